Background: an optimization exercise with open tools, aiming at small area, a short achievable clock period and few clock cycles per item. Do not read the settings as production practice. Where RTL was checked, it was by simulation tests only, not by an equivalence proof against the original. The runs stand in the order in which they began. Some may have run side by side, so a run need not build on the results above it, and the first need not be the original design. Some runs may be left out. An edit can pass the tests and still lose a function that they never use. Function not checked in run 1: the RTL went through the layout flow alone. Power is estimated from default activity; no workload was simulated.

--- flow/constraint.sdc ---
create_clock -name core_clock -period 7.0 [get_ports {clk}]
set_input_delay 1.4000 -clock core_clock [delete_from_list [all_inputs] [get_ports {clk}]]
set_output_delay 1.4000 -clock core_clock [all_outputs]
set_load 0.01 [all_outputs]
--- flow/design.v ---
package dhcp_pkg;
    localparam int BUF_ADDR_W = 9;                  
    localparam int BUF_BANK_W = 2;                  
    typedef logic [BUF_ADDR_W-1:0] buf_addr_t;
    typedef logic [7:0]            byte_t;
    typedef logic [31:0]           ip_addr_t;
    typedef logic [47:0]           mac_addr_t;
    localparam buf_addr_t PARTIAL_THRESHOLD = 9'd8;   
    localparam buf_addr_t XID_OFFSET        = 9'd4;   
    localparam logic [15:0] DHCP_SERVER_PORT = 16'd67;
    localparam ip_addr_t    BROADCAST_IP     = 32'hFFFF_FFFF;
    localparam int CTRL_ACCEPT_BIT    = 0;          
    localparam int CTRL_TRANSMIT_BIT  = 4;          
    localparam int CTRL_IP_TOGGLE_BIT = 7;          
    typedef enum logic [4:0] {
        REG_CONTROL   = 5'd0,
        REG_BANK      = 5'd1,
        REG_TX_LEN_LO = 5'd2,
        REG_TX_LEN_HI = 5'd3,
        REG_IP0       = 5'd4,
        REG_IP1       = 5'd5,
        REG_IP2       = 5'd6,
        REG_IP3       = 5'd7,
        REG_MAC0      = 5'd8,
        REG_MAC1      = 5'd9,
        REG_MAC2      = 5'd10,
        REG_MAC3      = 5'd11,
        REG_MAC4      = 5'd12,
        REG_MAC5      = 5'd13,
        REG_XID0      = 5'd16,
        REG_XID1      = 5'd17,
        REG_XID2      = 5'd18,
        REG_XID3      = 5'd19
    } reg_addr_e;
    typedef enum logic [1:0] {
        TX_RESULT_NONE     = 2'd0,
        TX_RESULT_ACCEPTED = 2'd1
    } tx_result_e;
    typedef struct packed {
        logic  write_strobe;
        byte_t port_id;                             
        byte_t data;
    } host_bus_t;
    typedef struct packed {
        logic  start;
        byte_t data;
        logic  valid;
        logic  last;
    } udp_rx_t;
    typedef struct packed {
        logic        start;
        byte_t       data;
        logic        valid;
        logic        last;
        buf_addr_t   length;
        ip_addr_t    dst_ip;
        logic [15:0] dst_port;
    } udp_tx_t;
    typedef struct packed {
        logic     accepting;
        logic     partial_done;
        ip_addr_t xid;                              
    } rx_status_t;
endpackage
`timescale 1ns/10ps
module udp_rx_capture (
    input  logic                  clk,
    input  logic                  reset,
    input  dhcp_pkg::udp_rx_t     rx_in,
    input  logic                  accept_cmd,
    input  logic                  transmitting,
    output dhcp_pkg::rx_status_t  rx_status,
    output dhcp_pkg::buf_addr_t   rx_addr,
    output logic                  rx_write,
    output logic                  rx_active,
    output logic                  armed
);
    logic                start_q;           
    logic                start_edge;
    logic                going_to_accept;   
    logic                accepting;
    logic                partial_done;
    dhcp_pkg::ip_addr_t  xid;
    dhcp_pkg::buf_addr_t xid_idx;
    logic                xid_byte;
    assign start_edge      = rx_in.start && !start_q;
    assign going_to_accept = armed && start_edge && !transmitting;
    assign rx_active       = going_to_accept || accepting;
    assign rx_write        = rx_active && rx_in.valid;    
    assign xid_idx  = rx_addr - dhcp_pkg::XID_OFFSET;
    assign xid_byte = (rx_addr >= dhcp_pkg::XID_OFFSET) &&
                      (rx_addr < dhcp_pkg::XID_OFFSET + 9'd4);
    always_ff @(posedge clk) begin
        if (reset) begin
            start_q      <= 1'b0;
            armed        <= 1'b0;
            accepting    <= 1'b0;
            partial_done <= 1'b0;
            rx_addr      <= '0;
            xid          <= '0;
        end else begin
            start_q <= rx_in.start;
            if (accept_cmd)
                armed <= 1'b1;
            else if (start_edge && !transmitting)
                armed <= 1'b0;
            if (going_to_accept && !rx_in.last)
                accepting <= 1'b1;
            else if (accepting && rx_in.last && rx_in.valid)
                accepting <= 1'b0;
            if (!accepting || armed)
                partial_done <= 1'b0;
            else if (rx_addr == dhcp_pkg::PARTIAL_THRESHOLD && rx_in.valid)
                partial_done <= 1'b1;
            if (!rx_active)
                rx_addr <= '0;                             
            else if (rx_in.valid)
                rx_addr <= rx_addr + 9'd1;
            if (rx_write && xid_byte)
                xid[xid_idx[1:0]*8 +: 8] <= rx_in.data;    
        end
    end
    always_comb begin
        rx_status.accepting    = accepting;
        rx_status.partial_done = partial_done;
        rx_status.xid          = xid;
    end
endmodule
`timescale 1ns/10ps
module packet_buffer (
    input  logic                               clk,
    input  dhcp_pkg::host_bus_t                host,
    input  logic [dhcp_pkg::BUF_BANK_W-1:0]    bank,
    input  logic                               rx_active,
    input  dhcp_pkg::buf_addr_t                rx_addr,
    input  logic                               rx_write,
    input  dhcp_pkg::byte_t                    rx_data,
    input  logic                               transmitting,
    input  dhcp_pkg::buf_addr_t                tx_addr,
    output dhcp_pkg::byte_t                    rd_data
);
    localparam int DEPTH = 1 << dhcp_pkg::BUF_ADDR_W;
    dhcp_pkg::byte_t     mem [DEPTH];
    dhcp_pkg::buf_addr_t addr;
    dhcp_pkg::buf_addr_t host_addr;
    logic                host_write;
    logic                wr_en;
    dhcp_pkg::byte_t     wr_data;
    assign host_addr = {bank, host.port_id[6:0]};
    always_comb begin
        if (rx_active)
            addr = rx_addr;
        else if (transmitting)
            addr = tx_addr;
        else
            addr = host_addr;
    end
    assign host_write = host.write_strobe && host.port_id[7] && !rx_active && !transmitting;
    assign wr_en      = rx_write || host_write;
    assign wr_data    = rx_active ? rx_data : host.data;
    always_ff @(posedge clk) begin
        if (wr_en)
            mem[addr] <= wr_data;
        rd_data <= mem[addr];       
    end
endmodule
`timescale 1ns/10ps
module host_regs (
    input  logic                               clk,
    input  logic                               reset,
    input  dhcp_pkg::host_bus_t                host,
    input  dhcp_pkg::mac_addr_t                mac_address,
    input  logic                               do_dhcp,
    input  dhcp_pkg::rx_status_t               rx_status,
    input  logic                               armed,
    input  logic                               transmitting,
    input  dhcp_pkg::byte_t                    buf_rd_data,
    output logic                               accept_cmd,
    output logic                               transmit_cmd,
    output dhcp_pkg::buf_addr_t                tx_length,
    output logic [dhcp_pkg::BUF_BANK_W-1:0]    bank,
    output dhcp_pkg::ip_addr_t                 ip_address,
    output logic                               ip_address_valid,
    output dhcp_pkg::byte_t                    rd_data
);
    logic            reg_write;
    logic [4:0]      reg_sel;
    logic            control_write;
    logic            dhcp_seen;        
    dhcp_pkg::byte_t status;
    dhcp_pkg::byte_t reg_mux;
    dhcp_pkg::byte_t reg_rd_q;
    logic            buf_sel_q;        
    assign reg_write     = host.write_strobe && !host.port_id[7];
    assign reg_sel       = host.port_id[4:0];     
    assign control_write = reg_write && (reg_sel == dhcp_pkg::REG_CONTROL);
    assign accept_cmd   = control_write && host.data[dhcp_pkg::CTRL_ACCEPT_BIT];
    assign transmit_cmd = control_write && host.data[dhcp_pkg::CTRL_TRANSMIT_BIT];
    assign status = {ip_address_valid, dhcp_seen, 1'b0, transmitting,
                     1'b0, rx_status.partial_done, rx_status.accepting, armed};
    always_ff @(posedge clk) begin
        if (reset) begin
            tx_length        <= '0;
            bank             <= '0;
            ip_address       <= '0;
            ip_address_valid <= 1'b0;
            dhcp_seen        <= 1'b0;
        end else begin
            if (do_dhcp)
                dhcp_seen <= 1'b1;
            if (control_write && host.data[dhcp_pkg::CTRL_IP_TOGGLE_BIT])
                ip_address_valid <= ~ip_address_valid;
            if (reg_write) begin
                case (reg_sel)
                    dhcp_pkg::REG_BANK:      bank           <= host.data[dhcp_pkg::BUF_BANK_W-1:0];
                    dhcp_pkg::REG_TX_LEN_LO: tx_length[7:0] <= host.data;
                    dhcp_pkg::REG_TX_LEN_HI: tx_length[8]   <= host.data[0];    
                    dhcp_pkg::REG_IP0:       ip_address[7:0]   <= host.data;
                    dhcp_pkg::REG_IP1:       ip_address[15:8]  <= host.data;
                    dhcp_pkg::REG_IP2:       ip_address[23:16] <= host.data;
                    dhcp_pkg::REG_IP3:       ip_address[31:24] <= host.data;
                    default: ;                                
                endcase
            end
        end
    end
    always_comb begin
        case (reg_sel)
            dhcp_pkg::REG_CONTROL:   reg_mux = status;
            dhcp_pkg::REG_BANK:      reg_mux = {{(8-dhcp_pkg::BUF_BANK_W){1'b0}}, bank};
            dhcp_pkg::REG_TX_LEN_LO: reg_mux = tx_length[7:0];
            dhcp_pkg::REG_TX_LEN_HI: reg_mux = {7'd0, tx_length[8]};
            dhcp_pkg::REG_IP0:       reg_mux = ip_address[7:0];
            dhcp_pkg::REG_IP1:       reg_mux = ip_address[15:8];
            dhcp_pkg::REG_IP2:       reg_mux = ip_address[23:16];
            dhcp_pkg::REG_IP3:       reg_mux = ip_address[31:24];
            dhcp_pkg::REG_MAC0:      reg_mux = mac_address[47:40];
            dhcp_pkg::REG_MAC1:      reg_mux = mac_address[39:32];
            dhcp_pkg::REG_MAC2:      reg_mux = mac_address[31:24];
            dhcp_pkg::REG_MAC3:      reg_mux = mac_address[23:16];
            dhcp_pkg::REG_MAC4:      reg_mux = mac_address[15:8];
            dhcp_pkg::REG_MAC5:      reg_mux = mac_address[7:0];
            dhcp_pkg::REG_XID0:      reg_mux = rx_status.xid[7:0];
            dhcp_pkg::REG_XID1:      reg_mux = rx_status.xid[15:8];
            dhcp_pkg::REG_XID2:      reg_mux = rx_status.xid[23:16];
            dhcp_pkg::REG_XID3:      reg_mux = rx_status.xid[31:24];
            default:                 reg_mux = 8'h00;     
        endcase
    end
    always_ff @(posedge clk) begin
        reg_rd_q  <= reg_mux;
        buf_sel_q <= host.port_id[7];
    end
    assign rd_data = buf_sel_q ? buf_rd_data : reg_rd_q;
endmodule
`timescale 1ns/10ps
module udp_tx_stream (
    input  logic                  clk,
    input  logic                  reset,
    input  logic                  transmit_cmd,
    input  dhcp_pkg::buf_addr_t   tx_length,      
    input  dhcp_pkg::tx_result_e  tx_result,
    input  logic                  ready,
    input  dhcp_pkg::byte_t       buf_rd_data,
    output dhcp_pkg::udp_tx_t     tx_out,
    output dhcp_pkg::buf_addr_t   tx_addr,
    output logic                  transmitting
);
    logic start_req;    
    logic valid;
    logic accepted;     
    logic last_byte;
    assign accepted  = transmitting && valid && ready;
    assign last_byte = transmitting && (tx_addr == tx_length);
    always_ff @(posedge clk) begin
        if (reset) begin
            start_req    <= 1'b0;
            transmitting <= 1'b0;
            valid        <= 1'b0;
            tx_addr      <= '0;
        end else begin
            if (transmit_cmd)
                start_req <= 1'b1;
            else if (start_req && tx_result == dhcp_pkg::TX_RESULT_ACCEPTED)
                start_req <= 1'b0;
            if (transmit_cmd)
                transmitting <= 1'b1;
            else if (accepted && last_byte)
                transmitting <= 1'b0;    
            if (!transmitting)
                valid <= 1'b0;
            else if (!valid)
                valid <= 1'b1;
            else if (ready)
                valid <= 1'b0;
            if (!transmitting)
                tx_addr <= '0;
            else if (accepted)
                tx_addr <= tx_addr + 9'd1;
        end
    end
    always_comb begin
        tx_out.start    = start_req;
        tx_out.data     = buf_rd_data;                
        tx_out.valid    = valid;
        tx_out.last     = last_byte;
        tx_out.length   = tx_length + 9'd1;
        tx_out.dst_ip   = dhcp_pkg::BROADCAST_IP;
        tx_out.dst_port = dhcp_pkg::DHCP_SERVER_PORT;
    end
endmodule
`timescale 1ns/10ps
module dhcp_top (
    input  logic         clk,
    input  logic         reset,
    input  logic         udp_in_start,
    input  logic [7:0]   udp_in_data,
    input  logic         udp_in_valid,
    input  logic         udp_in_last,
    input  logic         udp_out_ready,
    input  logic [1:0]   udp_out_result,
    output logic         udp_out_start,
    output logic [7:0]   udp_out_data,
    output logic         udp_out_valid,
    output logic         udp_out_last,
    output logic [8:0]   udp_out_length,
    output logic [31:0]  udp_out_dst_ip,
    output logic [15:0]  udp_out_dst_port,
    input  logic         host_write_strobe,
    input  logic [7:0]   host_port_id,
    input  logic [7:0]   host_data,
    output logic [7:0]   host_rd_data,
    input  logic [47:0]  mac_address,
    input  logic         do_dhcp,
    output logic [31:0]  ip_address,
    output logic         ip_address_valid
);
    dhcp_pkg::udp_rx_t                 udp_in;
    dhcp_pkg::udp_tx_t                 udp_out;
    dhcp_pkg::host_bus_t               host;
    dhcp_pkg::tx_result_e              udp_result;
    logic                              accept_cmd;
    logic                              transmit_cmd;
    dhcp_pkg::buf_addr_t               tx_length;
    logic [dhcp_pkg::BUF_BANK_W-1:0]   bank;
    dhcp_pkg::rx_status_t              rx_status;
    dhcp_pkg::buf_addr_t               rx_addr;
    logic                              rx_write;
    logic                              rx_active;
    logic                              armed;
    dhcp_pkg::buf_addr_t               tx_addr;
    logic                              transmitting;
    dhcp_pkg::byte_t                   buf_rd_data;    
    assign udp_in.start      = udp_in_start;
    assign udp_in.data       = udp_in_data;
    assign udp_in.valid      = udp_in_valid;
    assign udp_in.last       = udp_in_last;
    assign host.write_strobe = host_write_strobe;
    assign host.port_id      = host_port_id;
    assign host.data         = host_data;
    assign udp_result        = dhcp_pkg::tx_result_e'(udp_out_result);
    assign udp_out_start     = udp_out.start;
    assign udp_out_data      = udp_out.data;
    assign udp_out_valid     = udp_out.valid;
    assign udp_out_last      = udp_out.last;
    assign udp_out_length    = udp_out.length;
    assign udp_out_dst_ip    = udp_out.dst_ip;
    assign udp_out_dst_port  = udp_out.dst_port;
    udp_rx_capture rx_capture_inst (
        .clk          (clk),
        .reset        (reset),
        .rx_in        (udp_in),
        .accept_cmd   (accept_cmd),
        .transmitting (transmitting),
        .rx_status    (rx_status),
        .rx_addr      (rx_addr),
        .rx_write     (rx_write),
        .rx_active    (rx_active),
        .armed        (armed)
    );
    packet_buffer packet_buffer_inst (
        .clk          (clk),
        .host         (host),
        .bank         (bank),
        .rx_active    (rx_active),
        .rx_addr      (rx_addr),
        .rx_write     (rx_write),
        .rx_data      (udp_in.data),
        .transmitting (transmitting),
        .tx_addr      (tx_addr),
        .rd_data      (buf_rd_data)
    );
    host_regs host_regs_inst (
        .clk              (clk),
        .reset            (reset),
        .host             (host),
        .mac_address      (mac_address),
        .do_dhcp          (do_dhcp),
        .rx_status        (rx_status),
        .armed            (armed),
        .transmitting     (transmitting),
        .buf_rd_data      (buf_rd_data),
        .accept_cmd       (accept_cmd),
        .transmit_cmd     (transmit_cmd),
        .tx_length        (tx_length),
        .bank             (bank),
        .ip_address       (ip_address),
        .ip_address_valid (ip_address_valid),
        .rd_data          (host_rd_data)
    );
    udp_tx_stream tx_stream_inst (
        .clk          (clk),
        .reset        (reset),
        .transmit_cmd (transmit_cmd),
        .tx_length    (tx_length),
        .tx_result    (udp_result),
        .ready        (udp_out_ready),
        .buf_rd_data  (buf_rd_data),
        .tx_out       (udp_out),
        .tx_addr      (tx_addr),
        .transmitting (transmitting)
    );
endmodule
--- flow/run.sh ---
#!/bin/bash
# synth_recipe.tcl (not shown) runs the flow's synth.tcl, then flattens the netlist and writes it again
# the make line also repeats each setting of config.mk as NAME=value (left out here)
make -C /OpenROAD-flow-scripts/flow DESIGN_CONFIG=/design/flow/config.mk WORK_HOME=/design/flow/orfs CLKGATE_MAP_FILE= SYNTH_SCRIPT=/design/flow/synth_recipe.tcl finish
--- flow/config.mk ---
export PLATFORM = sky130hd
export DESIGN_NAME = dhcp_top
export DESIGN_NICKNAME = dhcp_top
export VERILOG_FILES = /design/flow/design.v
export SDC_FILE = /design/flow/constraint.sdc
export NUM_CORES = 4
export LEC_CHECK = 0
export CAP_MARGIN = 20
export CORE_MARGIN = 2
export CORE_UTILIZATION = 50
export PLACE_DENSITY = 0.6
export SLEW_MARGIN = 20
export SYNTH_MEMORY_MAX_BITS = 8192
==> results.json, run 1 <==
{
  "total_power_mw": 53.5,
  "start_util_pct": 50.3,
  "totalWireLength_um": 541000,
  "worst-path-buf-inv": 6,
  "final_cells": 16600,
  "grt_pass1_vias": 108000,
  "grt_overflow": 0,
  "placed_cell_area_mm2": 0.177,
  "wl_per_cell_um": 32.6,
  "p_comb_share_pct": 4.6,
  "cpMaxStageDelayCell": "o41ai_1",
  "synthArstFlopShare_pct": 0,
  "tightest_slew_ns": 1.19,
  "path_class": "input port to register",
  "status": "no timing/DRC/antenna violations",
  "finalInstanceArea_mm2": 0.191,
  "area_delta_synth_final_pct": 14.9,
  "yosysUniqueCellTypes": 59,
  "final_core_util_pct": 57.8,
  "worst_path_most_repeated_cell": "buf_4",
  "hp-class": "register to register",
  "max_cap_viol_count": 0,
  "ys_top_cells_by_count": "4096 x edfxtp_1, 3308 x o21ai_0, 954 x clkbuf_1",
  "multi_input_area_mm2": 0.0370,
  "rsz0062_at_grt": "false",
  "cts_inserted_buffers": 430,
  "cts-root-buf": "clkbuf_16",
  "final.setup.tns_ns": 0,
  "place_inst": 15800,
  "p_per_area_mw_per_mm2": 280,
  "setup_viol": 0,
  "synth_edf_count": 4096,
  "hold_viol": 0,
  "cts.clk_slew.worst_paths_ns": 0.06,
  "die_h_um": 581,
  "placementRows": 211,
  "intPower_mw": 41.9,
  "ys_ff_latch": 4215,
  "cts_num_sinks": 4215,
  "p_sw_share_pct": 21.8,
  "min_period_over_period_pct": 86.5,
  "clock_latency_ns": 1.04,
  "worst-path-max-fanout": 10,
  "synth_ff_type": "edfxtp_1",
  "synth_top_area_cell": "edfxtp_1",
  "viasPerCell": 6.83,
  "crit_path_start_kind": "input port",
  "track_usage_pct": 31.1,
  "synth-seq-area-share_pct": 75.4,
  "slew_headroom_pct": 19.3,
  "yosys-top-cells-area": "edfxtp_1 74%, o21ai_0 10%, a41oi_1 4.6%",
  "p_switching_mw": 11.7,
  "p_leak_nw": 55.6,
  "path_cells": "clkdlybuf4s50_1 > nand4bb_1 > buf_4 > a21oi_1 > buf_4 > o211ai_1 > buf_4 > buf_4 > buf_4 > a41oi_1 > o41ai_1 > a41oi_2 > or4_1 > or4b_1",
  "cts-resized-gates": 0,
  "ctsHoldBuffers": 0,
  "nFillCells": 25400,
  "netlist.area_leader.share_pct": 73.9,
  "cpLargestDelayFamily": "compound AO/OA/AOI/OAI gates",
  "tritoncts": "done",
  "grt_max_degree": 142,
  "drcViolationCount": 0,
  "drt-pass1-iter-count": 10,
  "layout-drive-gt1-share_pct": 12.4,
  "drtIter0Drc": 17700,
  "slew_violations": 0,
  "ir_worst_vdd_mv": 0.237,
  "core_area_mm2": 0.331,
  "cts_setup_buffers": 0,
  "worstPathRequired_ns": 7.87,
  "cts_max_level": 5,
  "postSynthAreaPerCell_um2": 14.4,
  "pwr-share-clk_pct": 43.7,
  "portBuffers": 142,
  "layout_min_cycle_time_ns": 6.06,
  "fin_skew_ns": 0.0784,
  "num_vias": 113000,
  "regArea_mm2": 0.125,
  "power.share.sequential_pct": 51.8,
  "cpPeakStageDelay_ns": 0.86,
  "die_area_mm2": 0.337,
  "crit_arrival_ns": 6.92,
  "final_nets": 11900,
  "synth_area_mm2": 0.166,
  "ant_nets": 0,
  "grt_first_pass_wirelength_um": 779000,
  "ctsLongestPathBuffers": 4,
  "syn_inst": 11600,
  "rrSetupSlack_ns": 1.00,
  "antenna_found_initial": 31,
  "yosysMostFrequentCell": "edfxtp_1",
  "fmaxAchievable_ghz": 0.165,
  "cp-end-kind": "register",
  "place.gp.congestion": 0.908,
  "io_pins": 191,
  "synth_warnings": 4,
  "dpl.hpwl_um": 311000,
  "die-width_um": 581
}
## final timing paths
path	from	endpoint	depth (start not counted)
max	udp_in_start	packet_buffer_inst.rd_data[5]	14
max reg2reg	tx_stream_inst.transmitting	packet_buffer_inst.rd_data[5]	13
min	rx_capture_inst.xid[12]	rx_capture_inst.xid[12]	2
min reg2reg	rx_capture_inst.xid[12]	rx_capture_inst.xid[12]	2
## kinds of logic after synthesis
kind of cell	count (synthesis)	synth area share, %
AO/OA/AOI/OAI	5190	19.0
flip-flops	4215	75.4
buffers and inverters	1149	2.80
AND/OR/NAND/NOR	934	2.39
multiplexers	39	0.250
XOR/XNOR	32	0.168
adder cells (fa/ha/maj)	6	0.0451
other	2	0.00452
## per-layer routing
metal  share of wire, %  wire length [um]  track usage, %  up-vias
met1                 39            208000            44.0    57400
met3                 12             63400            6.85     1107
li1                   -                 -               -    47100
met5              0.020               107               0        -
met4                4.3             23200            12.2       16
met2                 45            246000            47.2     7781
## worst min-delay path, delay by kind of cell, from the launching register on
family / cells / cell delay, ns
flops: 1 / 0.31
compound gates: 1 / 0.05
simple gates: 1 / 0.05
## cells in the final DEF, fill, tap and decap left out, types with 22 or more instances in the layout
master and count:
a41oi_1 863, nor2_1 597, edfxtp_1 4096, nand4_1 36, a22o_1 22, clkinv_2 85
nand2_1 141, conb_1 48, clkbuf_16 435, a21oi_1 247, diode_2 24, o41ai_1 238
nand3_1 41, o21ai_0 3307, bufinv_16 55, buf_4 684, a22oi_1 418, clkinv_1 94
clkbuf_1 70, clkdlybuf4s50_1 141, dfxtp_1 119, o21ai_1 26, buf_12 115
## through the flow
| stage | setup WS [ns] | hold slack [ns] |
|---|---|---|
| floorplan | 0.115 | 0.431 |
| global placement | -0.493 | 0.444 |
| detailed placement | -0.155 | 0.456 |
| CTS | 0.866 | 0.465 |
| global route | 0.991 | 0.492 |
| finish | 0.945 | 0.466 |
## registers in the layout, indices dropped and copies added, names as in the netlist, 2 cells and up
name / cells
host_regs_inst.bank: 2
host_regs_inst.ip_address: 32
host_regs_inst.reg_rd_q: 8
host_regs_inst.tx_length: 9
packet_buffer_inst.mem: 4096
packet_buffer_inst.rd_data: 8
rx_capture_inst.rx_addr: 9
rx_capture_inst.xid: 32
tx_stream_inst.tx_addr: 9
## layout make-up
type                    instances  area share (%)
diodes                         24          0.0314
clock buffers                 519            5.93
clock inverters               274            1.56
inverters                       7          0.0137
multi-input cells            6249            19.4
flip-flops and latches       4215            65.6
well taps                    4366            2.86
repair buffers                942            4.64
## power by group through the flow
stage,Sequential (mW),Clock [mW],Combinational (mW)
2_1_floorplan,28.3,0,1.17
3_3_place_gp,28.2,0,2.34
4_1_cts,27.7,23.6,2.38
5_1_grt,27.7,24.5,2.54
6_report,27.7,23.4,2.44
3_5_place_dp,28.2,0,2.38
==> run 2, diff against run 1 <==
--- a/flow/design.v
+++ b/flow/design.v
@@ -129,38 +129,87 @@
 `timescale 1ns/10ps
-module packet_buffer (
-    input  logic                               clk,
-    input  dhcp_pkg::host_bus_t                host,
-    input  logic [dhcp_pkg::BUF_BANK_W-1:0]    bank,
-    input  logic                               rx_active,
-    input  dhcp_pkg::buf_addr_t                rx_addr,
-    input  logic                               rx_write,
-    input  dhcp_pkg::byte_t                    rx_data,
-    input  logic                               transmitting,
-    input  dhcp_pkg::buf_addr_t                tx_addr,
-    output dhcp_pkg::byte_t                    rd_data
+module buf_rd_aoi3 (
+    input  logic [2:0]          sel,
+    input  dhcp_pkg::byte_t     d0,
+    input  dhcp_pkg::byte_t     d1,
+    input  dhcp_pkg::byte_t     d2,
+    output dhcp_pkg::byte_t     y_n
 );
-    localparam int DEPTH = 1 << dhcp_pkg::BUF_ADDR_W;
-    dhcp_pkg::byte_t     mem [DEPTH];
-    dhcp_pkg::buf_addr_t addr;
-    dhcp_pkg::buf_addr_t host_addr;
-    logic                host_write;
-    logic                wr_en;
-    dhcp_pkg::byte_t     wr_data;
-    assign host_addr = {bank, host.port_id[6:0]};
+    assign y_n = ~((d0 & {8{sel[0]}}) | (d1 & {8{sel[1]}}) | (d2 & {8{sel[2]}}));
+endmodule
+module buf_row_decode (
+    input  logic                  en,
+    input  dhcp_pkg::buf_addr_t   addr,
+    output logic [511:0]          row
+);
+    logic [15:0] lo;
+    logic [31:0] hi;
     always_comb begin
-        if (rx_active)
-            addr = rx_addr;
-        else if (transmitting)
-            addr = tx_addr;
-        else
-            addr = host_addr;
+        lo = '0;
+        hi = '0;
+        lo[addr[3:0]] = en;
+        hi[addr[8:4]] = 1'b1;
     end
-    assign host_write = host.write_strobe && host.port_id[7] && !rx_active && !transmitting;
-    assign wr_en      = rx_write || host_write;
-    assign wr_data    = rx_active ? rx_data : host.data;
-    always_ff @(posedge clk) begin
-        if (wr_en)
-            mem[addr] <= wr_data;
-        rd_data <= mem[addr];       
+    for (genvar i = 0; i < 512; i++) begin : g
+        assign row[i] = lo[i % 16] & hi[i / 16];
+    end
+endmodule
+module buf_rd_reduce #(
+    parameter int N = 171
+) (
+    input  logic [N-1:0][7:0]   part_n,
+    output dhcp_pkg::byte_t     rd_data
+);
+    always_comb begin
+        rd_data = '0;
+        for (int i = 0; i < N; i++)
+            rd_data = rd_data | ~part_n[i];
+    end
+endmodule
+module packet_buffer (
+    input  logic                  clk,
+    input  logic                  wr_en,
+    input  dhcp_pkg::buf_addr_t   wr_addr,
+    input  dhcp_pkg::byte_t       wr_data,
+    input  dhcp_pkg::buf_addr_t   rd_addr,
+    output dhcp_pkg::byte_t       rd_data       
+);
+    localparam int DEPTH  = 1 << dhcp_pkg::BUF_ADDR_W;
+    localparam int NGROUP = (DEPTH + 2) / 3;        
+    logic [DEPTH-1:0]          row_we;
+    logic [3*NGROUP-1:0]       row_rd;
+    logic [3*NGROUP-1:0][7:0]  q;
+    logic [NGROUP-1:0][7:0]    part_n;
+    buf_row_decode wr_decode (
+        .en   (wr_en),
+        .addr (wr_addr),
+        .row  (row_we)
+    );
+    buf_row_decode rd_decode (
+        .en   (1'b1),
+        .addr (rd_addr),
+        .row  (row_rd[DEPTH-1:0])
+    );
+    assign row_rd[3*NGROUP-1:DEPTH] = '0;
+    assign q[3*NGROUP-1:DEPTH]      = '0;
+    for (genvar i = 0; i < DEPTH; i++) begin : row
+        dhcp_pkg::byte_t mem;
+        always_ff @(posedge clk) begin
+            if (row_we[i])
+                mem <= wr_data;
+        end
+        assign q[i] = mem;
+    end
+    for (genvar g = 0; g < NGROUP; g++) begin : grp
+        buf_rd_aoi3 aoi (
+            .sel (row_rd[3*g +: 3]),
+            .d0  (q[3*g]),
+            .d1  (q[3*g+1]),
+            .d2  (q[3*g+2]),
+            .y_n (part_n[g])
+        );
     end
+    buf_rd_reduce #(.N(NGROUP)) reduce (
+        .part_n  (part_n),
+        .rd_data (rd_data)
+    );
 endmodule
@@ -176,6 +225,6 @@
     input  logic                               transmitting,
-    input  dhcp_pkg::byte_t                    buf_rd_data,
+    input  dhcp_pkg::byte_t                    buf_rd_data,    
     output logic                               accept_cmd,
     output logic                               transmit_cmd,
-    output dhcp_pkg::buf_addr_t                tx_length,
+    output dhcp_pkg::buf_addr_t                tx_len_p1,      
     output logic [dhcp_pkg::BUF_BANK_W-1:0]    bank,
@@ -185,10 +234,10 @@
 );
-    logic            reg_write;
-    logic [4:0]      reg_sel;
-    logic            control_write;
-    logic            dhcp_seen;        
-    dhcp_pkg::byte_t status;
-    dhcp_pkg::byte_t reg_mux;
-    dhcp_pkg::byte_t reg_rd_q;
-    logic            buf_sel_q;        
+    logic                reg_write;
+    logic [4:0]          reg_sel;
+    logic                control_write;
+    logic                dhcp_seen;        
+    dhcp_pkg::byte_t     status;
+    dhcp_pkg::byte_t     reg_mux;
+    dhcp_pkg::buf_addr_t tx_length;        
+    dhcp_pkg::buf_addr_t new_length;
     assign reg_write     = host.write_strobe && !host.port_id[7];
@@ -200,5 +249,13 @@
                      1'b0, rx_status.partial_done, rx_status.accepting, armed};
+    assign tx_length = tx_len_p1 - 9'd1;
+    always_comb begin
+        new_length = tx_length;
+        if (reg_sel == dhcp_pkg::REG_TX_LEN_LO)
+            new_length[7:0] = host.data;
+        else
+            new_length[8]   = host.data[0];         
+    end
     always_ff @(posedge clk) begin
         if (reset) begin
-            tx_length        <= '0;
+            tx_len_p1        <= 9'd1;
             bank             <= '0;
@@ -214,5 +271,5 @@
                 case (reg_sel)
-                    dhcp_pkg::REG_BANK:      bank           <= host.data[dhcp_pkg::BUF_BANK_W-1:0];
-                    dhcp_pkg::REG_TX_LEN_LO: tx_length[7:0] <= host.data;
-                    dhcp_pkg::REG_TX_LEN_HI: tx_length[8]   <= host.data[0];    
+                    dhcp_pkg::REG_BANK:      bank              <= host.data[dhcp_pkg::BUF_BANK_W-1:0];
+                    dhcp_pkg::REG_TX_LEN_LO,
+                    dhcp_pkg::REG_TX_LEN_HI: tx_len_p1         <= new_length + 9'd1;
                     dhcp_pkg::REG_IP0:       ip_address[7:0]   <= host.data;
@@ -250,6 +307,4 @@
     always_ff @(posedge clk) begin
-        reg_rd_q  <= reg_mux;
-        buf_sel_q <= host.port_id[7];
+        rd_data <= host.port_id[7] ? buf_rd_data : reg_mux;
     end
-    assign rd_data = buf_sel_q ? buf_rd_data : reg_rd_q;
 endmodule
@@ -260,6 +315,6 @@
     input  logic                  transmit_cmd,
-    input  dhcp_pkg::buf_addr_t   tx_length,      
+    input  dhcp_pkg::buf_addr_t   tx_len_p1,      
     input  dhcp_pkg::tx_result_e  tx_result,
     input  logic                  ready,
-    input  dhcp_pkg::byte_t       buf_rd_data,
+    input  dhcp_pkg::byte_t       buf_rd_data,    
     output dhcp_pkg::udp_tx_t     tx_out,
@@ -268,8 +323,13 @@
 );
-    logic start_req;    
-    logic valid;
-    logic accepted;     
-    logic last_byte;
-    assign accepted  = transmitting && valid && ready;
-    assign last_byte = transmitting && (tx_addr == tx_length);
+    logic            start_req;    
+    logic            reading;      
+    logic            valid;
+    logic            last;
+    dhcp_pkg::byte_t data;
+    logic            stall;        
+    dhcp_pkg::buf_addr_t addr_inc;
+    logic            fetch_last;
+    assign stall      = valid && !ready;
+    assign addr_inc   = tx_addr + 9'd1;
+    assign fetch_last = (addr_inc == tx_len_p1);
     always_ff @(posedge clk) begin
@@ -278,4 +338,4 @@
             transmitting <= 1'b0;
+            reading      <= 1'b0;
             valid        <= 1'b0;
-            tx_addr      <= '0;
         end else begin
@@ -287,14 +347,20 @@
                 transmitting <= 1'b1;
-            else if (accepted && last_byte)
+            else if (valid && ready && last)
                 transmitting <= 1'b0;    
-            if (!transmitting)
-                valid <= 1'b0;
-            else if (!valid)
-                valid <= 1'b1;
-            else if (ready)
-                valid <= 1'b0;
-            if (!transmitting)
-                tx_addr <= '0;
-            else if (accepted)
-                tx_addr <= tx_addr + 9'd1;
+            if (transmit_cmd)
+                reading <= 1'b1;
+            else if (!stall && fetch_last)
+                reading <= 1'b0;
+            if (!stall)
+                valid <= reading;
+        end
+    end
+    always_ff @(posedge clk) begin
+        if (transmit_cmd)
+            tx_addr <= '0;
+        else if (reading && !stall)
+            tx_addr <= addr_inc;
+        if (!stall) begin
+            data <= buf_rd_data;
+            last <= fetch_last;
         end
@@ -303,6 +369,6 @@
         tx_out.start    = start_req;
-        tx_out.data     = buf_rd_data;                
+        tx_out.data     = data;
         tx_out.valid    = valid;
-        tx_out.last     = last_byte;
-        tx_out.length   = tx_length + 9'd1;
+        tx_out.last     = last;
+        tx_out.length   = tx_len_p1;
         tx_out.dst_ip   = dhcp_pkg::BROADCAST_IP;
@@ -343,3 +409,3 @@
     logic                              transmit_cmd;
-    dhcp_pkg::buf_addr_t               tx_length;
+    dhcp_pkg::buf_addr_t               tx_len_p1;
     logic [dhcp_pkg::BUF_BANK_W-1:0]   bank;
@@ -353,2 +419,8 @@
     dhcp_pkg::byte_t                   buf_rd_data;    
+    dhcp_pkg::buf_addr_t               host_addr;
+    logic                              host_write;
+    logic                              wr_en;
+    dhcp_pkg::buf_addr_t               wr_addr;
+    dhcp_pkg::byte_t                   wr_data;
+    dhcp_pkg::buf_addr_t               rd_addr;
     assign udp_in.start      = udp_in_start;
@@ -380,12 +452,14 @@
     );
+    assign host_addr  = {bank, host.port_id[6:0]};
+    assign host_write = host.write_strobe && host.port_id[7] && !rx_active && !transmitting;
+    assign wr_en      = rx_write || host_write;
+    assign wr_addr    = rx_active ? rx_addr : host_addr;
+    assign wr_data    = rx_active ? udp_in.data : host.data;
+    assign rd_addr    = transmitting ? tx_addr : host_addr;
     packet_buffer packet_buffer_inst (
         .clk          (clk),
-        .host         (host),
-        .bank         (bank),
-        .rx_active    (rx_active),
-        .rx_addr      (rx_addr),
-        .rx_write     (rx_write),
-        .rx_data      (udp_in.data),
-        .transmitting (transmitting),
-        .tx_addr      (tx_addr),
+        .wr_en        (wr_en),
+        .wr_addr      (wr_addr),
+        .wr_data      (wr_data),
+        .rd_addr      (rd_addr),
         .rd_data      (buf_rd_data)
@@ -404,3 +478,3 @@
         .transmit_cmd     (transmit_cmd),
-        .tx_length        (tx_length),
+        .tx_len_p1        (tx_len_p1),
         .bank             (bank),
@@ -414,3 +488,3 @@
         .transmit_cmd (transmit_cmd),
-        .tx_length    (tx_length),
+        .tx_len_p1    (tx_len_p1),
         .tx_result    (udp_result),
--- a/flow/config.mk
+++ b/flow/config.mk
@@ -12,2 +12,3 @@
 export SLEW_MARGIN = 20
+export SYNTH_HIERARCHICAL = 1
 export SYNTH_MEMORY_MAX_BITS = 8192
==> results.json, run 2 <==
{
  "hold_ws_ns": 0.472,
  "cts-root-buf": "clkbuf_16",
  "p_per_area_mw_per_mm2": 289,
  "cts_num_sinks": 4216,
  "synth_warnings": 12,
  "yosysMostFrequentCell": "edfxtp_1",
  "die_h_um": 561,
  "layout_setup_ws_ns": -0.0698,
  "totalWireLength_um": 509000,
  "grt_pass1_vias": 90300,
  "hold_viol": 0,
  "portBuffers": 142,
  "place_ws_ns": -0.790,
  "hp-class": "register to register",
  "antenna_found_initial": 30,
  "worst-path-max-fanout": 15,
  "failed_checks": "setup timing",
  "grt_overflow": 0,
  "ant_nets": 0,
  "largestRegisters": "packet_buffer_inst.row.mem x4096, host_regs_inst.ip_address x32, rx_capture_inst.xid x32",
  "final_core_util_pct": 58.0,
  "tritoncts": "done",
  "wl_met2_um": 230000,
  "syn_inst": 8592,
  "cpMaxStageDelayCell": "nor4_1",
  "final_nets": 9294,
  "worstPathRequired_ns": 7.86,
  "slew_violations": 0,
  "path_cells": "clkdlybuf4s50_1 > mux2_2 > inv_1 > ha_1 > o21bai_1 > a21oi_1 > o21bai_4 > buf_12 > nor2_1 > a222oi_1 > nand4_1 > nor4_1 > buf_4 > nand4_1 > buf_4 > or3_1 > nand2_1 > o21ai_0",
  "crit_arrival_ns": 7.93,
  "drt-pass1-iter-count": 14,
  "area_delta_synth_final_pct": 15.4,
  "cts_inserted_buffers": 423,
  "cts_max_level": 5,
  "dr_wl_met3_um": 64900,
  "most-common-layout-cells": "4105 x edfxtp_1, 1369 x a222oi_1, 934 x nor2_1, 541 x buf_4, 424 x clkbuf_16",
  "ir_worst_vdd_mv": 0.257,
  "slew_headroom_pct": 13.3,
  "placementRows": 204,
  "ctsLongestPathBuffers": 4,
  "die_area_mm2": 0.315,
  "postSynthAreaPerCell_um2": 18.0,
  "place_inst": 12900,
  "p_leak_nw": 55.4,
  "ys_ff_latch": 4216,
  "cpPeakStageDelay_ns": 0.70,
  "yosys-top-cells-area": "edfxtp_1 80%, a222oi_1 8.8%, nor2_1 2.3%",
  "place.gp.congestion": 0.947,
  "placed_cell_area_mm2": 0.165,
  "final_cells": 13700,
  "fmaxAchievable_ghz": 0.141,
  "cp-end-kind": "register",
  "layout_commonest_cell": "edfxtp_1",
  "crit_path_start_kind": "input port",
  "core_area_mm2": 0.309,
  "drtIter0Drc": 21600,
  "wl_per_cell_um": 37.1,
  "track_usage_pct": 31.5,
  "grt_max_degree": 139,
  "top_register": "packet_buffer_inst.row.mem",
  "synth-seq-area-share_pct": 80.9,
  "rsz0062_at_grt": "false",
  "yosysUniqueCellTypes": 92,
  "max_cap_viol_count": 0,
  "die-width_um": 561,
  "top_layer": "met5",
  "fin_skew_ns": 0.0662,
  "synth_ff_type": "edfxtp_1",
  "ys_top_cells_by_count": "4105 x edfxtp_1, 1369 x a222oi_1, 941 x nor2_1",
  "drcViolationCount": 0,
  "cts_setup_buffers": 0,
  "tightest_slew_ns": 1.30,
  "path_class": "input port to register",
  "status": "finished with violations",
  "synth_top_area_cell": "edfxtp_1",
  "synth_area_mm2": 0.155,
  "grt_first_pass_wirelength_um": 700000,
  "setup_viol": 3,
  "clock_latency_ns": 0.99,
  "num_vias": 95100,
  "min_period_over_period_pct": 101,
  "synth_edf_count": 4105,
  "layout-drive-gt1-share_pct": 14.4,
  "dpl.hpwl_um": 339000,
  "largest_reg_flops": 4096,
  "synthArstFlopShare_pct": 0,
  "cts.clk_slew.worst_paths_ns": 0.06,
  "finalInstanceArea_mm2": 0.179,
  "netlist.area_leader.share_pct": 79.5,
  "start_util_pct": 50.2,
  "io_pins": 191,
  "layout_min_cycle_time_ns": 7.07,
  "wl_met1_um": 187000,
  "viasPerCell": 6.95
}
## run 2: final timing paths
| check | depth (start not counted) | slack, ns | start | endpoint |
|---|---|---|---|---|
| worst min register to register | 2 | 0.47 | host_regs_inst.dhcp_seen | host_regs_inst.dhcp_seen |
| worst max-delay path | 18 | -0.07 | host_port_id[4] | host_regs_inst.rd_data[7] |
| worst max register to register | 17 | 0.15 | tx_stream_inst.transmitting | host_regs_inst.rd_data[7] |
| worst min-delay path | 2 | 0.47 | host_regs_inst.dhcp_seen | host_regs_inst.dhcp_seen |
## run 2: timing repair
item | CTS | global route
resized for setup | 0 | 4
hold buffers | 0 | 0
setup endpoints to repair | 0 | 6
## run 2: logic make-up after synthesis
family,synth area share [%]
flip-flops,80.9
AND/OR/NAND/NOR,6.19
AO/OA/AOI/OAI,9.97
buffers and inverters,2.17
XOR/XNOR,0.254
multiplexers,0.323
adder cells (fa/ha/maj),0.137
other,0.00968
## run 2: power by group
group | internal, mW | total (mW) | leakage, nW | switching (mW)
logic | 0.327 | 1.46 | 10.9 | 1.13
clock network | 13.0 | 22.5 | 6.73 | 9.59
registers | 27.7 | 27.7 | 37.8 | 0.0257
## run 2: modules after synthesis, one instance, submodules excluded, excerpt
module          cell area (um^2)  cells inside  flops+latches  copies in the design
dhcp_top                     380            31              0                     1
buf_rd_aoi3                 90.1            10              0                   171
udp_tx_stream               1580           174             22                     1
buf_row_decode              3310           755              0                     2
host_regs                   3350           446             53                     1
udp_rx_capture              1780           159             45                     1
packet_buffer             123000          4098           4096                     1
## run 2: critical path: cells and delay by family
kind / cells / cell delay (ns)
buffers and inverters: 5 / 1.53
adders and majority gates: 1 / 0.32
muxes: 1 / 0.46
and+or+nand+nor: 6 / 2.35
AOI/OAI and AO/OA: 5 / 1.80
## run 2: metrics by stage
| stage | TNS [ns] | power (mW) |
|---|---|---|
| floorplan | 0 | 28.8 |
| global placement | -8.29 | 29.6 |
| detailed placement | -9.89 | 29.7 |
| CTS | 0 | 51.9 |
| global route | 0 | 52.9 |
| finish | -0.107 | 51.7 |
## run 2: layer usage
layer | GRT usage (%) | vias to the layer above
li1 | - | 38300
met1 | 43.3 | 48500
met2 | 47.7 | 7229
met3 | 7.76 | 1050
met4 | 14.4 | 12
met5 | 0 | -
## run 2: layout make-up
class	instances	area [um^2]
sequential	4216	125000
clock buffer	512	11000
antenna	26	65.1
multi-input combinational	3762	27100
timing repair buffer	759	7000
tap	4120	5150
fill	23000	130000
clock inverter	261	2910
inverter	33	124
Testbench counts for the RTL of run 2, summed over its fixed seeds: cycles 79,664, tx bytes 35,447.
==> run 3, diff against run 2 <==
--- a/flow/design.v
+++ b/flow/design.v
@@ -138,19 +138,57 @@
 endmodule
-module buf_row_decode (
+module buf_predecode (
     input  logic                  en,
     input  dhcp_pkg::buf_addr_t   addr,
-    output logic [511:0]          row
+    output logic [15:0]           lo_n,
+    output logic [31:0]           hi_n
 );
-    logic [15:0] lo;
-    logic [31:0] hi;
-    always_comb begin
-        lo = '0;
-        hi = '0;
-        lo[addr[3:0]] = en;
-        hi[addr[8:4]] = 1'b1;
+    for (genvar k = 0; k < 16; k++) begin : g_lo
+        assign lo_n[k] = !(en && (addr[3:0] == 4'(k)));
     end
+    for (genvar k = 0; k < 32; k++) begin : g_hi
+        assign hi_n[k] = !(addr[8:4] == 5'(k));
+    end
+endmodule
+module buf_rd_predecode (
+    input  logic                  sel_tx,
+    input  dhcp_pkg::buf_addr_t   tx_addr,
+    input  dhcp_pkg::buf_addr_t   host_addr,
+    output logic [15:0]           lo_n,
+    output logic [31:0]           hi_n
+);
+    for (genvar k = 0; k < 16; k++) begin : g_lo
+        assign lo_n[k] = !(sel_tx ? (tx_addr[3:0] == 4'(k)) : (host_addr[3:0] == 4'(k)));
+    end
+    for (genvar k = 0; k < 32; k++) begin : g_hi
+        assign hi_n[k] = !(sel_tx ? (tx_addr[8:4] == 5'(k)) : (host_addr[8:4] == 5'(k)));
+    end
+endmodule
+module buf_row_gate (
+    input  logic [15:0]           lo_n,
+    input  logic [31:0]           hi_n,
+    output logic [511:0]          row
+);
     for (genvar i = 0; i < 512; i++) begin : g
-        assign row[i] = lo[i % 16] & hi[i / 16];
+        assign row[i] = !(lo_n[i % 16] || hi_n[i / 16]);
     end
 endmodule
+module buf_row_decode (
+    input  logic                  en,
+    input  dhcp_pkg::buf_addr_t   addr,
+    output logic [511:0]          row
+);
+    logic [15:0] lo_n;
+    logic [31:0] hi_n;
+    buf_predecode pre (
+        .en   (en),
+        .addr (addr),
+        .lo_n (lo_n),
+        .hi_n (hi_n)
+    );
+    buf_row_gate gate (
+        .lo_n (lo_n),
+        .hi_n (hi_n),
+        .row  (row)
+    );
+endmodule
 module buf_rd_reduce #(
@@ -172,4 +210,7 @@
     input  dhcp_pkg::byte_t       wr_data,
-    input  dhcp_pkg::buf_addr_t   rd_addr,
-    output dhcp_pkg::byte_t       rd_data       
+    input  logic                  rd_sel_tx,    
+    input  dhcp_pkg::buf_addr_t   tx_addr,
+    input  dhcp_pkg::buf_addr_t   host_addr,
+    output dhcp_pkg::byte_t       rd_data,      
+    output dhcp_pkg::byte_t       head          
 );
@@ -186,5 +227,14 @@
     );
-    buf_row_decode rd_decode (
-        .en   (1'b1),
-        .addr (rd_addr),
+    logic [15:0] rd_lo_n;
+    logic [31:0] rd_hi_n;
+    buf_rd_predecode rd_pre (
+        .sel_tx    (rd_sel_tx),
+        .tx_addr   (tx_addr),
+        .host_addr (host_addr),
+        .lo_n      (rd_lo_n),
+        .hi_n      (rd_hi_n)
+    );
+    buf_row_gate rd_gate (
+        .lo_n (rd_lo_n),
+        .hi_n (rd_hi_n),
         .row  (row_rd[DEPTH-1:0])
@@ -201,2 +251,3 @@
     end
+    assign head = q[0];
     for (genvar g = 0; g < NGROUP; g++) begin : grp
@@ -319,2 +370,3 @@
     input  dhcp_pkg::byte_t       buf_rd_data,    
+    input  dhcp_pkg::byte_t       buf_head,       
     output dhcp_pkg::udp_tx_t     tx_out,
@@ -323,11 +375,13 @@
 );
-    logic            start_req;    
-    logic            reading;      
-    logic            valid;
-    logic            last;
-    dhcp_pkg::byte_t data;
-    logic            stall;        
+    logic                start_req;    
+    logic                reading;      
+    logic                valid;
+    logic                last;
+    dhcp_pkg::byte_t     data;
+    logic                stall;        
+    logic                single;       
     dhcp_pkg::buf_addr_t addr_inc;
-    logic            fetch_last;
+    logic                fetch_last;
     assign stall      = valid && !ready;
+    assign single     = (tx_len_p1 == 9'd1);
     assign addr_inc   = tx_addr + 9'd1;
@@ -350,6 +404,8 @@
             if (transmit_cmd)
-                reading <= 1'b1;
+                reading <= !single;
             else if (!stall && fetch_last)
                 reading <= 1'b0;
-            if (!stall)
+            if (transmit_cmd)
+                valid <= 1'b1;
+            else if (!stall)
                 valid <= reading;
@@ -359,6 +415,9 @@
         if (transmit_cmd)
-            tx_addr <= '0;
+            tx_addr <= 9'd1;
         else if (reading && !stall)
             tx_addr <= addr_inc;
-        if (!stall) begin
+        if (transmit_cmd) begin
+            data <= buf_head;
+            last <= single;
+        end else if (!stall) begin
             data <= buf_rd_data;
@@ -424,3 +483,3 @@
     dhcp_pkg::byte_t                   wr_data;
-    dhcp_pkg::buf_addr_t               rd_addr;
+    dhcp_pkg::byte_t                   buf_head;
     assign udp_in.start      = udp_in_start;
@@ -457,3 +516,2 @@
     assign wr_data    = rx_active ? udp_in.data : host.data;
-    assign rd_addr    = transmitting ? tx_addr : host_addr;
     packet_buffer packet_buffer_inst (
@@ -463,4 +521,7 @@
         .wr_data      (wr_data),
-        .rd_addr      (rd_addr),
-        .rd_data      (buf_rd_data)
+        .rd_sel_tx    (transmitting),
+        .tx_addr      (tx_addr),
+        .host_addr    (host_addr),
+        .rd_data      (buf_rd_data),
+        .head         (buf_head)
     );
@@ -492,2 +553,3 @@
         .buf_rd_data  (buf_rd_data),
+        .buf_head     (buf_head),
         .tx_out       (udp_out),
==> flow/flow/run.sh (new file) <==
#!/bin/bash
# Standard ORFS layout, step by step. Timing repair before placement runs
# without a setup margin (nets are not yet buffered, so every memory write
# path would look late); from clock tree synthesis on, repair aims for the
# margin below, i.e. a shorter clock period than the design's.
set -euo pipefail
cd "$(dirname "$0")/.."
MARGIN=${MARGIN:-3.0}
bash standard.sh synth                                   > synth.log 2>&1
bash standard.sh floorplan                               > floorplan.log 2>&1
bash standard.sh place                                   > place.log 2>&1
bash standard.sh SETUP_SLACK_MARGIN=$MARGIN cts          > cts.log 2>&1
bash standard.sh SETUP_SLACK_MARGIN=$MARGIN grt          > grt.log 2>&1
bash standard.sh route                                   > route.log 2>&1
bash standard.sh finish                                  > finish.log 2>&1
==> flow/standard.sh (new file) <==
#!/bin/bash
# synth_recipe.tcl (not shown) runs the flow's synth.tcl, then flattens the netlist and writes it again
# the make line also repeats each setting of config.mk as NAME=value (left out here)
make -C /OpenROAD-flow-scripts/flow DESIGN_CONFIG=/design/flow/config.mk WORK_HOME=/design/flow/orfs CLKGATE_MAP_FILE= SYNTH_SCRIPT=/design/flow/synth_recipe.tcl "${@:-finish}"
--- a/flow/config.mk
+++ b/flow/config.mk
@@ -7,6 +7,9 @@
 export LEC_CHECK = 0
+export ABC_CLOCK_PERIOD_IN_PS = 3000
 export CAP_MARGIN = 20
 export CORE_MARGIN = 2
-export CORE_UTILIZATION = 50
-export PLACE_DENSITY = 0.6
+export CORE_UTILIZATION = 40
+export CTS_CLUSTER_DIAMETER = 100
+export CTS_CLUSTER_SIZE = 30
+export PLACE_DENSITY = 0.5
 export SLEW_MARGIN = 20
@@ -14 +17,2 @@
 export SYNTH_MEMORY_MAX_BITS = 8192
+export TNS_END_PERCENT = 5
removed: flow/run.sh
==> results.json, run 3 <==
{
  "yosys-top-cells-area": "edfxtp_1 79%, a222oi_1 8.8%, nor2_1 2.6%",
  "slew_violations": 0,
  "cts-root-buf": "clkbuf_16",
  "fmaxAchievable_ghz": 0.197,
  "cts_max_level": 4,
  "postSynthAreaPerCell_um2": 18.3,
  "largest_reg_flops": 4096,
  "nFillCells": 33400,
  "yosysMostFrequentCell": "edfxtp_1",
  "hp-class": "register to register",
  "min_period_over_period_pct": 72.6,
  "synth_edf_count": 4105,
  "core_area_mm2": 0.389,
  "io_pins": 191,
  "syn_inst": 8525,
  "setup_viol": 0,
  "cp-startpoint": "tx_stream_inst.transmitting",
  "portBuffers": 142,
  "max_cap_viol_count": 0,
  "viasPerCell": 6.49,
  "tritoncts": "done",
  "p_leak_nw": 51.0,
  "most-common-layout-cells": "4105 x edfxtp_1, 1369 x a222oi_1, 961 x nor2_1, 369 x nand4_1, 332 x buf_4",
  "grt_first_pass_wirelength_um": 703000,
  "cts_num_sinks": 4216,
  "rsz0062_at_grt": "true",
  "dpl.hpwl_um": 318000,
  "slew_headroom_pct": 12.4,
  "place.gp.congestion": 0.909,
  "ant_nets": 0,
  "multi_input_area_mm2": 0.0278,
  "yosysUniqueCellTypes": 93,
  "ir_worst_vdd_mv": 0.203,
  "cts_inserted_buffers": 169,
  "totalWireLength_um": 517000,
  "tightest_slew_ns": 1.31,
  "min_from": "host_regs_inst.dhcp_seen",
  "netlist.area_leader.share_pct": 78.9,
  "final.setup.tns_ns": 0,
  "grt_overflow": 0,
  "synth_warnings": 11,
  "status": "no timing/DRC/antenna violations",
  "synth-seq-area-share_pct": 80.3,
  "use_met3_pct": 4.02,
  "synth_area_mm2": 0.156,
  "path_class": "register to register",
  "final_nets": 8786,
  "synth_ff_type": "edfxtp_1",
  "ys_top_cells_by_count": "4105 x edfxtp_1, 1369 x a222oi_1, 1075 x nor2_1",
  "drtIter0Drc": 19600,
  "wl_per_cell_um": 37.0,
  "placementRows": 229,
  "start_util_pct": 40.2,
  "crit_arrival_ns": 5.80,
  "clock_latency_ns": 0.96,
  "grt_pass1_vias": 85500,
  "num_vias": 90700,
  "area_delta_synth_final_pct": 9.92,
  "die_h_um": 629,
  "placed_cell_area_mm2": 0.163,
  "drcViolationCount": 0,
  "drt-pass1-iter-count": 9,
  "synthArstFlopShare_pct": 0,
  "largestRegisters": "packet_buffer_inst.row.mem x4096, host_regs_inst.ip_address x32, rx_capture_inst.xid x32",
  "crit_path_start_kind": "register",
  "hold_viol": 0,
  "met2_usage_pct": 40.2,
  "worstPathRequired_ns": 7.72,
  "die-width_um": 629,
  "layout-drive-gt1-share_pct": 12.8,
  "cp-end-kind": "register",
  "ctsLongestPathBuffers": 4,
  "layout_commonest_cell": "edfxtp_1",
  "die_area_mm2": 0.396,
  "top_register": "packet_buffer_inst.row.mem",
  "layout_min_cycle_time_ns": 5.08,
  "track_usage_pct": 25.2,
  "synth_top_area_cell": "edfxtp_1",
  "gr-usage-met1_pct": 35.0,
  "fin_skew_ns": 0.0779,
  "grt_max_degree": 126,
  "worst-path-max-fanout": 13,
  "antenna_found_initial": 22,
  "regArea_mm2": 0.126,
  "r2r_start": "tx_stream_inst.transmitting",
  "finalInstanceArea_mm2": 0.172,
  "cts.clk_slew.worst_paths_ns": 0.11,
  "ys_ff_latch": 4216,
  "p_per_area_mw_per_mm2": 241,
  "grt_busiest_layer": "met2"
}
-- run 3: cell count changes after synthesis, moves of 19 or more --
cell	change
nor2_1	+134
clkbuf_1	-84
nand2b_1	-19
buf_6	+228
nand3_1	-27
nand2_1	-47
nor2_2	+26
inv_1	-23
nor3_1	-181
o22ai_1	+35
buf_2	-77
-- run 3: layer usage --
| metal | up-vias | share of wire (%) | wire length (um) |
|---|---|---|---|
| met5 | - | 0.0054 | 28 |
| met4 | 4 | 3.9 | 20400 |
| met1 | 47800 | 40 | 204000 |
| met3 | 688 | 9.6 | 49500 |
| met2 | 5455 | 47 | 243000 |
| li1 | 36700 | - | - |
-- run 3: repair_timing --
item	4_1_cts	5_1_grt
setup endpoints to repair	4116	3969
setup buffers	129	45
gates cloned	16	2
resized for setup	310	154
hold buffers	0	0
pin swaps	166	102
-- run 3: cells by family after synthesis --
kind of cell               Yosys count  synth area share [%]
muxes                               44                 0.329
xor gates and xnor gates            38                 0.218
adders and majority gates            8                0.0641
AOI/OAI and AO/OA                 1594                  9.78
buffers and inverters              709                  3.28
other                                3               0.00721
DFF                               4216                  80.3
and+or+nand+nor                   1913                  6.00
-- run 3: worst paths after layout --
| path | end | slack (ns) | cells past startpoint |
|---|---|---|---|
| worst max register to register | tx_stream_inst.data[7] | 1.92 | 15 |
| worst max-delay path | tx_stream_inst.data[7] | 1.92 | 15 |
| worst min-delay path | host_regs_inst.dhcp_seen | 0.49 | 2 |
| worst min register to register | host_regs_inst.dhcp_seen | 0.49 | 2 |
-- run 3: layout make-up --
cell class,count,share of cell area [%]
clock buffers,188,2.54
well taps,5197,3.79
inverters,11,0.0277
diodes,15,0.0219
flip-flops and latches,4216,73.1
repair buffers,643,4.12
multi-input cells,3655,16.2
clock inverters,36,0.228
-- run 3: metrics by stage --
stage,hold WS (ns),setup slack (ns),total power [mW],cells,utilization [%]
detailed placement,0.465,-0.459,29.5,13500,41.9
floorplan,0.431,0.694,28.8,8579,-
global placement,0.456,-0.479,29.5,13500,41.9
finish,0.488,1.92,41.3,14000,44.2
global route,0.513,2.03,42.3,14000,44.2
CTS,0.492,2.12,41.5,13900,43.9
-- run 3: critical path, stage by stage (launching register included) --
cell and delay [ns]:
dfxtp_4 0.44, buf_12 0.16, buf_16 0.15, nor3b_4 0.20
a22oi_2 0.19, buf_6 0.15, buf_12 0.23, nor2_1 0.21
a222oi_1 0.58, nand4_1 0.27, nor4_4 0.53, buf_4 0.22
nand4_1 0.50, buf_4 0.35, or3_4 0.37, mux2_2 0.27
-- run 3: report_power, final --
part	internal, mW	switching (mW)	total [mW]	leakage [nW]
logic	0.339	1.01	1.35	10.9
registers	27.7	0.0556	27.7	37.8
clock network	4.63	7.61	12.2	2.31
total	32.6	8.68	41.3	51.0
-- run 3: modules after synthesis, one instance, submodules excluded, a selection --
module	flops+latches	cell area, um^2	cells inside	times used
packet_buffer	4096	123000	4097	1
host_regs	53	3350	446	1
buf_row_gate	0	3230	624	2
udp_tx_stream	22	1760	192	1
udp_rx_capture	45	1750	158	1
buf_rd_predecode	0	933	114	1
buf_predecode	0	380	75	1
dhcp_top	0	277	21	1
buf_rd_aoi3	0	90.1	10	171
Testbench counts for the RTL of run 3, summed over its fixed seeds: cycles 79,519, tx bytes 35,447.
==> run 4, diff against run 3 <==
--- a/flow/design.v
+++ b/flow/design.v
@@ -138,2 +138,9 @@
 endmodule
+module buf_rd_nand1 (
+    input  logic                sel,
+    input  dhcp_pkg::byte_t     d0,
+    output dhcp_pkg::byte_t     y_n
+);
+    assign y_n = ~(d0 & {8{sel}});
+endmodule
 module buf_predecode (
@@ -151,16 +158,2 @@
 endmodule
-module buf_rd_predecode (
-    input  logic                  sel_tx,
-    input  dhcp_pkg::buf_addr_t   tx_addr,
-    input  dhcp_pkg::buf_addr_t   host_addr,
-    output logic [15:0]           lo_n,
-    output logic [31:0]           hi_n
-);
-    for (genvar k = 0; k < 16; k++) begin : g_lo
-        assign lo_n[k] = !(sel_tx ? (tx_addr[3:0] == 4'(k)) : (host_addr[3:0] == 4'(k)));
-    end
-    for (genvar k = 0; k < 32; k++) begin : g_hi
-        assign hi_n[k] = !(sel_tx ? (tx_addr[8:4] == 5'(k)) : (host_addr[8:4] == 5'(k)));
-    end
-endmodule
 module buf_row_gate (
@@ -193,4 +186,26 @@
 endmodule
+module buf_rd_decode (
+    input  logic                  sel_tx,
+    input  dhcp_pkg::buf_addr_t   tx_addr,
+    input  dhcp_pkg::buf_addr_t   host_addr,
+    output logic [63:0]           row,           
+    output logic [7:0]            grp            
+);
+    logic [3:0]  bk_n;
+    logic [15:0] lo_n;
+    for (genvar k = 0; k < 4; k++) begin : g_bk
+        assign bk_n[k] = !(sel_tx ? (tx_addr[8:7] == 2'(k)) : (host_addr[8:7] == 2'(k)));
+    end
+    for (genvar k = 0; k < 16; k++) begin : g_lo
+        assign lo_n[k] = !(sel_tx ? (tx_addr[3:0] == 4'(k)) : (host_addr[3:0] == 4'(k)));
+    end
+    for (genvar k = 0; k < 8; k++) begin : g_grp
+        assign grp[k] = sel_tx ? (tx_addr[6:4] == 3'(k)) : (host_addr[6:4] == 3'(k));
+    end
+    for (genvar i = 0; i < 64; i++) begin : g
+        assign row[i] = !(bk_n[i / 16] || lo_n[i % 16]);
+    end
+endmodule
 module buf_rd_reduce #(
-    parameter int N = 171
+    parameter int N = 22
 ) (
@@ -210,2 +225,3 @@
     input  dhcp_pkg::byte_t       wr_data,
+    input  logic                  rd_load,
     input  logic                  rd_sel_tx,    
@@ -213,11 +229,13 @@
     input  dhcp_pkg::buf_addr_t   host_addr,
-    output dhcp_pkg::byte_t       rd_data,      
-    output dhcp_pkg::byte_t       head          
+    output logic [7:0][7:0]       grp_data,     
+    output dhcp_pkg::byte_t       rd_data       
 );
-    localparam int DEPTH  = 1 << dhcp_pkg::BUF_ADDR_W;
-    localparam int NGROUP = (DEPTH + 2) / 3;        
+    localparam int DEPTH = 1 << dhcp_pkg::BUF_ADDR_W;
     logic [DEPTH-1:0]          row_we;
-    logic [3*NGROUP-1:0]       row_rd;
-    logic [3*NGROUP-1:0][7:0]  q;
-    logic [NGROUP-1:0][7:0]    part_n;
+    logic [63:0]               row_rd;
+    logic [7:0]                grp;
+    logic [7:0]                grp_q;
+    logic [DEPTH-1:0][7:0]     q;
+    logic [7:0][21:0][7:0]     part_n;
+    logic [7:0][7:0]           grp_rd;
     buf_row_decode wr_decode (
@@ -227,5 +245,3 @@
     );
-    logic [15:0] rd_lo_n;
-    logic [31:0] rd_hi_n;
-    buf_rd_predecode rd_pre (
+    buf_rd_decode rd_decode (
         .sel_tx    (rd_sel_tx),
@@ -233,12 +249,5 @@
         .host_addr (host_addr),
-        .lo_n      (rd_lo_n),
-        .hi_n      (rd_hi_n)
-    );
-    buf_row_gate rd_gate (
-        .lo_n (rd_lo_n),
-        .hi_n (rd_hi_n),
-        .row  (row_rd[DEPTH-1:0])
+        .row       (row_rd),
+        .grp       (grp)
     );
-    assign row_rd[3*NGROUP-1:DEPTH] = '0;
-    assign q[3*NGROUP-1:DEPTH]      = '0;
     for (genvar i = 0; i < DEPTH; i++) begin : row
@@ -251,16 +260,33 @@
     end
-    assign head = q[0];
-    for (genvar g = 0; g < NGROUP; g++) begin : grp
-        buf_rd_aoi3 aoi (
-            .sel (row_rd[3*g +: 3]),
-            .d0  (q[3*g]),
-            .d1  (q[3*g+1]),
-            .d2  (q[3*g+2]),
-            .y_n (part_n[g])
+    for (genvar g = 0; g < 8; g++) begin : grpn
+        for (genvar k = 0; k < 21; k++) begin : a3
+            buf_rd_aoi3 aoi (
+                .sel (row_rd[3*k +: 3]),
+                .d0  (q[((3*k)   / 16) * 128 + g * 16 + (3*k)   % 16]),
+                .d1  (q[((3*k+1) / 16) * 128 + g * 16 + (3*k+1) % 16]),
+                .d2  (q[((3*k+2) / 16) * 128 + g * 16 + (3*k+2) % 16]),
+                .y_n (part_n[g][k])
+            );
+        end
+        buf_rd_nand1 a1 (
+            .sel (row_rd[63]),
+            .d0  (q[3 * 128 + g * 16 + 15]),
+            .y_n (part_n[g][21])
+        );
+        buf_rd_reduce #(.N(22)) reduce (
+            .part_n  (part_n[g]),
+            .rd_data (grp_rd[g])
         );
     end
-    buf_rd_reduce #(.N(NGROUP)) reduce (
-        .part_n  (part_n),
-        .rd_data (rd_data)
-    );
+    always_ff @(posedge clk) begin
+        if (rd_load) begin
+            grp_data <= grp_rd;
+            grp_q    <= grp;
+        end
+    end
+    always_comb begin
+        rd_data = '0;
+        for (int g = 0; g < 8; g++)
+            rd_data = rd_data | (grp_data[g] & {8{grp_q[g]}});
+    end
 endmodule
@@ -276,3 +302,3 @@
     input  logic                               transmitting,
-    input  dhcp_pkg::byte_t                    buf_rd_data,    
+    input  logic [7:0][7:0]                    grp_data,       
     output logic                               accept_cmd,
@@ -293,2 +319,5 @@
     dhcp_pkg::buf_addr_t new_length;
+    dhcp_pkg::byte_t     reg_rd_q;
+    logic                reg_sel_q;        
+    logic [7:0]          grp_sel_q;        
     assign reg_write     = host.write_strobe && !host.port_id[7];
@@ -358,3 +387,11 @@
     always_ff @(posedge clk) begin
-        rd_data <= host.port_id[7] ? buf_rd_data : reg_mux;
+        reg_rd_q  <= reg_mux;
+        reg_sel_q <= !host.port_id[7];
+        for (int g = 0; g < 8; g++)
+            grp_sel_q[g] <= host.port_id[7] && (host.port_id[6:4] == 3'(g));
+    end
+    always_comb begin
+        rd_data = reg_rd_q & {8{reg_sel_q}};
+        for (int g = 0; g < 8; g++)
+            rd_data = rd_data | (grp_data[g] & {8{grp_sel_q[g]}});
     end
@@ -370,3 +407,3 @@
     input  dhcp_pkg::byte_t       buf_rd_data,    
-    input  dhcp_pkg::byte_t       buf_head,       
+    output logic                  rd_load,        
     output dhcp_pkg::udp_tx_t     tx_out,
@@ -375,13 +412,11 @@
 );
-    logic                start_req;    
-    logic                reading;      
-    logic                valid;
-    logic                last;
-    dhcp_pkg::byte_t     data;
-    logic                stall;        
-    logic                single;       
+    logic            start_req;    
+    logic            reading;      
+    logic            valid;
+    logic            last;
+    logic            stall;        
     dhcp_pkg::buf_addr_t addr_inc;
-    logic                fetch_last;
+    logic            fetch_last;
     assign stall      = valid && !ready;
-    assign single     = (tx_len_p1 == 9'd1);
+    assign rd_load    = !stall;
     assign addr_inc   = tx_addr + 9'd1;
@@ -404,8 +439,6 @@
             if (transmit_cmd)
-                reading <= !single;
+                reading <= 1'b1;
             else if (!stall && fetch_last)
                 reading <= 1'b0;
-            if (transmit_cmd)
-                valid <= 1'b1;
-            else if (!stall)
+            if (!stall)
                 valid <= reading;
@@ -415,12 +448,7 @@
         if (transmit_cmd)
-            tx_addr <= 9'd1;
+            tx_addr <= '0;
         else if (reading && !stall)
             tx_addr <= addr_inc;
-        if (transmit_cmd) begin
-            data <= buf_head;
-            last <= single;
-        end else if (!stall) begin
-            data <= buf_rd_data;
+        if (!stall)
             last <= fetch_last;
-        end
     end
@@ -428,3 +456,3 @@
         tx_out.start    = start_req;
-        tx_out.data     = data;
+        tx_out.data     = buf_rd_data;
         tx_out.valid    = valid;
@@ -483,3 +511,5 @@
     dhcp_pkg::byte_t                   wr_data;
-    dhcp_pkg::byte_t                   buf_head;
+    logic [7:0][7:0]                   buf_grp_data;
+    logic                              tx_rd_load;
+    logic                              buf_rd_load;
     assign udp_in.start      = udp_in_start;
@@ -516,2 +546,3 @@
     assign wr_data    = rx_active ? udp_in.data : host.data;
+    assign buf_rd_load = !transmitting || tx_rd_load;
     packet_buffer packet_buffer_inst (
@@ -521,2 +552,3 @@
         .wr_data      (wr_data),
+        .rd_load      (buf_rd_load),
         .rd_sel_tx    (transmitting),
@@ -524,4 +556,4 @@
         .host_addr    (host_addr),
-        .rd_data      (buf_rd_data),
-        .head         (buf_head)
+        .grp_data     (buf_grp_data),
+        .rd_data      (buf_rd_data)
     );
@@ -536,3 +568,3 @@
         .transmitting     (transmitting),
-        .buf_rd_data      (buf_rd_data),
+        .grp_data         (buf_grp_data),
         .accept_cmd       (accept_cmd),
@@ -553,3 +585,3 @@
         .buf_rd_data  (buf_rd_data),
-        .buf_head     (buf_head),
+        .rd_load      (tx_rd_load),
         .tx_out       (udp_out),
--- a/flow/flow/run.sh
+++ b/flow/flow/run.sh
@@ -7,3 +7,3 @@
 cd "$(dirname "$0")/.."
-MARGIN=${MARGIN:-3.0}
+MARGIN=${MARGIN:-3.5}
 bash standard.sh synth                                   > synth.log 2>&1
==> results.json, run 4 <==
{
  "layout-drive-gt1-share_pct": 16.2,
  "track_usage_pct": 26.5,
  "setup_viol": 0,
  "rsz0062_at_grt": "true",
  "slew_headroom_pct": 22.9,
  "path_cells": "buf_2 > nor2_1 > a32oi_4 > buf_4 > buf_6 > nor3_2 > buf_12 > a222oi_1 > nand4_1 > nor4_4 > nand4_1",
  "start_util_pct": 40.1,
  "ant_nets": 0,
  "cpMaxStageDelayCell": "nor4_4",
  "cp-end-kind": "register",
  "layout_min_cycle_time_ns": 3.95,
  "ys_top_cells_by_count": "4169 x edfxtp_1, 1355 x a222oi_1, 619 x nor2_1",
  "grt_busiest_layer": "met2",
  "portBuffers": 142,
  "syn_inst": 8096,
  "p_comb_share_pct": 3.9,
  "yosysMostFrequentCell": "edfxtp_1",
  "ir_worst_vdd_mv": 0.179,
  "final_core_util_pct": 45.2,
  "die_area_mm2": 0.395,
  "place.gp.congestion": 0.874,
  "netlist.area_leader.share_pct": 80.3,
  "totalWireLength_um": 550000,
  "p_per_area_mw_per_mm2": 241,
  "dpl.hpwl_um": 304000,
  "grt_max_degree": 179,
  "use_met3_pct": 5.27,
  "r2r_cells": 15,
  "synth_warnings": 11,
  "crit_path_start_kind": "input port",
  "yosys-top-cells-area": "edfxtp_1 80%, a222oi_1 8.7%, dfxtp_1 1.5%",
  "rr_endpoint": "packet_buffer_inst.grp_data[47]",
  "tightest_slew_ns": 1.15,
  "p_switching_mw": 9.01,
  "cts.clk_slew.worst_paths_ns": 0.11,
  "clock_latency_ns": 0.94,
  "most-common-layout-cells": "4169 x edfxtp_1, 1355 x a222oi_1, 345 x nand4_1, 336 x buf_4, 327 x nor2_1",
  "min_period_over_period_pct": 56.4,
  "intPower_mw": 33.3,
  "area_delta_synth_final_pct": 12.7,
  "p_sw_share_pct": 21.3,
  "viasPerCell": 6.64,
  "ctsHoldBuffers": 0,
  "worst_path_most_repeated_cell": "nand4_1",
  "met2_usage_pct": 40.3,
  "nFillCells": 32900,
  "yosysUniqueCellTypes": 88,
  "grt_pass1_vias": 84600,
  "synth-seq-area-share_pct": 81.8,
  "drtIter0Drc": 21400,
  "largest_reg_flops": 4096,
  "hold_ws_ns": 0.490,
  "gr-usage-met1_pct": 38.1,
  "final.setup.tns_ns": 0,
  "synth_top_area_cell": "edfxtp_1",
  "die_h_um": 628,
  "num_vias": 91100,
  "placementRows": 229,
  "hold_viol": 0,
  "pwr-share-clk_pct": 29.3,
  "cts_num_sinks": 4289,
  "layout_commonest_cell": "edfxtp_1",
  "io_pins": 191,
  "drcViolationCount": 0,
  "grt_overflow": 0,
  "final_nets": 8553,
  "die-width_um": 628,
  "cts_max_level": 4,
  "postSynthAreaPerCell_um2": 19.3,
  "grt_first_pass_wirelength_um": 729000,
  "fmaxAchievable_ghz": 0.253,
  "synthArstFlopShare_pct": 0,
  "path_class": "input port to register",
  "rrSetupSlack_ns": 3.10,
  "status": "no timing/DRC/antenna violations",
  "wl_per_cell_um": 40.1,
  "core_area_mm2": 0.389,
  "slew_violations": 0,
  "power.share.sequential_pct": 66.8,
  "top_register": "packet_buffer_inst.row.mem",
  "cpPeakStageDelay_ns": 0.58,
  "hp-class": "register to register",
  "cts-root-buf": "clkbuf_16",
  "setup.worst_path.end": "packet_buffer_inst.grp_data[61]",
  "ctsLongestPathBuffers": 4,
  "cts_inserted_buffers": 170,
  "worst-path-max-fanout": 64,
  "cp-startpoint": "host_port_id[1]",
  "max_cap_viol_count": 0,
  "synth_edf_count": 4169,
  "antenna_found_initial": 47,
  "largestRegisters": "packet_buffer_inst.row.mem x4096, packet_buffer_inst.grp_data x64",
  "tritoncts": "done",
  "r2r_start": "tx_stream_inst.transmitting",
  "fin_skew_ns": 0.0472,
  "crit_arrival_ns": 4.60,
  "synth_ff_type": "edfxtp_1",
  "worstPathRequired_ns": 7.65,
  "synth_area_mm2": 0.156,
  "ys_ff_latch": 4289,
  "drt-pass1-iter-count": 12,
  "p_leak_nw": 52.4
}
[run 4: cell count changes after synthesis, sizes merged, moves of 38 or more]
| cell | change |
|---|---|
| buf | -79 |
| nor3 | +54 |
| nand2 | +38 |
| edfxtp | +64 |
| o22ai | -48 |
| and4 | +64 |
| nor2 | -471 |
[run 4: area by class of cell]
type                            instances  area, um^2  area share, %
Multi-Input combinational cell       3223       27100           15.4
Tap cell                             5197        6500           3.70
Clock buffer                          188        4430           2.52
Sequential cell                      4289      128000           72.6
Clock inverter                         22         325          0.185
Antenna cell                           23        57.6         0.0328
Inverter                               19        77.6         0.0441
Timing Repair Buffer                  759        9580           5.45
[run 4: kinds of logic after synthesis]
| group | after synthesis | synth area share, % |
|---|---|---|
| compound gates | 1583 | 9.86 |
| xor+xnor | 40 | 0.225 |
| fa+ha+maj | 9 | 0.0722 |
| buf+inv | 633 | 2.66 |
| flops | 4289 | 81.8 |
| mux | 60 | 0.433 |
| other cells | 2 | 0.00482 |
| simple gates | 1480 | 4.92 |
[run 4: layer usage]
metal  vias up  wire (um)
li1      36000          -
met1     48300     218000
met2      6220     246000
met3       684      63300
met4        10      22100
met5         -         97
[run 4: metrics by stage]
stage                     cells  total power [mW]  instance area, um^2  setup slack [ns]
after detailed placement  13200              30.3               164000             0.605
after global routing      13700              43.3               176000              3.10
after floorplan            8142              29.4               156000             0.694
after CTS                 13600              42.5               174000              2.65
after global placement    13200              30.3               164000            0.0342
final                     13700              42.4               176000              3.05
[run 4: worst min path at each step]
stage | cells after the start | slack [ns] | start | end
after floorplan | 2 | 0.44 | host_regs_inst.dhcp_seen | host_regs_inst.dhcp_seen
after global placement | 2 | 0.46 | host_regs_inst.ip_address[14] | host_regs_inst.ip_address[14]
after detailed placement | 1 | 0.47 | rx_capture_inst.xid[1] | rx_capture_inst.xid[1]
after CTS | 2 | 0.49 | host_regs_inst.ip_address[14] | host_regs_inst.ip_address[14]
after global routing | 1 | 0.51 | rx_capture_inst.xid[24] | rx_capture_inst.xid[24]
final | 2 | 0.49 | host_regs_inst.ip_address[14] | host_regs_inst.ip_address[14]
[run 4: repair_timing]
action | CTS | global route
endpoints found under the setup margin | 7680 | 4128
cloned | 49 | 5
setup buffers | 183 | 55
resized for setup | 378 | 386
pin swaps | 173 | 58
[run 4: power by group through the flow]
stage	registers (mW)	logic, mW	clock network, mW
2_1_floorplan	28.9	0.583	0
3_3_place_gp	28.9	1.39	0
3_5_place_dp	28.9	1.41	0
4_1_cts	28.3	1.56	12.6
5_1_grt	28.3	1.69	13.3
6_report	28.3	1.65	12.4
[run 4: Yosys stat by module, one instance, submodules excluded, excerpt]
| module | area [um^2] | copies in the design | flip-flops and latches | cells |
|---|---|---|---|---|
| buf_predecode | 380 | 1 | 0 | 75 |
| udp_tx_stream | 1390 | 1 | 14 | 176 |
| dhcp_top | 283 | 1 | 0 | 22 |
| buf_row_gate | 3230 | 1 | 0 | 624 |
| buf_rd_nand1 | 35.0 | 8 | 0 | 9 |
| host_regs | 3990 | 1 | 62 | 487 |
[run 4: worst max-delay path, delay by kind of cell]
kind,cells,cell delay (ns)
compound gates,2,0.87
buf+inv,4,0.76
simple gates,5,1.49
Testbench counts for the RTL of run 4, summed over its fixed seeds: cycles 79,664, tx bytes 35,447.
==> run 5, diff against run 4 <==
--- a/flow/design.v
+++ b/flow/design.v
@@ -208,13 +208,33 @@
 endmodule
-module buf_rd_reduce #(
-    parameter int N = 22
-) (
-    input  logic [N-1:0][7:0]   part_n,
-    output dhcp_pkg::byte_t     rd_data
+module buf_rd_or_a (
+    input  logic [21:0][7:0]    part_n,
+    output logic [5:0][7:0]     or_a
 );
-    always_comb begin
-        rd_data = '0;
-        for (int i = 0; i < N; i++)
-            rd_data = rd_data | ~part_n[i];
+    for (genvar j = 0; j < 5; j++) begin : g4
+        assign or_a[j] = ~(part_n[4*j] & part_n[4*j+1] & part_n[4*j+2] & part_n[4*j+3]);
     end
+    assign or_a[5] = ~(part_n[20] & part_n[21]);
+endmodule
+module buf_rd_or_b (
+    input  logic [5:0][7:0]     or_a,
+    output logic [1:0][7:0]     or_b_n
+);
+    assign or_b_n[0] = ~(or_a[0] | or_a[1] | or_a[2]);
+    assign or_b_n[1] = ~(or_a[3] | or_a[4] | or_a[5]);
+endmodule
+module buf_rd_reduce (
+    input  logic [21:0][7:0]    part_n,
+    output dhcp_pkg::byte_t     rd_data
+);
+    logic [5:0][7:0] or_a;
+    logic [1:0][7:0] or_b_n;
+    buf_rd_or_a la (
+        .part_n (part_n),
+        .or_a   (or_a)
+    );
+    buf_rd_or_b lb (
+        .or_a   (or_a),
+        .or_b_n (or_b_n)
+    );
+    assign rd_data = ~(or_b_n[0] & or_b_n[1]);
 endmodule
@@ -275,3 +295,3 @@
         );
-        buf_rd_reduce #(.N(22)) reduce (
+        buf_rd_reduce reduce (
             .part_n  (part_n[g]),
@@ -408,2 +428,3 @@
     output logic                  rd_load,        
+    output logic                  reading,        
     output dhcp_pkg::udp_tx_t     tx_out,
@@ -413,3 +434,2 @@
     logic            start_req;    
-    logic            reading;      
     logic            valid;
@@ -514,2 +534,3 @@
     logic                              buf_rd_load;
+    logic                              tx_reading;
     assign udp_in.start      = udp_in_start;
@@ -553,3 +574,3 @@
         .rd_load      (buf_rd_load),
-        .rd_sel_tx    (transmitting),
+        .rd_sel_tx    (tx_reading),
         .tx_addr      (tx_addr),
@@ -586,2 +607,3 @@
         .rd_load      (tx_rd_load),
+        .reading      (tx_reading),
         .tx_out       (udp_out),
==> results.json, run 5 <==
{
  "place.gp.congestion": 0.904,
  "path_class": "register to output port",
  "min_period_over_period_pct": 60.4,
  "final_core_util_pct": 44.1,
  "clock_latency_ns": 0.96,
  "worst-path-buf-inv": 1,
  "synth_warnings": 10,
  "intPower_mw": 33.2,
  "ant_nets": 0,
  "synth_top_area_cell": "edfxtp_1",
  "worst-path-max-fanout": 7,
  "pwr-share-clk_pct": 29.1,
  "layout_min_cycle_time_ns": 4.23,
  "p_switching_mw": 8.78,
  "syn_inst": 8231,
  "portBuffers": 142,
  "totalWireLength_um": 487000,
  "place_ws_ns": 0.895,
  "cpLargestDelayFamily": "buffers and inverters",
  "die_area_mm2": 0.397,
  "cts_num_sinks": 4289,
  "worstPathRequired_ns": 5.60,
  "num_vias": 87500,
  "hold_viol": 0,
  "p_per_area_mw_per_mm2": 244,
  "drtIter0Drc": 17900,
  "grt_pass1_vias": 82700,
  "largest_reg_flops": 4096,
  "layout_commonest_cell": "edfxtp_1",
  "yosysUniqueCellTypes": 92,
  "ys_ff_latch": 4289,
  "placementRows": 229,
  "synth_edf_count": 4169,
  "slew_headroom_pct": 14.7,
  "cts_max_level": 4,
  "track_usage_pct": 23.6,
  "crit_path_start_kind": "register",
  "die_h_um": 630,
  "power.share.sequential_pct": 67.4,
  "grt_max_degree": 136,
  "ctsLongestPathBuffers": 4,
  "viasPerCell": 6.44,
  "ir_worst_vdd_mv": 0.192,
  "drcViolationCount": 0,
  "fin_skew_ns": 0.0622,
  "ctsHoldBuffers": 0,
  "crit_arrival_ns": 2.83,
  "dpl.hpwl_um": 293000,
  "layout_setup_ws_ns": 2.77,
  "final.setup.tns_ns": 0,
  "slew_violations": 0,
  "antenna_found_initial": 22,
  "final_nets": 8433,
  "total_power_mw": 42.0,
  "grt_overflow": 0,
  "area_delta_synth_final_pct": 9.63,
  "ys_top_cells_by_count": "4169 x edfxtp_1, 1358 x a222oi_1, 605 x nor2_1",
  "synth_ff_type": "edfxtp_1",
  "p_comb_share_pct": 3.5,
  "tightest_slew_ns": 1.28,
  "cts-root-buf": "clkbuf_16",
  "crit_cells": 3,
  "most-common-layout-cells": "4169 x edfxtp_1, 1358 x a222oi_1, 436 x nor2_1, 346 x nand4_1, 251 x nand2_1",
  "layout-drive-gt1-share_pct": 12.9,
  "postSynthAreaPerCell_um2": 19.0,
  "fmaxAchievable_ghz": 0.237,
  "cts_inserted_buffers": 169,
  "max_cap_viol_count": 0,
  "synthArstFlopShare_pct": 0,
  "start_util_pct": 40.2,
  "top_register": "packet_buffer_inst.row.mem",
  "largestRegisters": "packet_buffer_inst.row.mem x4096, packet_buffer_inst.grp_data x64",
  "core_area_mm2": 0.390,
  "r2r_cells": 10,
  "cpMaxStageDelayCell": "clkdlybuf4s50_1",
  "synth_area_mm2": 0.157,
  "cpPeakStageDelay_ns": 0.75,
  "setup_viol": 0,
  "io_pins": 191,
  "whs_path_depth": 2,
  "yosysMostFrequentCell": "edfxtp_1",
  "status": "no timing/DRC/antenna violations",
  "wl_per_cell_um": 35.8,
  "synth-seq-area-share_pct": 81.4,
  "hold_ws_ns": 0.488,
  "rsz0062_at_grt": "true",
  "tritoncts": "done",
  "yosys-top-cells-area": "edfxtp_1 80%, a222oi_1 8.7%, dfxtp_1 1.5%",
  "path_cells": "a22oi_1 > nand4_1 > clkdlybuf4s50_1",
  "cp-end-kind": "output port",
  "drt-pass1-iter-count": 12,
  "p_leak_nw": 51.4,
  "grt_first_pass_wirelength_um": 664000,
  "p_sw_share_pct": 20.9,
  "netlist.area_leader.share_pct": 79.9,
  "cts.clk_slew.worst_paths_ns": 0.11,
  "die-width_um": 630,
  "hp-class": "register to register"
}
[run 5: timing repair]
item,in CTS,in global routing
pin swaps,52,20
gates resized for setup,288,195
gates cloned,14,2
endpoints found under the setup margin,7715,6407
setup buffers,87,20
[run 5: power by group through the flow]
stage                     Sequential (mW)  Clock [mW]  Combinational [mW]
after floorplan                      28.9           0               0.602
after global placement               28.9           0                1.37
after detailed placement             28.9           0                1.39
after CTS                            28.3        12.5                1.45
after global routing                 28.3        13.3                1.53
final                                28.3        12.2                1.48
[run 5: kinds of logic (layout without fill, tap and decap cells)]
group           count (synthesis)  in the layout  synth area share, %
fa+ha+maj                       9              9               0.0719
mux                            40             40                0.295
simple gates                 1615           1618                 5.45
compound gates               1601           1601                 9.92
buf+inv                       634            738                 2.62
xor+xnor                       41             41                0.229
other cells                     2             58              0.00479
flops                        4289           4289                 81.4
[run 5: final cells by class]
type | instances | area [um^2]
antenna | 10 | 25.0
clock buffer | 189 | 4470
clock inverter | 24 | 258
fill | 33300 | 218000
inverter | 21 | 85.1
multi-input combinational | 3357 | 27000
sequential | 4289 | 128000
tap | 5197 | 6500
timing repair buffer | 504 | 5890
[run 5: routing by layer]
layer  up-vias  GRT usage, %  share of wire, %
met1     46500          33.7                41
met5         -             0            0.0025
met3       513          3.16               9.0
met4         2          6.77               3.2
li1      35700             -                 -
met2      4847          37.7                47
[run 5: worst paths after layout]
path	slack, ns	endpoint	start
setup / recovery	2.77	udp_out_data[2]	packet_buffer_inst.grp_q[0]
hold / removal	0.49	host_regs_inst.ip_address[22]	host_regs_inst.ip_address[22]
setup reg to reg	3.06	packet_buffer_inst.grp_data[45]	tx_stream_inst.reading
hold reg to reg	0.49	host_regs_inst.ip_address[22]	host_regs_inst.ip_address[22]
[run 5: worst min-delay path, stage by stage (launching register included)]
cell and delay [ns]:
dfxtp_1 0.34, nand2_1 0.06, a21oi_1 0.05
[run 5: through the flow]
step / area [um^2] / instances
floorplan: 157000 / 8277
global placement: 164000 / 13200
detailed placement: 164000 / 13200
CTS: 171000 / 13600
global route: 172000 / 13600
finish: 172000 / 13600
[run 5: Yosys stat by module, one instance, submodules excluded, excerpt]
module,cell area [um^2],flip-flops and latches,copies in the design,cells inside
buf_rd_reduce,30.0,0,8,8
udp_tx_stream,1440,14,1,179
buf_rd_or_b,160,0,8,16
packet_buffer,126000,4168,1,4216
buf_rd_nand1,35.0,0,8,9
buf_rd_or_a,280,0,8,48
buf_predecode,380,0,1,75
host_regs,3950,62,1,491
dhcp_top,283,0,1,22
buf_rd_aoi3,90.1,0,168,10
buf_rd_decode,983,0,1,137
buf_row_gate,3230,0,1,624
udp_rx_capture,1760,45,1,159
Testbench counts for the RTL of run 5, summed over its fixed seeds: cycles 79,664, tx bytes 35,447.
==> run 6, diff against run 5 <==
--- a/flow/config.mk
+++ b/flow/config.mk
@@ -10,6 +10,6 @@
 export CORE_MARGIN = 2
-export CORE_UTILIZATION = 40
-export CTS_CLUSTER_DIAMETER = 100
-export CTS_CLUSTER_SIZE = 30
-export PLACE_DENSITY = 0.5
+export CORE_UTILIZATION = 50
+export CTS_CLUSTER_DIAMETER = 90
+export CTS_CLUSTER_SIZE = 25
+export PLACE_DENSITY = 0.6
 export SLEW_MARGIN = 20
==> results.json, run 6 <==
{
  "synth_edf_count": 4169,
  "drt-pass1-iter-count": 14,
  "synth_area_mm2": 0.157,
  "synth_warnings": 10,
  "hold_viol": 0,
  "ys_top_cells_by_count": "4169 x edfxtp_1, 1358 x a222oi_1, 605 x nor2_1",
  "grt_first_pass_wirelength_um": 635000,
  "grt_overflow": 0,
  "cpMaxStageDelayCell": "nand4_1",
  "antenna_found_initial": 15,
  "total_power_mw": 42.6,
  "slew_violations": 0,
  "path_cells": "buf_4 > and3b_1 > a31oi_2 > buf_8 > nor3_2 > buf_4 > buf_6 > a222oi_1 > nand4_1 > nor3_4 > nand2_1",
  "cpPeakStageDelay_ns": 0.63,
  "worst-path-max-fanout": 42,
  "min_period_over_period_pct": 57.7,
  "layout_setup_ws_ns": 2.96,
  "cp-end-kind": "register",
  "io_pins": 191,
  "place_ws_ns": 0.662,
  "worstPathRequired_ns": 7.64,
  "drcViolationCount": 0,
  "syn_inst": 8231,
  "synth-seq-area-share_pct": 81.4,
  "placementRows": 205,
  "ir_worst_vdd_mv": 0.201,
  "die_area_mm2": 0.318,
  "crit_path_start_kind": "input port",
  "core_area_mm2": 0.312,
  "start_util_pct": 50.2,
  "fmaxAchievable_ghz": 0.248,
  "r2r_cells": 10,
  "largestRegisters": "packet_buffer_inst.row.mem x4096, packet_buffer_inst.grp_data x64",
  "grt_pass1_vias": 83300,
  "yosysUniqueCellTypes": 92,
  "final.setup.tns_ns": 0,
  "place.gp.congestion": 0.940,
  "cts-root-buf": "clkbuf_16",
  "max_cap_viol_count": 0,
  "ctsLongestPathBuffers": 4,
  "ctsHoldBuffers": 0,
  "worst-path-buf-inv": 4,
  "p_leak_nw": 51.7,
  "setup_viol": 0,
  "grt_max_degree": 152,
  "crit_cells": 11,
  "top_register": "packet_buffer_inst.row.mem",
  "synth_top_area_cell": "edfxtp_1",
  "worst_path_most_repeated_cell": "buf_4",
  "postSynthAreaPerCell_um2": 19.0,
  "fin_skew_ns": 0.0692,
  "whs_path_depth": 2,
  "yosys-top-cells-area": "edfxtp_1 80%, a222oi_1 8.7%, dfxtp_1 1.5%",
  "cts_inserted_buffers": 199,
  "tritoncts": "done",
  "ys_ff_latch": 4289,
  "cts_max_level": 4,
  "track_usage_pct": 28.1,
  "yosysMostFrequentCell": "edfxtp_1",
  "largest_reg_flops": 4096,
  "hp-class": "register to register",
  "wl_per_cell_um": 37.1,
  "rrSetupSlack_ns": 3.06,
  "slew_headroom_pct": 23.2,
  "cts.clk_slew.worst_paths_ns": 0.10,
  "synthArstFlopShare_pct": 0,
  "totalWireLength_um": 464000,
  "tightest_slew_ns": 1.15,
  "drtIter0Drc": 19800,
  "final_cells": 12500,
  "clock_latency_ns": 0.93,
  "place_inst": 12100,
  "die_h_um": 564,
  "dpl.hpwl_um": 275000,
  "p_per_area_mw_per_mm2": 247,
  "netlist.area_leader.share_pct": 79.9,
  "cts_num_sinks": 4289,
  "rsz0062_at_grt": "true",
  "viasPerCell": 7.06,
  "most-common-layout-cells": "4169 x edfxtp_1, 1358 x a222oi_1, 346 x nand4_1, 306 x nor2_4, 247 x nand2_1",
  "synth_ff_type": "edfxtp_1",
  "area_delta_synth_final_pct": 10.0,
  "final_nets": 8431,
  "crit_arrival_ns": 4.67,
  "path_class": "input port to register",
  "portBuffers": 142,
  "num_vias": 88500,
  "die-width_um": 564,
  "ant_nets": 0,
  "layout_min_cycle_time_ns": 4.04,
  "layout_commonest_cell": "edfxtp_1",
  "final_core_util_pct": 55.3,
  "layout-drive-gt1-share_pct": 16.3,
  "status": "no timing/DRC/antenna violations",
  "cpLargestDelayFamily": "simple AND/OR/NAND/NOR gates"
}
[run 6: cell families (layout without fill, tap and decap cells)]
group | after synthesis | after routing | share of synthesized area, %
multiplexers | 40 | 40 | 0.295
flip-flops | 4289 | 4289 | 81.4
AO/OA/AOI/OAI | 1601 | 1601 | 9.92
AND/OR/NAND/NOR | 1615 | 1620 | 5.45
buffers and inverters | 634 | 738 | 2.62
other | 2 | 56 | 0.00479
XOR/XNOR | 41 | 41 | 0.229
adder cells (fa/ha/maj) | 9 | 9 | 0.0719
[run 6: per-module statistics from Yosys, one instance, submodules excluded, excerpt]
module          cells inside  area, um^2  times used
host_regs                491        3950           1
dhcp_top                  22         283           1
udp_rx_capture           159        1760           1
buf_rd_or_a               48         280           8
udp_tx_stream            179        1440           1
buf_row_gate             624        3230           1
buf_rd_or_b               16         160           8
buf_predecode             75         380           1
buf_rd_aoi3               10        90.1         168
packet_buffer           4216      126000           1
buf_rd_decode            137         983           1
[run 6: layer usage]
layer  track usage, %  part of all wire, %  wire (um)  up-vias
met5                0               0.0088         41        -
li1                 -                    -          -    35800
met3             5.59                   11      53400      655
met4             9.28                  3.6      16800        6
met2             44.0                   47     218000     5959
met1             39.9                   38     176000    46100
[run 6: cell type report]
cell class	instances	area, um^2
timing repair buffer	470	5090
fill	23800	139000
clock buffer	237	5210
antenna	8	20.0
inverter	21	85.1
tap	4140	5180
sequential	4289	128000
clock inverter	10	131
multi-input combinational	3359	29100
[run 6: power by group]
part	internal, mW	switching, mW	total (mW)
logic	0.346	1.12	1.46
clock network	5.32	7.49	12.8
registers	28.2	0.0966	28.3
total	33.9	8.71	42.6
[run 6: path summary, 6_finish.rpt]
path | from | to
min reg2reg | host_regs_inst.ip_address[2] | host_regs_inst.ip_address[2]
max | host_port_id[2] | packet_buffer_inst.grp_data[35]
max reg2reg | tx_stream_inst.tx_addr[1] | packet_buffer_inst.grp_data[35]
min | host_regs_inst.ip_address[2] | host_regs_inst.ip_address[2]
[run 6: timing repair]
item / 4_1_cts / 5_1_grt
setup buffers: 62 / 55
gates resized for setup: 405 / 619
gates cloned: 5 / 7
pin swaps: 43 / 45
endpoints found under the setup margin: 7579 / 4320
[run 6: stage by stage]
| step | hold WS (ns) | instance area, um^2 |
|---|---|---|
| after floorplan | 0.439 | 157000 |
| after global placement | 0.457 | 162000 |
| after detailed placement | 0.467 | 162000 |
| after CTS | 0.490 | 169000 |
| after global routing | 0.503 | 172000 |
| final | 0.491 | 172000 |
[run 6: worst register-to-register path: stages (launching register included)]
cell,delay (ns)
dfxtp_1,0.59
inv_1,0.14
a32oi_4,0.32
buf_12,0.20
nor3_2,0.06
buf_4,0.29
buf_6,0.36
a222oi_1,0.57
nand4_1,0.64
nor3_4,0.41
nand2_1,0.11
==> run 7, diff against run 6 <==
--- a/flow/design.v
+++ b/flow/design.v
@@ -208,33 +208,13 @@
 endmodule
-module buf_rd_or_a (
-    input  logic [21:0][7:0]    part_n,
-    output logic [5:0][7:0]     or_a
-);
-    for (genvar j = 0; j < 5; j++) begin : g4
-        assign or_a[j] = ~(part_n[4*j] & part_n[4*j+1] & part_n[4*j+2] & part_n[4*j+3]);
-    end
-    assign or_a[5] = ~(part_n[20] & part_n[21]);
-endmodule
-module buf_rd_or_b (
-    input  logic [5:0][7:0]     or_a,
-    output logic [1:0][7:0]     or_b_n
-);
-    assign or_b_n[0] = ~(or_a[0] | or_a[1] | or_a[2]);
-    assign or_b_n[1] = ~(or_a[3] | or_a[4] | or_a[5]);
-endmodule
-module buf_rd_reduce (
-    input  logic [21:0][7:0]    part_n,
+module buf_rd_reduce #(
+    parameter int N = 22
+) (
+    input  logic [N-1:0][7:0]   part_n,
     output dhcp_pkg::byte_t     rd_data
 );
-    logic [5:0][7:0] or_a;
-    logic [1:0][7:0] or_b_n;
-    buf_rd_or_a la (
-        .part_n (part_n),
-        .or_a   (or_a)
-    );
-    buf_rd_or_b lb (
-        .or_a   (or_a),
-        .or_b_n (or_b_n)
-    );
-    assign rd_data = ~(or_b_n[0] & or_b_n[1]);
+    always_comb begin
+        rd_data = '0;
+        for (int i = 0; i < N; i++)
+            rd_data = rd_data | ~part_n[i];
+    end
 endmodule
@@ -295,3 +275,3 @@
         );
-        buf_rd_reduce reduce (
+        buf_rd_reduce #(.N(22)) reduce (
             .part_n  (part_n[g]),
@@ -428,3 +408,2 @@
     output logic                  rd_load,        
-    output logic                  reading,        
     output dhcp_pkg::udp_tx_t     tx_out,
@@ -434,2 +413,3 @@
     logic            start_req;    
+    logic            reading;      
     logic            valid;
@@ -534,3 +514,2 @@
     logic                              buf_rd_load;
-    logic                              tx_reading;
     assign udp_in.start      = udp_in_start;
@@ -574,3 +553,3 @@
         .rd_load      (buf_rd_load),
-        .rd_sel_tx    (tx_reading),
+        .rd_sel_tx    (transmitting),
         .tx_addr      (tx_addr),
@@ -607,3 +586,2 @@
         .rd_load      (tx_rd_load),
-        .reading      (tx_reading),
         .tx_out       (udp_out),
==> results.json, run 7 <==
{
  "status": "no timing/DRC/antenna violations",
  "cts_num_sinks": 4289,
  "die-width_um": 562,
  "synth_compound_area_share_pct": 9.86,
  "synth_top_area_cell": "edfxtp_1",
  "drcViolationCount": 0,
  "slew_headroom_pct": 20.3,
  "rsz0062_at_grt": "true",
  "totalWireLength_um": 492000,
  "start_util_pct": 50.1,
  "antenna_found_initial": 27,
  "netlist.area_leader.share_pct": 80.3,
  "cts_inserted_buffers": 196,
  "synthMuxAreaShare_pct": 0.433,
  "yosysMostFrequentCell": "edfxtp_1",
  "drtIter0Drc": 22100,
  "viasPerCell": 7.16,
  "ys_top_cells_by_count": "4169 x edfxtp_1, 1355 x a222oi_1, 619 x nor2_1",
  "hp-class": "register to register",
  "pwr-share-clk_pct": 30.4,
  "layout_setup_ws_ns": 2.86,
  "cts-root-buf": "clkbuf_16",
  "power.share.sequential_pct": 66.1,
  "synth_fa_ha_area_share_pct": 0.0722,
  "path_class": "register to register",
  "clock_latency_ns": 0.96,
  "largestRegisters": "packet_buffer_inst.row.mem x4096, packet_buffer_inst.grp_data x64",
  "num_vias": 89900,
  "syn_inst": 8096,
  "synth_comb_area_leader": "compound AO/OA/AOI/OAI gates",
  "final.setup.tns_ns": 0,
  "tritoncts": "done",
  "io_pins": 191,
  "grt_first_pass_wirelength_um": 655000,
  "layout_min_cycle_time_ns": 4.14,
  "postSynthAreaPerCell_um2": 19.3,
  "dpl.hpwl_um": 281000,
  "synthArstFlopShare_pct": 0,
  "p_per_area_mw_per_mm2": 248,
  "total_power_mw": 42.8,
  "tightest_slew_ns": 1.20,
  "yosysUniqueCellTypes": 88,
  "largest_reg_flops": 4096,
  "synth_warnings": 11,
  "grt_overflow": 0,
  "ir_worst_vdd_mv": 0.204,
  "slew_violations": 0,
  "min_period_over_period_pct": 59.2,
  "hold_viol": 0,
  "synth_area_mm2": 0.156,
  "intPower_mw": 33.9,
  "wl_per_cell_um": 39.2,
  "p_leak_nw": 51.5,
  "ys_ff_latch": 4289,
  "die_area_mm2": 0.316,
  "p_switching_mw": 8.92,
  "fin_skew_ns": 0.0540,
  "p_comb_share_pct": 3.5,
  "grt_max_degree": 187,
  "top_register": "packet_buffer_inst.row.mem",
  "area_delta_synth_final_pct": 10.8,
  "crit_path_start_kind": "register",
  "synth_edf_count": 4169,
  "fmaxAchievable_ghz": 0.241,
  "place_ws_ns": 0.672,
  "layout_commonest_cell": "edfxtp_1",
  "synthSimpleGateAreaFrac_pct": 4.92,
  "synth_ff_type": "edfxtp_1",
  "worstPathRequired_ns": 7.64,
  "placementRows": 205,
  "ctsLongestPathBuffers": 4,
  "ant_nets": 0,
  "portBuffers": 142,
  "cts.clk_slew.worst_paths_ns": 0.11,
  "synth-xor-area-share_pct": 0.225,
  "yosys-top-cells-area": "edfxtp_1 80%, a222oi_1 8.7%, dfxtp_1 1.5%",
  "drt-pass1-iter-count": 13,
  "die_h_um": 562,
  "place.gp.congestion": 0.918,
  "final_nets": 8436,
  "crit_arrival_ns": 4.78,
  "worst-path-max-fanout": 64,
  "p_sw_share_pct": 20.8,
  "layout-drive-gt1-share_pct": 16.4,
  "core_area_mm2": 0.311,
  "grt_pass1_vias": 83200,
  "max_cap_viol_count": 0,
  "most-common-layout-cells": "4169 x edfxtp_1, 1355 x a222oi_1, 345 x nand4_1, 303 x buf_4, 297 x nor2_2",
  "hold_ws_ns": 0.485,
  "final_core_util_pct": 55.5,
  "setup_viol": 0,
  "track_usage_pct": 29.3,
  "cts_max_level": 4,
  "cp-end-kind": "register",
  "synth-seq-area-share_pct": 81.8
}
## run 7: worst paths after layout
kind	from	to	slack, ns	cells past startpoint
setup / recovery	tx_stream_inst.transmitting	packet_buffer_inst.grp_data[24]	2.86	12
hold / removal	host_regs_inst.ip_address[14]	host_regs_inst.ip_address[14]	0.49	2
setup reg to reg	tx_stream_inst.transmitting	packet_buffer_inst.grp_data[24]	2.86	12
hold reg to reg	host_regs_inst.ip_address[14]	host_regs_inst.ip_address[14]	0.49	2
## run 7: critical path, cell delays in order (launching register included)
cell	delay, ns
dfxtp_4	0.39
buf_6	0.14
and3b_2	0.23
a31oi_4	0.27
buf_6	0.20
buf_4	0.12
nor3_2	0.04
buf_12	0.19
a222oi_1	0.54
nand4_1	0.55
nor4_4	0.66
buf_4	0.20
nand4_1	0.11
## run 7: power groups by stage
stage	combinational, mW	clock, mW	sequential [mW]
after global routing	1.55	14.0	28.3
after detailed placement	1.36	0	28.9
after CTS	1.43	13.1	28.3
after floorplan	0.583	0	28.9
final	1.51	13.0	28.3
after global placement	1.32	0	28.9
## run 7: modules after synthesis (local to each module, per instance), excerpt
| module | cells inside | copies in the design | flip-flops and latches |
|---|---|---|---|
| host_regs | 487 | 1 | 62 |
| buf_rd_aoi3 | 10 | 168 | 0 |
| buf_rd_nand1 | 9 | 8 | 0 |
| dhcp_top | 22 | 1 | 0 |
| udp_rx_capture | 159 | 1 | 45 |
| udp_tx_stream | 176 | 1 | 14 |
| buf_row_gate | 624 | 1 | 0 |
| packet_buffer | 4216 | 1 | 4168 |
| buf_predecode | 75 | 1 | 0 |
| buf_rd_decode | 137 | 1 | 0 |
## run 7: per-layer routing
| layer | vias to the layer above | global-route usage (%) | wire (um) |
|---|---|---|---|
| met3 | 728 | 6.00 | 64100 |
| li1 | 35700 | - | - |
| met5 | - | 0 | 152 |
| met1 | 46700 | 41.4 | 181000 |
| met2 | 6791 | 45.4 | 226000 |
| met4 | 20 | 10.9 | 20500 |
## run 7: what timing repair did
item                                    CTS  global route
setup buffers                            95            65
cloned                                   14            13
resized for setup                       531           322
pin swaps                                58            43
setup endpoints to repair              7491          4606
endpoints found under the hold margin     0             0
hold buffers                              0             0
## run 7: cell type report
type	count	area, um^2
Antenna cell	16	40.0
Clock buffer	231	5120
Clock inverter	18	289
Fill cell	23200	138000
Inverter	19	77.6
Multi-Input combinational cell	3223	27500
Sequential cell	4289	128000
Tap cell	4140	5180
Timing Repair Buffer	616	6860
## run 7: logic make-up after synthesis
group | count (synthesis)
xor+xnor | 40
mux | 60
compound gates | 1583
flops | 4289
other cells | 2
fa+ha+maj | 9
simple gates | 1480
buf+inv | 633
## run 7: per-stage QoR
step | std cells | area, um^2
2_1_floorplan | 8142 | 156000
3_3_place_gp | 12100 | 162000
3_5_place_dp | 12100 | 162000
4_1_cts | 12500 | 171000
5_1_grt | 12500 | 173000
6_report | 12600 | 173000
Testbench counts for the RTL of run 7, summed over its fixed seeds: cycles 79,664, tx bytes 35,447.
==> run 8, diff against run 7 <==
--- a/flow/flow/run.sh
+++ b/flow/flow/run.sh
@@ -4,3 +4,4 @@
 # path would look late); from clock tree synthesis on, repair aims for the
-# margin below, i.e. a shorter clock period than the design's.
+# margin below, i.e. a shorter clock period than the design's. Every port
+# is buffered as in the standard flow, with a plain buffer cell.
 set -euo pipefail
@@ -10,3 +11,3 @@
 bash standard.sh floorplan                               > floorplan.log 2>&1
-bash standard.sh place                                   > place.log 2>&1
+bash standard.sh "BUFFER_PORTS_ARGS=-buffer_cell sky130_fd_sc_hd__buf_4" place > place.log 2>&1
 bash standard.sh SETUP_SLACK_MARGIN=$MARGIN cts          > cts.log 2>&1
==> results.json, run 8 <==
{
  "whs_path_depth": 2,
  "worst-path-max-fanout": 16,
  "yosysUniqueCellTypes": 88,
  "num_vias": 89300,
  "min_from": "host_regs_inst.ip_address[8]",
  "slew_violations": 0,
  "syn_inst": 8096,
  "crit_path_start_kind": "input port",
  "ctsLongestPathBuffers": 4,
  "layout-drive-gt1-share_pct": 18.1,
  "most-common-layout-cells": "4169 x edfxtp_1, 1355 x a222oi_1, 385 x buf_4, 345 x nand4_1, 246 x nor2_4",
  "ant_nets": 0,
  "postSynthAreaPerCell_um2": 19.3,
  "status": "no timing/DRC/antenna violations",
  "grt_first_pass_wirelength_um": 657000,
  "placementRows": 205,
  "grt_busiest_layer": "met2",
  "largestRegisters": "packet_buffer_inst.row.mem x4096, packet_buffer_inst.grp_data x64",
  "dpl.hpwl_um": 281000,
  "io_pins": 191,
  "yosysMostFrequentCell": "edfxtp_1",
  "rsz0062_at_grt": "true",
  "totalWireLength_um": 484000,
  "layout_min_cycle_time_ns": 3.99,
  "place.gp.congestion": 0.936,
  "viasPerCell": 7.14,
  "synth_top_area_cell": "edfxtp_1",
  "worst_path_most_repeated_cell": "buf_4",
  "cts_max_level": 4,
  "final.setup.tns_ns": 0,
  "cts.clk_slew.worst_paths_ns": 0.10,
  "final_nets": 8417,
  "rr_endpoint": "packet_buffer_inst.grp_data[7]",
  "hp-class": "register to register",
  "gr-usage-met1_pct": 41.6,
  "grt_pass1_vias": 83400,
  "met2_usage_pct": 44.8,
  "antenna_found_initial": 16,
  "cts_num_sinks": 4289,
  "r2r_start": "tx_stream_inst.transmitting",
  "cpPeakStageDelay_ns": 0.56,
  "slew_headroom_pct": 16.5,
  "top_register": "packet_buffer_inst.row.mem",
  "setup_viol": 0,
  "max_cap_viol_count": 0,
  "fin_skew_ns": 0.0813,
  "die-width_um": 562,
  "cpLargestDelayFamily": "simple AND/OR/NAND/NOR gates",
  "ys_ff_latch": 4289,
  "area_delta_synth_final_pct": 11.2,
  "p_leak_nw": 51.8,
  "clock_latency_ns": 0.96,
  "synthArstFlopShare_pct": 0,
  "grt_max_degree": 149,
  "min_period_over_period_pct": 57.0,
  "crit_arrival_ns": 4.61,
  "min_to": "host_regs_inst.ip_address[8]",
  "ctsHoldBuffers": 0,
  "tightest_slew_ns": 1.25,
  "wl_per_cell_um": 38.6,
  "final_cells": 12500,
  "cts_inserted_buffers": 197,
  "place_inst": 12100,
  "synth-seq-area-share_pct": 81.8,
  "drtIter0Drc": 20500,
  "track_usage_pct": 29.6,
  "worst-path-buf-inv": 4,
  "portBuffers": 142,
  "ys_top_cells_by_count": "4169 x edfxtp_1, 1355 x a222oi_1, 619 x nor2_1",
  "worstPathRequired_ns": 7.62,
  "synth_warnings": 11,
  "synth_edf_count": 4169,
  "yosys-top-cells-area": "edfxtp_1 80%, a222oi_1 8.7%, dfxtp_1 1.5%",
  "tritoncts": "done",
  "largest_reg_flops": 4096,
  "path_class": "input port to register",
  "grt_overflow": 0,
  "synth_ff_type": "edfxtp_1",
  "die_area_mm2": 0.316,
  "drt-pass1-iter-count": 14,
  "netlist.area_leader.share_pct": 80.3,
  "total_power_mw": 42.7,
  "nFillCells": 23200,
  "layout_commonest_cell": "edfxtp_1",
  "drcViolationCount": 0,
  "cp-end-kind": "register",
  "fmaxAchievable_ghz": 0.251,
  "hold_viol": 0,
  "ir_worst_vdd_mv": 0.211,
  "core_area_mm2": 0.311,
  "cpMaxStageDelayCell": "nor2_4",
  "use_met3_pct": 6.05,
  "rrSetupSlack_ns": 3.02,
  "r2r_cells": 16,
  "die_h_um": 562,
  "p_per_area_mw_per_mm2": 246,
  "cts-root-buf": "clkbuf_16",
  "path_cells": "buf_4 > nand4bb_4 > and2_1 > clkinvlp_4 > buf_4 > mux2_2 > nor3b_2 > buf_4 > nand2_2 > nor2_4",
  "start_util_pct": 50.1,
  "synth_area_mm2": 0.156
}
run 8: cell counts after synthesis:
Identical to the previous run, type by type.
run 8: worst max path at each step:
stage / startpoint / to / slack, ns / cells past startpoint
2_1_floorplan: udp_in_start / packet_buffer_inst.row[0].mem[5] / 0.69 / 5
3_3_place_gp: host_port_id[3] / packet_buffer_inst.grp_data[59] / 1.00 / 11
3_5_place_dp: udp_in_start / packet_buffer_inst.row[31].mem[1] / 1.07 / 8
4_1_cts: udp_in_start / packet_buffer_inst.row[77].mem[0] / 2.90 / 9
5_1_grt: packet_buffer_inst.grp_data[62] / host_rd_data[6] / 3.08 / 3
6_report: udp_in_start / packet_buffer_inst.row[70].mem[3] / 3.01 / 10
run 8: power by group:
group	switching (mW)	internal [mW]
clock	7.65	5.25
combinational	1.14	0.389
sequential	0.118	28.2
total	8.90	33.8
run 8: cells by family (layout without fill, tap and decap cells):
| logic type | Yosys count | in the layout | share of synthesized area [%] |
|---|---|---|---|
| flops | 4289 | 4289 | 81.8 |
| other cells | 2 | 52 | 0.00482 |
| simple gates | 1480 | 1482 | 4.92 |
| mux | 60 | 60 | 0.433 |
| buf+inv | 633 | 858 | 2.66 |
| compound gates | 1583 | 1583 | 9.86 |
| xor+xnor | 40 | 40 | 0.225 |
| fa+ha+maj | 9 | 9 | 0.0722 |
run 8: final cells by class:
type / count / area (um^2) / area share, %
Clock inverter: 20 / 292 / 0.168
Sequential cell: 4289 / 128000 / 73.6
Timing Repair Buffer: 597 / 7010 / 4.05
Inverter: 19 / 77.6 / 0.0447
Multi-Input combinational cell: 3222 / 28200 / 16.2
Clock buffer: 222 / 5070 / 2.92
Tap cell: 4140 / 5180 / 2.99
Antenna cell: 4 / 10.0 / 0.00577
run 8: what timing repair did:
action                                  4_1_cts  5_1_grt
pin swaps                                   165       16
gates resized for setup                     609      410
endpoints found under the setup margin     4400     5000
endpoints found under the hold margin         0        0
setup buffers                               137       29
cloned                                       34        2
run 8: worst reg2reg max path: stages (launching register included):
cell and delay [ns]:
dfxtp_4 0.38, buf_12 0.13, buf_12 0.12, and3b_1 0.20, a31oi_4 0.17, buf_12 0.16, buf_8 0.13, buf_6 0.10
nor3_4 0.05, buf_12 0.16, buf_4 0.18, buf_16 0.17, a222oi_1 0.48, nand4_1 0.53, nor4_1 0.44, buf_4 0.21
nand4_1 0.11
run 8: through the flow:
step	instance area [um^2]	hold WS (ns)	util [%]	setup slack, ns
floorplan	156000	0.439	-	0.694
global placement	161000	0.465	51.9	1.00
detailed placement	162000	0.471	51.9	1.07
CTS	171000	0.490	55.1	2.90
global route	173000	0.513	55.7	3.08
finish	173000	0.494	55.7	3.01
run 8: Yosys stat by module, one instance, submodules excluded, a selection:
module	times used	cells inside	flops+latches	area, um^2
buf_predecode	1	75	0	380
buf_rd_aoi3	168	10	0	90.1
buf_rd_decode	1	137	0	983
buf_rd_nand1	8	9	0	35.0
buf_row_gate	1	624	0	3230
dhcp_top	1	22	0	283
host_regs	1	487	62	3990
packet_buffer	1	4216	4168	126000
udp_rx_capture	1	159	45	1760
udp_tx_stream	1	176	14	1390
run 8: layer usage:
metal,vias to the layer above,part of all wire (%)
met3,790,13
met5,-,0.014
met1,46200,37
met2,6589,45
met4,10,5.3
li1,35700,-

-- separate check: timing with driven ports --
Ports are ideal in the flow. The routed layouts listed here were re-timed in OpenROAD. Step 1: set_driving_cell puts a clkbuf_16 on clk and a buf_2 on each other input, an assumption about the parent block. Step 2 moves the port delays by t, midway between the first and last clock arrival at a register: inputs arrive t later, outputs are due t later. That takes back most of the time a late clock gives input paths. Slacks: ideal ports / drivers / drivers and shift; pairs: ideal ports / drivers.
| run | t, ns | setup WS [ns] | clock arrival spread, ns |
|---|---|---|---|
| run 1 | 1.096 | 0.945 / 0.994 / -0.102 | 0.107 / 0.108 |
| run 2 | 1.067 | -0.070 / 0.003 / -1.064 | 0.087 / 0.087 |
| run 3 | 1.058 | 1.919 / 1.911 / 0.854 | 0.113 / 0.113 |
| run 4 | 1.029 | 3.050 / 3.018 / 2.111 | 0.074 / 0.074 |
| run 5 | 1.023 | 2.774 / 2.682 / 1.974 | 0.067 / 0.067 |
| run 6 | 1.006 | 2.961 / 2.878 / 2.021 | 0.071 / 0.071 |
| run 7 | 1.039 | 2.857 / 2.857 / 1.943 | 0.069 / 0.070 |
| run 8 | 1.032 | 3.013 / 3.023 / 2.062 | 0.087 / 0.087 |
Met with ideal ports but missed after step 2: setup timing in run 1. For run 3, which loses most, drivers alone change the setup slack by -0.008 ns; drivers and shift together by -1.065 ns.
